Context: an optimization exercise on an open-source flow, tuned for small area, a short achievable clock period and few clock cycles per item. The choices shown serve that exercise and are no tape-out recipe. RTL that was checked went through simulation tests only; none was proved equivalent to the original. The runs stand in the order in which they began. Some may have run side by side, so a run need not build on the results above it, and the first need not be the original design. The series may have gaps, and a smaller design here may also do less where the tests do not look. For run 2, only the layout was checked, not whether the RTL still works. Power and IR drop assume default switching activity.

==> flow/design.v <==
package rcrc_pkg;
    localparam int TIME_BITS = 48;
    localparam int FRAC_BITS = 16;
    localparam int RATE_BITS = 18 + FRAC_BITS;
    localparam logic [31:0] RESET_RTT     = 32'd100000;
    localparam logic [16:0] RESET_NOMINAL = 17'd10000;
    localparam logic [31:0] RESET_SCALE   = 32'd20752;
    localparam logic [31:0] RESET_INTERVAL = 32'd4;
    localparam logic [32:0] RESET_THALF    = 33'd360448000;
    localparam logic [15:0] LOSS_LIMIT = 16'd6553;
    localparam logic [1:0] REG_RTT     = 2'd0;
    localparam logic [1:0] REG_NOMINAL = 2'd1;
    localparam logic [1:0] REG_SCALE   = 2'd2;
endpackage
module rcrc_div10_digit
(
    input  logic [3:0] rem_i,
    input  logic [3:0] nib_i,
    output logic [3:0] q_o,
    output logic [3:0] rem_o
);
    logic [7:0] val;
    assign val = {rem_i, nib_i};
    assign q_o = 4'(val / 8'd10);
    assign rem_o = 4'(val % 8'd10);
endmodule
import rcrc_pkg::*;
module receiver_credit_rate_controller
(
    input  logic        aclk,
    input  logic        aresetn,
    input  logic        s_valid,
    output logic        s_ready,
    input  logic [81:0] s_data,
    output logic        m_valid,
    input  logic        m_ready,
    output logic [84:0] m_data,
    input  logic        cfg_valid,
    output logic        cfg_ready,
    input  logic [1:0]  cfg_index,
    input  logic [31:0] cfg_data
);
    typedef enum logic [3:0] {
        E_IDLE,
        E_LOSS,
        E_R1,
        E_D10,
        E_R2,
        E_CLAMP,
        E_IVSET,
        E_IV
    } eng_t;
    logic [31:0] rtt_reg, scale_reg;
    logic [16:0] nom_reg;
    logic [32:0] thalf_reg;
    logic [31:0] expected_reg, cnum_reg, iv_reg, sent_reg, lost_reg;
    logic        sending_reg;
    logic [47:0] lc_reg, lfb_reg;
    logic [33:0] rate_reg;
    logic [81:0] item_reg, skid_reg;
    logic        item_v, skid_v, s_ready_reg;
    logic        m_valid_reg;
    logic        o_cv, o_late, o_fb;
    logic [31:0] o_cseq;
    eng_t        eng;
    logic [4:0]  cnt;
    logic [1:0]  cmp_reg;    
    logic        th_mode;
    assign s_ready = s_ready_reg;
    assign cfg_ready = 1'b1;
    assign m_valid = m_valid_reg;
    assign m_data = {o_cv, o_cseq, expected_reg, rate_reg[33:16], o_late, o_fb};
    logic [47:0] tick;
    logic        pv, pe;
    logic [31:0] seq;
    assign tick = item_reg[81:34];
    assign pv   = item_reg[33];
    assign seq  = item_reg[32:1];
    assign pe   = item_reg[0];
    logic        go;
    logic        credit, fb, seq_eq, seq_gt;
    logic [47:0] credit_gap, fb_gap;
    logic [32:0] sent_inc;
    logic [33:0] lost_sum;
    logic [31:0] cnum_inc;
    assign go = item_v && (eng == E_IDLE) && (!m_valid_reg || m_ready);
    always_comb begin
        credit_gap = tick - lc_reg;
        fb_gap = tick - lfb_reg;
        credit = sending_reg && (credit_gap > {16'd0, iv_reg});
        fb = fb_gap > {16'd0, rtt_reg};
        seq_eq = seq == expected_reg;
        seq_gt = seq > expected_reg;
        sent_inc = {1'b0, sent_reg} + 33'd1;
        lost_sum = {2'b0, lost_reg} + {2'b0, seq} - {2'b0, expected_reg};
        cnum_inc = cnum_reg + 32'd1;
    end
    logic [49:0] acc;
    logic [35:0] v10;
    logic [3:0]  rem10;
    logic [33:0] ivr;
    logic [15:0] ivd;
    assign acc   = skid_reg[49:0];
    assign v10   = skid_reg[35:0];
    assign rem10 = skid_reg[39:36];
    assign ivr   = skid_reg[33:0];
    assign ivd   = skid_reg[49:34];
    logic [32:0] ls_trial;
    logic        ls_q;
    logic [31:0] ls_rem;
    logic [1:0]  cmp_next;
    logic        lim_bit;
    logic [15:0] lim_c;
    assign lim_c = LOSS_LIMIT;
    logic [49:0] acc_next;
    always_comb begin
        ls_trial = {lost_reg, 1'b0} - {1'b0, sent_reg};
        ls_q = !ls_trial[32];
        ls_rem = ls_q ? ls_trial[31:0] : {lost_reg[30:0], 1'b0};
        lim_bit = lim_c[cnt[3:0]];
        cmp_next = cmp_reg;
        if (cmp_reg == 2'd0) begin
            if (ls_q && !lim_bit) cmp_next = 2'd2;
            else if (!ls_q && lim_bit) cmp_next = 2'd1;
        end
        acc_next = {acc[48:0], 1'b0} + (ls_q ? {16'd0, rate_reg} : 50'd0);
    end
    logic [3:0] d10_q, d10_rem;
    rcrc_div10_digit u_d10 (.rem_i(rem10), .nib_i(v10[35:32]), .q_o(d10_q), .rem_o(d10_rem));
    logic [33:0] floor_q, rate_inc, r1;
    logic [34:0] r2;
    assign floor_q = {nom_reg, 15'd0};
    assign rate_inc = {1'b0, rate_reg[33:1]} + thalf_reg;
    assign r1 = rate_reg - acc[49:16] - 34'(acc[15:0] != 16'd0);
    assign r2 = {1'b0, rate_reg} + {1'b0, v10[33:0]};
    logic iv_lt8, iv_lt16, iv_lt24, iv_lt32;
    always_comb begin
        iv_lt8  = {scale_reg, 8'd0} < {6'd0, rate_reg};
        iv_lt16 = {2'd0, scale_reg} < rate_reg;
        iv_lt24 = {2'd0, scale_reg} < {rate_reg, 8'd0};
        iv_lt32 = {2'd0, scale_reg} < {rate_reg, 16'd0};
    end
    logic [34:0] iv_rs;
    logic [35:0] iv_trial;
    logic        iv_q;
    always_comb begin
        iv_rs = {ivr, ivd[15]};
        iv_trial = {1'b0, iv_rs} - {2'd0, rate_reg};
        iv_q = !iv_trial[35];
    end
    logic skid_v_next, item_v_next, busy_next;
    always_ff @(posedge aclk) begin
        if (go || !item_v) begin
            item_reg <= skid_v ? skid_reg : s_data;
        end
        if (s_valid && s_ready_reg && item_v && !go) begin
            skid_reg <= s_data;
        end
        if (go) begin
            o_cv <= credit;
            o_cseq <= credit ? cnum_inc : 32'd0;
            o_late <= pv && !seq_eq && !seq_gt;
            o_fb <= fb;
        end
        if (!aresetn) begin
            rtt_reg <= RESET_RTT;
            nom_reg <= RESET_NOMINAL;
            scale_reg <= RESET_SCALE;
            thalf_reg <= RESET_THALF;
            expected_reg <= '0;
            cnum_reg <= '0;
            sending_reg <= 1'b1;
            lc_reg <= '0;
            iv_reg <= RESET_INTERVAL;
            lfb_reg <= '0;
            rate_reg <= 34'(RESET_NOMINAL) << 16;
            sent_reg <= '0;
            lost_reg <= '0;
            item_v <= 1'b0;
            skid_v <= 1'b0;
            s_ready_reg <= 1'b1;
            m_valid_reg <= 1'b0;
            eng <= E_IDLE;
            cnt <= '0;
            cmp_reg <= '0;
            th_mode <= 1'b0;
        end else begin
            item_v <= item_v_next;
            skid_v <= skid_v_next;
            s_ready_reg <= !skid_v_next && !busy_next;
            if (go) begin
                m_valid_reg <= !fb;
            end else if (eng == E_IV && cnt == 5'd0) begin
                m_valid_reg <= 1'b1;
            end else if (eng == E_IVSET && !iv_lt32) begin
                m_valid_reg <= 1'b1;
            end else if (m_ready) begin
                m_valid_reg <= 1'b0;
            end
            if (cfg_valid) begin
                case (cfg_index)
                    REG_RTT:     rtt_reg <= cfg_data;
                    REG_NOMINAL: nom_reg <= cfg_data[16:0];
                    REG_SCALE:   scale_reg <= cfg_data;
                    default:     ;
                endcase
            end
            if (go) begin
                if (credit) begin
                    sent_reg <= sent_inc[32] ? 32'hFFFF_FFFF : sent_inc[31:0];
                    lc_reg <= tick;
                end
                if (pv && seq_gt) begin
                    cnum_reg <= expected_reg;
                end else if (credit) begin
                    cnum_reg <= cnum_inc;
                end
                if (pv) begin
                    if (pe) sending_reg <= 1'b0;
                    if (seq_eq) expected_reg <= expected_reg + 32'd1;
                    if (seq_gt) lost_reg <= lost_sum[33:32] != 2'd0 ? 32'hFFFF_FFFF : lost_sum[31:0];
                end
                if (fb) begin
                    lfb_reg <= tick;
                    eng <= E_LOSS;
                    cnt <= 5'd15;
                    cmp_reg <= 2'd0;
                    th_mode <= 1'b0;
                    skid_reg[49:0] <= '0;
                end
            end
            case (eng)
                E_LOSS: begin
                    if (cnt == 5'd15 && (sent_reg == 32'd0 || lost_reg == 32'd0)) begin
                        rate_reg <= rate_inc;
                        eng <= E_IVSET;
                    end else if (cnt == 5'd15 && lost_reg >= sent_reg) begin
                        rate_reg <= floor_q;
                        eng <= E_IVSET;
                    end else begin
                        lost_reg <= ls_rem;
                        cmp_reg <= cmp_next;
                        skid_reg[49:0] <= acc_next;
                        cnt <= cnt - 5'd1;
                        if (cmp_next == 2'd1) begin
                            rate_reg <= rate_inc;
                            eng <= E_IVSET;
                        end else if (cnt == 5'd0) begin
                            eng <= (cmp_next == 2'd2) ? E_R1 : E_IVSET;
                            if (cmp_next != 2'd2) rate_reg <= rate_inc;
                        end
                    end
                end
                E_R1: begin
                    rate_reg <= r1;
                    skid_reg[39:0] <= {4'd0, 2'd0, r1};
                    cnt <= 5'd8;
                    eng <= E_D10;
                end
                E_D10: begin
                    skid_reg[39:0] <= {d10_rem, v10[31:0], d10_q};
                    cnt <= cnt - 5'd1;
                    if (cnt == 5'd0) eng <= E_R2;
                end
                E_R2: begin
                    if (th_mode) begin
                        thalf_reg <= v10[32:0];
                        th_mode <= 1'b0;
                        eng <= E_IDLE;
                    end else begin
                        skid_reg[34:0] <= r2;
                        eng <= E_CLAMP;
                    end
                end
                E_CLAMP: begin
                    if (skid_reg[34]) begin
                        rate_reg <= {34{1'b1}};
                    end else if (skid_reg[33:0] < floor_q) begin
                        rate_reg <= floor_q;
                    end else begin
                        rate_reg <= skid_reg[33:0];
                    end
                    eng <= E_IVSET;
                end
                E_IVSET: begin
                    sent_reg <= '0;
                    lost_reg <= '0;
                    iv_reg <= '0;
                    if (!iv_lt32) begin
                        iv_reg <= 32'hFFFF_FFFF;
                        eng <= E_IDLE;
                    end else begin
                        eng <= E_IV;
                        if (iv_lt8) begin
                            skid_reg[49:0] <= {16'd0, scale_reg[25:0], 8'd0};
                            cnt <= 5'd7;
                        end else if (iv_lt16) begin
                            skid_reg[49:0] <= {16'd0, 2'd0, scale_reg};
                            cnt <= 5'd15;
                        end else if (iv_lt24) begin
                            skid_reg[49:0] <= {scale_reg[7:0], 8'd0, 10'd0, scale_reg[31:8]};
                            cnt <= 5'd23;
                        end else begin
                            skid_reg[49:0] <= {scale_reg[15:0], 18'd0, scale_reg[31:16]};
                            cnt <= 5'd31;
                        end
                    end
                end
                E_IV: begin
                    skid_reg[33:0] <= iv_q ? iv_trial[33:0] : iv_rs[33:0];
                    skid_reg[49:34] <= {ivd[14:0], 1'b0};
                    iv_reg <= {iv_reg[30:0], iv_q};
                    cnt <= cnt - 5'd1;
                    if (cnt == 5'd0) eng <= E_IDLE;
                end
                default: ;
            endcase
            if (cfg_valid && cfg_index == REG_NOMINAL && (eng == E_IDLE || th_mode)) begin
                skid_reg[39:0] <= {4'd0, 36'({cfg_data[16:0], 3'd0} + {cfg_data[16:0], 1'd0} + 21'(cfg_data[16:0])) << 15};
                cnt <= 5'd8;
                th_mode <= 1'b1;
                eng <= E_D10;
            end
        end
    end
    always_comb begin
        busy_next = (eng != E_IDLE)
            && !(eng == E_IV && cnt == 5'd0)
            && !(eng == E_IVSET && !iv_lt32)
            && !(eng == E_R2 && th_mode);
        if (go && fb) busy_next = 1'b1;
        if (cfg_valid && cfg_index == REG_NOMINAL && (eng == E_IDLE || th_mode)) busy_next = 1'b1;
        item_v_next = item_v;
        skid_v_next = skid_v;
        if (go || !item_v) begin
            item_v_next = skid_v || (s_valid && s_ready_reg);
            skid_v_next = 1'b0;
        end else if (s_valid && s_ready_reg) begin
            skid_v_next = 1'b1;
        end
    end
endmodule
==> flow/run.sh <==
#!/bin/bash
# synth_recipe.tcl (not shown) runs the flow's synth.tcl, then flattens the netlist and writes it again
# the make line also repeats each setting of config.mk as NAME=value (left out here)
make -C /OpenROAD-flow-scripts/flow DESIGN_CONFIG=/design/flow/config.mk WORK_HOME=/design/flow/orfs CLKGATE_MAP_FILE= SYNTH_SCRIPT=/design/flow/synth_recipe.tcl finish
==> flow/config.mk <==
export PLATFORM = sky130hd
export DESIGN_NAME = receiver_credit_rate_controller
export DESIGN_NICKNAME = receiver_credit_rate_controller
export VERILOG_FILES = /design/flow/design.v
export SDC_FILE = /design/flow/constraint.sdc
export NUM_CORES = 4
export LEC_CHECK = 0
export CAP_MARGIN = 20
export CORE_MARGIN = 2
export CORE_UTILIZATION = 40
export SLEW_MARGIN = 20
==> flow/constraint.sdc <==
create_clock -name core_clock -period 10.0 [get_ports {aclk}]
set_input_delay 2.0000 -clock core_clock [delete_from_list [all_inputs] [get_ports {aclk}]]
set_output_delay 2.0000 -clock core_clock [all_outputs]
set_load 0.01 [all_outputs]
==> results of run 1 <==
## cell families (layout without fill, tap and decap cells)
group / after synthesis / in the layout / synth area share, %
AND/OR/NAND/NOR: 2221 / 2221 / 18.7
AO/OA/AOI/OAI: 2183 / 2183 / 24.9
buffers and inverters: 894 / 1035 / 6.23
adder cells (fa/ha/maj): 678 / 678 / 16.0
flip-flops: 620 / 620 / 25.0
XOR/XNOR: 363 / 363 / 5.72
multiplexers: 177 / 177 / 3.40
other: 1 / 7 / 0.00675
## worst paths after layout
check,from,end,cells after the start
hold / removal,lfb_reg[40],lfb_reg[40],2
setup / recovery,item_reg[35],skid_reg[47],23
hold reg to reg,lfb_reg[40],lfb_reg[40],2
setup reg to reg,item_reg[35],skid_reg[47],23
## worst max-delay path: cells and delay by family (launching register included)
kind            cells  cell delay, ns
compound gates     10            3.22
fa+ha+maj           2            0.64
simple gates        9            2.23
flops               1            0.52
xor+xnor            1            0.12
buf+inv             1            0.45
## power by group through the flow
stage	Clock [W]	Sequential, W	Combinational, W
final	0.00305	0.00373	0.0141
after global placement	0	0.00374	0.0135
after detailed placement	0	0.00375	0.0136
after floorplan	0	0.00348	0.00977
after CTS	0.00310	0.00370	0.0137
after global routing	0.00319	0.00376	0.0153
## routing by layer
metal | vias up | track usage (%) | share of wire (%)
met3 | 546 | 5.51 | 8.8
met1 | 26800 | 42.8 | 44
met4 | 4 | 14.6 | 5.2
met2 | 2555 | 47.2 | 42
li1 | 26100 | - | -
met5 | - | 0 | 0.013
## per-stage QoR
step                utilization, %  power [W]
floorplan                        -     0.0133
global placement              43.3     0.0173
detailed placement            43.3     0.0174
CTS                           45.3     0.0205
global route                  45.3     0.0223
finish                        45.3     0.0208
## final cells by class
type                    count  area (um^2)  share of cell area [%]
diodes                      6         15.0                  0.0241
clock buffers              99         2110                    3.38
clock inverters            48          619                   0.993
inverters                 553         2080                    3.34
multi-input cells        5623        38400                    61.5
flip-flops and latches    620        13900                    22.3
well taps                1794         2240                    3.60
repair buffers            335         3040                    4.88
## synthesized netlist by cell type (all sizes together), types with 42 or more instances
cell type,number,area share [%]
nand2,764,5.2
a21oi,755,6.8
ha,621,14
inv,551,3.7
nor2,522,3.5
dfxtp,471,17
o21ai,401,3.6
clkbuf,282,1.9
nand3,259,2.3
xnor2,229,3.6
a21o,162,2.2
edfxtp,149,8.0
nor3,143,1.3
xor2,134,2.1
a211oi,116,1.6
mux2,96,1.9
nand4,91,1.0
o31ai,86,1.2
mux2i,81,1.5
o211ai,78,1.1
a31oi,68,0.77
nand2b,64,0.72
nor4,63,0.73
and3,62,0.70
o21a,62,0.84
buf,59,0.59
fa,56,2.0
o21bai,54,0.73
o221ai,53,0.84
nor2b,47,0.53
o22ai,45,0.51
a221oi,44,0.69
and2,42,0.47
==> flow_metrics.env, run 1 <==
export IMPL_outcome="timing/DRC/antenna clean"
export IMPL_power_switching_w=0.0107
export IMPL_synthesis_instances=7137
export IMPL_p_per_area_mw_per_mm2=334
export IMPL_portBuffers=207
export IMPL_final_common_cell="nand2_1"
export IMPL_path_cells="ha_1 > nor2b_1 > o2111ai_1 > and3_1 > o311a_1 > o21ai_0 > a21oi_1 > o21ai_0 > xor2_1 > ha_1 > and4_1 > nand4_1 > nor4_1 > nand2_1 > a2111oi_0 > o2111a_1 > o311ai_0 > nor4_1 > nand4_1 > nand2_4 > buf_4 > o22ai_1 > o21ai_0"
export IMPL_startpoint_type="flop"
export IMPL_maxCapViolations=0
export IMPL_end_kind="flop"
export IMPL_crit_arrival_ns=7.91
export IMPL_area_delta_synth_final_pct=12.3
export IMPL_post_cts_buffers=0
export IMPL_clockBufferDepth=3
export IMPL_core_area_mm2=0.138
export IMPL_die_y_um=377
export IMPL_final_layout_size_suffix_gt1_share_pct=6.13
export IMPL_clock_fmax_mhz=137
export IMPL_ir_drop_v=0.000300
export IMPL_rsz0062_at_grt="no"
export IMPL_htree_levels=3
export IMPL_fin_area_mm2=0.0624
export IMPL_avgRoutedWirePerCell_um=25.1
export IMPL_die_x_um=377
export IMPL_clock_latency_ns=0.72
export IMPL_overflow=0
export IMPL_place_hpwl_um=176000
export IMPL_place_inst=8924
export IMPL_placementRows=136
export IMPL_clk_pin_slew_ns=0.06
export IMPL_synth_edff_count=149
export IMPL_cp_required_ns=10.61
export IMPL_cts_sinks=620
export IMPL_stdcell_count=9078
export IMPL_drv_slew=0
export IMPL_p_leak_nw=25.0
export IMPL_critPathKind="reg2reg"
export IMPL_hold_ws_ns=0.454
export IMPL_fin_crit_ns=7.30
export IMPL_vias=56000
export IMPL_ys_seq_area_share_pct=25.0
export IMPL_synth_cell_type_count=93
export IMPL_cpPeakStageDelay_ns=0.59
export IMPL_power_frac_comb_pct=67.5
export IMPL_fill_cells=13700
export IMPL_drt_pass1_iterations=6
export IMPL_synth_nets=7935
export IMPL_drtIter0Drc=5930
export IMPL_min_period_over_period_pct=73.0
export IMPL_pwr_share_seq_pct=17.9
export IMPL_placed_area_mm2=0.0596
export IMPL_synth_main_ff_cell="dfxtp_1"
export IMPL_first_global_vias=52200
export IMPL_final_hold_viol_count=0
export IMPL_ys_warn_count=1
export IMPL_initial_core_util_pct=40.4
export IMPL_root_buffer="clkbuf_16"
export IMPL_setup_ws_ns=2.70
export IMPL_slowest_stage="o21ai_0"
export IMPL_rrSetupSlack_ns=2.70
export IMPL_grt_total_usage_pct=31.2
export IMPL_gp_congestion=1.05
export IMPL_cts_tree="done"
export IMPL_routed_wl_um=228000
export IMPL_p_sw_share_pct=51.4
export IMPL_ctsResizeCount=0
export IMPL_worstPathMaxFanout=45
export IMPL_place_ws_ns=2.87
export IMPL_ant_nets=0
export IMPL_cts_buffers=79
export IMPL_hp_class="reg2reg"
export IMPL_tightest_slew_ns=1.26
export IMPL_antenna_found_initial=10
export IMPL_viasPerCell=6.17
export IMPL_synthArstFlopShare_pct=0
export IMPL_grt_first_pass_wirelength_um=336000
export IMPL_dieArea_mm2=0.142
export IMPL_finClkSkew_ns=0.0436
export IMPL_cts_hold_buf=0
export IMPL_nets=8010
export IMPL_syn_area_mm2=0.0556
export IMPL_ioPinCount=209
export IMPL_avgSynthCellArea_um2=7.79
export IMPL_ys_ff_latch=620
export IMPL_grt_start_max_net_pins=129
export IMPL_relSlewSlack_pct=16.2
export IMPL_setup_violations=0
export IMPL_drc=0
export IMPL_final_setup_tns_ns=0
export IMPL_intPower_w=0.0101
export IMPL_crit_top_cell="o21ai_0"
export IMPL_mostFrequentLayoutCells="nand2_1 (762), a21oi_1 (753), ha_1 (621)"
export IMPL_clockPowerShare_pct=14.6
Testbench counts, summed over its fixed seeds: cycles 24,631, items 9,600.
==> inputs of run 2 (changes only) <==
==> flow/design.v (replaced) <==
package rcrc_pkg;
    localparam int TIME_BITS = 48;
    localparam int FRAC_BITS = 16;
    localparam int RATE_BITS = 18 + FRAC_BITS;
    localparam logic [31:0] RESET_RTT     = 32'd100000;
    localparam logic [16:0] RESET_NOMINAL = 17'd10000;
    localparam logic [31:0] RESET_SCALE   = 32'd20752;
    localparam logic [31:0] RESET_INTERVAL = 32'd4;
    localparam logic [32:0] RESET_THALF    = 33'd360448000;
    localparam logic [15:0] LOSS_LIMIT = 16'd6553;
    localparam logic [1:0] REG_RTT     = 2'd0;
    localparam logic [1:0] REG_NOMINAL = 2'd1;
    localparam logic [1:0] REG_SCALE   = 2'd2;
endpackage
import rcrc_pkg::*;
module receiver_credit_rate_controller
(
    input  logic        aclk,
    input  logic        aresetn,
    input  logic        s_valid,
    output logic        s_ready,
    input  logic [81:0] s_data,
    output logic        m_valid,
    input  logic        m_ready,
    output logic [84:0] m_data,
    input  logic        cfg_valid,
    output logic        cfg_ready,
    input  logic [1:0]  cfg_index,
    input  logic [31:0] cfg_data
);
    typedef enum logic [3:0] {
        E_IDLE,
        E_FIRST,     
        E_LOSS,      
        E_INC,       
        E_ACC,       
        E_R1,        
        E_D10,       
        E_R2,        
        E_CLAMP,     
        E_ITEST,     
        E_ISTEP,     
        E_CFG        
    } eng_t;
    logic [31:0] rtt_reg, scale_reg;
    logic [16:0] nom_reg;
    logic [32:0] thalf_reg;
    logic [31:0] ivf_reg;
    logic        cfg_pend;
    logic [31:0] expected_reg, cnum_reg, iv_reg, sent_reg, lost_reg;
    logic        sending_reg, ovw_reg;
    logic [47:0] lc_reg, lfb_reg;
    logic [33:0] rate_reg;
    logic [81:0] item_reg, skid_reg;
    logic        item_v, skid_v, s_ready_reg;
    logic        m_valid_reg;
    logic        o_cv, o_late, o_fb;
    eng_t        eng;
    logic [4:0]  cnt;
    logic [1:0]  kidx;
    logic [1:0]  cmp_reg;    
    logic        q_prev;
    logic        pre;        
    assign s_ready = s_ready_reg;
    assign cfg_ready = 1'b1;
    assign m_valid = m_valid_reg;
    assign m_data = {o_cv, cnum_reg & {32{o_cv}}, expected_reg, rate_reg[33:16], o_late, o_fb};
    logic [47:0] tick;
    logic        pv, pe;
    logic [31:0] seq;
    assign tick = item_reg[81:34];
    assign pv   = item_reg[33];
    assign seq  = item_reg[32:1];
    assign pe   = item_reg[0];
    logic go;
    assign go = item_v && (eng == E_IDLE) && !cfg_pend && (!m_valid_reg || m_ready);
    function automatic logic gap_gt(input logic [47:0] t, input logic [47:0] last,
                                    input logic [31:0] lim);
        logic [31:0] x, y, z, cs, cc;
        logic [33:0] s;
        logic        b32, ne0, ne1;
        x = t[31:0];
        y = ~last[31:0];
        z = ~lim;
        cs = x ^ y ^ z;
        cc = (x & y) | (x & z) | (y & z);
        s = {2'b00, cs} + {1'b0, cc, 1'b1};
        b32 = t[31:0] < last[31:0];
        ne0 = t[47:32] != last[47:32];
        ne1 = t[47:32] != (last[47:32] + 16'd1);
        gap_gt = (b32 ? ne1 : ne0) | s[33] | (b32 & s[32]);
    endfunction
    logic        credit, fb, seq_eq, seq_gt, late;
    logic [31:0] cnum_eff, cnum_inc, lost_new, sent_new;
    logic [33:0] lost_sum;
    always_comb begin
        credit = sending_reg && gap_gt(tick, lc_reg, iv_reg);
        fb = gap_gt(tick, lfb_reg, rtt_reg);
        seq_eq = seq == expected_reg;
        seq_gt = seq > expected_reg;
        late = pv && !seq_eq && !seq_gt;
        cnum_eff = ovw_reg ? expected_reg : cnum_reg;
        cnum_inc = cnum_eff + 32'd1;
        sent_new = (sent_reg == 32'hFFFF_FFFF) ? sent_reg : sent_reg + 32'd1;
        lost_sum = {2'b00, lost_reg} + {2'b00, seq} + {2'b00, ~expected_reg} + 34'd1;
        lost_new = lost_sum[31:0] | {32{lost_sum[33]}};
    end
    logic [49:0] acc;
    logic [33:0] wr;
    logic [15:0] wd;
    logic [35:0] v10;
    logic [3:0]  rem10;
    assign acc   = skid_reg[49:0];
    assign wr    = skid_reg[49:16];
    assign wd    = skid_reg[15:0];
    assign v10   = skid_reg[35:0];
    assign rem10 = skid_reg[39:36];
    logic [33:0] floor_q, divisor;
    assign floor_q = {nom_reg, 15'd0};
    assign divisor = pre ? floor_q : rate_reg;
    logic [34:0] da, db;
    logic [35:0] ddiff;
    logic        dborrow;
    always_comb begin
        case (eng)
            E_FIRST: begin da = {3'd0, lost_reg};        db = {3'd0, sent_reg}; end
            E_LOSS:  begin da = {2'd0, lost_reg, 1'b0};  db = {3'd0, sent_reg}; end
            E_ITEST: begin da = {1'b0, wr};              db = {1'b0, divisor};  end
            default: begin da = {wr, wd[15]};            db = {1'b0, divisor};  end
        endcase
        ddiff = {1'b0, da} - {1'b0, db};
        dborrow = ddiff[35];
    end
    logic [49:0] aa, ab, asum;
    logic        acin;
    always_comb begin
        aa = '0;
        ab = '0;
        acin = 1'b0;
        case (eng)
            E_FIRST, E_INC: begin
                aa = {16'd0, 1'b0, rate_reg[33:1]};
                ab = {17'd0, thalf_reg};
            end
            E_LOSS, E_ACC: begin
                aa = {acc[48:0], 1'b0};
                ab = q_prev ? {16'd0, rate_reg} : 50'd0;
            end
            E_R1: begin
                aa = {16'd0, rate_reg};
                ab = {16'd0, ~acc[49:16]};
                acin = acc[15:0] == 16'd0;
            end
            E_R2: begin
                aa = {16'd0, pre ? floor_q : rate_reg};
                ab = {14'd0, v10};
            end
            default: begin
                aa = {16'd0, rate_reg};
                ab = {16'd0, ~floor_q};
                acin = 1'b1;
            end
        endcase
        asum = aa + ab + 50'(acin);
    end
    logic       ls_q;
    logic [1:0] cmp_next;
    logic       lim_bit;
    logic [15:0] lim_c;
    assign lim_c = LOSS_LIMIT;
    always_comb begin
        ls_q = !dborrow;
        lim_bit = lim_c[cnt[3:0]];
        cmp_next = cmp_reg;
        if (cmp_reg == 2'd0) begin
            if (ls_q && !lim_bit) cmp_next = 2'd2;
            else if (!ls_q && lim_bit) cmp_next = 2'd1;
        end
    end
    function automatic logic [7:0] d10(input logic [3:0] r, input logic [3:0] n);
        logic [7:0] val;
        val = {r, n};
        d10 = {4'(val / 8'd10), 4'(val % 8'd10)};
    endfunction
    logic [7:0] d10a, d10b, d10c;
    assign d10a = d10(rem10, v10[35:32]);
    assign d10b = d10(d10a[3:0], v10[31:28]);
    assign d10c = d10(d10b[3:0], v10[27:24]);
    logic [49:0] w_load;
    logic        w_big;
    assign w_load = {scale_reg[25:0], 24'd0};
    assign w_big = scale_reg[31:26] != 6'd0;
    logic skid_v_next, item_v_next, busy_next, done_fb;
    always_comb begin
        item_v_next = item_v;
        skid_v_next = skid_v;
        if (go || !item_v) begin
            item_v_next = skid_v || (s_valid && s_ready_reg);
            skid_v_next = 1'b0;
        end else if (s_valid && s_ready_reg) begin
            skid_v_next = 1'b1;
        end
    end
    always_comb begin
        done_fb = 1'b0;
        if (!pre) begin
            if (eng == E_FIRST && sent_reg != 32'd0 && lost_reg != 32'd0 && !dborrow) done_fb = 1'b1;
            if (eng == E_ITEST && kidx == 2'd3 && !dborrow) done_fb = 1'b1;
            if (eng == E_ISTEP && cnt == 5'd0) done_fb = 1'b1;
        end
    end
    always_comb begin
        busy_next = (eng != E_IDLE) && !done_fb
            && !(pre && eng == E_ITEST && kidx == 2'd3 && !dborrow)
            && !(pre && eng == E_ISTEP && cnt == 5'd0);
        if (go && fb) busy_next = 1'b1;
        if (cfg_valid && (cfg_index == REG_NOMINAL || cfg_index == REG_SCALE)) busy_next = 1'b1;
        if (cfg_pend) busy_next = 1'b1;
    end
    always_ff @(posedge aclk) begin
        if (go || !item_v) begin
            item_reg <= skid_v ? skid_reg : s_data;
        end
        if (s_valid && s_ready_reg && item_v && !go) begin
            skid_reg <= s_data;
        end
        if (go) begin
            o_cv <= credit;
            o_late <= late;
            o_fb <= fb;
        end
        if (!aresetn) begin
            rtt_reg <= RESET_RTT;
            nom_reg <= RESET_NOMINAL;
            scale_reg <= RESET_SCALE;
            thalf_reg <= RESET_THALF;
            ivf_reg <= RESET_INTERVAL;
            cfg_pend <= 1'b0;
            expected_reg <= '0;
            cnum_reg <= '0;
            ovw_reg <= 1'b0;
            sending_reg <= 1'b1;
            lc_reg <= '0;
            iv_reg <= RESET_INTERVAL;
            lfb_reg <= '0;
            rate_reg <= 34'(RESET_NOMINAL) << 16;
            sent_reg <= '0;
            lost_reg <= '0;
            item_v <= 1'b0;
            skid_v <= 1'b0;
            s_ready_reg <= 1'b1;
            m_valid_reg <= 1'b0;
            eng <= E_IDLE;
            cnt <= '0;
            kidx <= '0;
            cmp_reg <= '0;
            q_prev <= 1'b0;
            pre <= 1'b0;
        end else begin
            item_v <= item_v_next;
            skid_v <= skid_v_next;
            s_ready_reg <= !skid_v_next && !busy_next;
            if (go) begin
                m_valid_reg <= !fb;
            end else if (done_fb) begin
                m_valid_reg <= 1'b1;
            end else if (m_ready) begin
                m_valid_reg <= 1'b0;
            end
            if (cfg_valid) begin
                case (cfg_index)
                    REG_RTT:     rtt_reg <= cfg_data;
                    REG_NOMINAL: nom_reg <= cfg_data[16:0];
                    REG_SCALE:   scale_reg <= cfg_data;
                    default:     ;
                endcase
            end
            if (go) begin
                ovw_reg <= pv && seq_gt;
                cnum_reg <= credit ? cnum_inc : cnum_eff;
                if (credit) begin
                    sent_reg <= sent_new;
                    lc_reg <= tick;
                end
                if (pv) begin
                    if (pe) sending_reg <= 1'b0;
                    if (seq_eq) expected_reg <= expected_reg + 32'd1;
                    if (seq_gt) lost_reg <= lost_new;
                end
                if (fb) begin
                    lfb_reg <= tick;
                    eng <= E_FIRST;
                end
            end
            case (eng)
                E_FIRST: begin
                    cnt <= 5'd15;
                    cmp_reg <= 2'd0;
                    q_prev <= 1'b0;
                    skid_reg[49:0] <= '0;
                    if (sent_reg == 32'd0 || lost_reg == 32'd0) begin
                        rate_reg <= asum[33:0];
                        skid_reg[49:0] <= w_load;
                        kidx <= 2'd0;
                        sent_reg <= '0;
                        lost_reg <= '0;
                        eng <= E_ITEST;
                    end else if (!dborrow) begin
                        rate_reg <= floor_q;
                        iv_reg <= ivf_reg;
                        sent_reg <= '0;
                        lost_reg <= '0;
                        eng <= E_IDLE;
                    end else begin
                        eng <= E_LOSS;
                    end
                end
                E_LOSS: begin
                    lost_reg <= ls_q ? ddiff[31:0] : {lost_reg[30:0], 1'b0};
                    q_prev <= ls_q;
                    cmp_reg <= cmp_next;
                    skid_reg[49:0] <= asum;
                    cnt <= cnt - 5'd1;
                    if (cmp_next == 2'd1) begin
                        eng <= E_INC;
                    end else if (cnt == 5'd0) begin
                        eng <= (cmp_next == 2'd2) ? E_ACC : E_INC;
                    end
                end
                E_INC: begin
                    rate_reg <= asum[33:0];
                    skid_reg[49:0] <= w_load;
                    kidx <= 2'd0;
                    sent_reg <= '0;
                    lost_reg <= '0;
                    eng <= E_ITEST;
                end
                E_ACC: begin
                    skid_reg[49:0] <= asum;
                    eng <= E_R1;
                end
                E_R1: begin
                    rate_reg <= asum[33:0];
                    skid_reg[39:0] <= {4'd0, 2'd0, asum[33:0]};
                    cnt <= 5'd2;
                    eng <= E_D10;
                end
                E_D10: begin
                    skid_reg[39:0] <= {d10c[3:0], v10[23:0], d10a[7:4], d10b[7:4], d10c[7:4]};
                    cnt <= cnt - 5'd1;
                    if (cnt == 5'd0) eng <= E_R2;
                end
                E_R2: begin
                    if (pre) begin
                        thalf_reg <= asum[32:0];
                        skid_reg[49:0] <= w_load;
                        kidx <= 2'd0;
                        eng <= E_ITEST;
                    end else begin
                        rate_reg <= asum[33:0] | {34{asum[34]}};
                        eng <= E_CLAMP;
                    end
                end
                E_CLAMP: begin
                    if (!asum[34]) rate_reg <= floor_q;
                    skid_reg[49:0] <= w_load;
                    kidx <= 2'd0;
                    sent_reg <= '0;
                    lost_reg <= '0;
                    eng <= E_ITEST;
                end
                E_ITEST: begin
                    if (dborrow && !(kidx == 2'd0 && w_big)) begin
                        cnt <= {kidx, 3'b111};
                        if (pre) ivf_reg <= '0; else iv_reg <= '0;
                        eng <= E_ISTEP;
                    end else if (kidx == 2'd3) begin
                        if (pre) ivf_reg <= 32'hFFFF_FFFF; else iv_reg <= 32'hFFFF_FFFF;
                        pre <= 1'b0;
                        eng <= E_IDLE;
                    end else begin
                        skid_reg[49:0] <= (kidx == 2'd0) ? {2'd0, scale_reg, 16'd0} : {8'd0, skid_reg[49:8]};
                        kidx <= kidx + 2'd1;
                    end
                end
                E_ISTEP: begin
                    skid_reg[49:16] <= dborrow ? da[33:0] : ddiff[33:0];
                    skid_reg[15:0] <= {wd[14:0], 1'b0};
                    if (pre) ivf_reg <= {ivf_reg[30:0], !dborrow};
                    else iv_reg <= {iv_reg[30:0], !dborrow};
                    cnt <= cnt - 5'd1;
                    if (cnt == 5'd0) begin
                        pre <= 1'b0;
                        eng <= E_IDLE;
                    end
                end
                E_CFG: begin
                    pre <= 1'b1;
                    skid_reg[39:0] <= {4'd0, 2'd0, floor_q};
                    cnt <= 5'd2;
                    eng <= E_D10;
                end
                default: ;
            endcase
            if (cfg_valid && (cfg_index == REG_NOMINAL || cfg_index == REG_SCALE)) begin
                cfg_pend <= 1'b1;
            end
            if (cfg_pend && (eng == E_IDLE || pre)) begin
                cfg_pend <= cfg_valid && (cfg_index == REG_NOMINAL || cfg_index == REG_SCALE);
                pre <= 1'b1;
                eng <= E_CFG;
            end
        end
    end
endmodule
--- a/flow/config.mk
+++ b/flow/config.mk
@@ -9,3 +9,4 @@
 export CORE_MARGIN = 2
 export CORE_UTILIZATION = 40
+export SETUP_SLACK_MARGIN = 5
 export SLEW_MARGIN = 20
==> flow_metrics.env, run 2 <==
export IMPL_holdPathStages=2
export IMPL_place_hpwl_um=135000
export IMPL_cpPeakStageDelay_ns=0.47
export IMPL_core_area_mm2=0.114
export IMPL_synthesis_instances=5645
export IMPL_synth_nets=6137
export IMPL_maxCapViolations=0
export IMPL_place_inst=7039
export IMPL_synth_edff_count=117
export IMPL_final_common_cell="nand2_1"
export IMPL_ys_seq_area_share_pct=29.8
export IMPL_rsz0062_at_grt="yes"
export IMPL_synth_most_common_cell="nand2_1"
export IMPL_fin_area_mm2=0.0622
export IMPL_grt_first_pass_wirelength_um=301000
export IMPL_viasPerCell=6.25
export IMPL_drc=0
export IMPL_netlist_area_leader_share_pct=22.1
export IMPL_startpoint_type="flop"
export IMPL_root_buffer="clkbuf_16"
export IMPL_synth_area_top_cells="dfxtp_1 (22%), edfxtp_1 (7.6%), ha_1 (7.4%), a21oi_1 (5.5%), nand2_1 (5.2%)"
export IMPL_dieArea_mm2=0.118
export IMPL_synthAdderAreaFrac_pct=11.8
export IMPL_synth_cell_type_count=118
export IMPL_nets=6606
export IMPL_cts_buffers=77
export IMPL_worstPathMaxFanout=8
export IMPL_placed_area_mm2=0.0494
export IMPL_drtIter0Drc=6254
export IMPL_cts_sinks=625
export IMPL_clock_fmax_mhz=177
export IMPL_tightest_slew_ns=1.24
export IMPL_die_y_um=343
export IMPL_critPathKind="reg2reg"
export IMPL_synth_comb_area_leader="compound AO/OA/AOI/OAI gates"
export IMPL_synth_xor_xnor_area_share_pct=4.34
export IMPL_avgSynthCellArea_um2=8.14
export IMPL_grt_met1_usage_pct=44.6
export IMPL_drv_slew=0
export IMPL_grtUsageMet2_pct=50.0
export IMPL_clockBufferDepth=3
export IMPL_synth_compound_area_share_pct=22.5
export IMPL_ioPinCount=209
export IMPL_die_x_um=343
export IMPL_fill_cells=10400
export IMPL_synth_top_area_cell="dfxtp_1"
export IMPL_htree_levels=3
export IMPL_reg2reg_from="eng[1]"
export IMPL_relSlewSlack_pct=17.3
export IMPL_hp_class="reg2reg"
export IMPL_fin_crit_ns=5.65
export IMPL_final_setup_tns_ns=0
export IMPL_outcome="timing/DRC/antenna clean"
export IMPL_cts_tree="done"
export IMPL_grt_start_max_net_pins=96
export IMPL_setup_violations=0
export IMPL_synth_simple_area_share_pct=18.8
export IMPL_cp_top_family="compound AO/OA/AOI/OAI gates"
export IMPL_final_layout_size_suffix_gt1_share_pct=25.7
export IMPL_crit_buf_inv=8
export IMPL_synth_common_cells="nand2_1 (633), nor2_1 (538), dfxtp_1 (508)"
export IMPL_finClkSkew_ns=0.0385
export IMPL_synth_main_ff_cell="dfxtp_1"
export IMPL_stdcell_count=7697
export IMPL_synthArstFlopShare_pct=0
export IMPL_mostFrequentLayoutCells="nand2_1 (580), dfxtp_1 (480), nor2_1 (433)"
export IMPL_top_usage_layer="met2"
export IMPL_clk_pin_slew_ns=0.06
export IMPL_routed_wl_um=209000
export IMPL_drt_pass1_iterations=14
export IMPL_vias=48100
export IMPL_ys_warn_count=1
export IMPL_portBuffers=207
export IMPL_min_period_over_period_pct=56.5
export IMPL_gp_congestion=1.04
export IMPL_final_hold_viol_count=0
export IMPL_use_met3_pct=9.25
export IMPL_placementRows=124
export IMPL_syn_area_mm2=0.0459
export IMPL_area_delta_synth_final_pct=35.4
export IMPL_end_kind="flop"
export IMPL_grt_total_usage_pct=34.0
export IMPL_slowest_stage="a222oi_1"
export IMPL_synthMuxAreaShare_pct=6.88
export IMPL_rrSetupSlack_ns=4.35
export IMPL_initial_core_util_pct=40.2
export IMPL_crit_arrival_ns=6.25
export IMPL_reg2reg_depth=29
export IMPL_avgRoutedWirePerCell_um=27.2
export IMPL_hold_ws_ns=0.448
export IMPL_clock_latency_ns=0.69
export IMPL_ant_nets=0
export IMPL_cp_required_ns=10.60
export IMPL_antenna_found_initial=8
export IMPL_ys_ff_latch=625
export IMPL_reg2reg_to="iv_reg[10]"
export IMPL_overflow=0
export IMPL_min_from="thalf_reg[6]"
export IMPL_first_global_vias=44800
export IMPL_min_to="thalf_reg[6]"
## run 2: tightest hold or removal path, cell delays in order, from the launching register on
cell and delay, ns:
dfxtp_1 0.30, nand2_1 0.05, a21oi_1 0.05
## run 2: cell type report
class / instances / area [um^2] / area share [%]
multi-input cells: 4362 / 34400 / 55.2
flip-flops and latches: 625 / 13800 / 22.1
repair buffers: 784 / 8590 / 13.8
clock buffers: 104 / 2150 / 3.45
well taps: 1512 / 1890 / 3.04
inverters: 264 / 1030 / 1.66
clock inverters: 39 / 410 / 0.660
diodes: 7 / 17.5 / 0.0282
## run 2: cell families (layout without fill, tap and decap cells)
group / count (synthesis) / after routing
and+or+nand+nor: 1874 / 1896
muxes: 303 / 303
other: 1 / 8
buffers and inverters: 682 / 1191
AOI/OAI and AO/OA: 1558 / 1560
xor gates and xnor gates: 226 / 226
adders and majority gates: 376 / 376
DFF: 625 / 625
## run 2: metrics by stage
step           setup slack [ns]  util [%]
3_5_place_dp               1.61      43.2
5_1_grt                    4.25      54.5
4_1_cts                    4.59      52.1
2_1_floorplan              4.73         -
6_report                   4.35      54.5
3_3_place_gp               1.79      43.2
## run 2: worst max-delay path by stage
stage | from | endpoint | slack [ns] | cells past startpoint
floorplan | eng[2] | iv_reg[2] | 4.73 | 31
global placement | eng[0] | skid_reg[6] | 1.79 | 25
detailed placement | eng[0] | skid_reg[48] | 1.61 | 25
CTS | eng[0] | iv_reg[19] | 4.59 | 30
global route | eng[1] | iv_reg[10] | 4.25 | 29
finish | eng[1] | iv_reg[10] | 4.35 | 29
## run 2: timing repair
action,4_1_cts,5_1_grt
pin swaps,360,249
resized for setup,748,400
hold buffers,0,0
endpoints found under the setup margin,396,373
gates cloned,57,10
setup buffers,352,89
## run 2: metal layers
metal	vias up	part of all wire (%)
met3	751	11
met5	-	0.011
met4	4	7.3
met1	23100	40
met2	2794	42
li1	21500	-
Power of run 2 is not shown: the default activity estimate is doubtful for this run.
==> inputs of run 3 (changes only) <==
==> flow/design.v (replaced) <==
package rcrc_pkg;
    localparam int TIME_BITS = 48;
    localparam int FRAC_BITS = 16;
    localparam int RATE_BITS = 18 + FRAC_BITS;
    localparam logic [31:0] RESET_RTT     = 32'd100000;
    localparam logic [16:0] RESET_NOMINAL = 17'd10000;
    localparam logic [31:0] RESET_SCALE   = 32'd20752;
    localparam logic [31:0] RESET_INTERVAL = 32'd4;
    localparam logic [32:0] RESET_THALF    = 33'd360448000;
    localparam logic [15:0] LOSS_LIMIT = 16'd6553;
    localparam logic [1:0] REG_RTT     = 2'd0;
    localparam logic [1:0] REG_NOMINAL = 2'd1;
    localparam logic [1:0] REG_SCALE   = 2'd2;
endpackage
import rcrc_pkg::*;
module receiver_credit_rate_controller
(
    input  logic        aclk,
    input  logic        aresetn,
    input  logic        s_valid,
    output logic        s_ready,
    input  logic [81:0] s_data,
    output logic        m_valid,
    input  logic        m_ready,
    output logic [84:0] m_data,
    input  logic        cfg_valid,
    output logic        cfg_ready,
    input  logic [1:0]  cfg_index,
    input  logic [31:0] cfg_data
);
    localparam int E_FIRST = 0;     
    localparam int E_LOSS  = 1;     
    localparam int E_INC   = 2;     
    localparam int E_ACC   = 3;     
    localparam int E_R1    = 4;     
    localparam int E_D10   = 5;     
    localparam int E_R2    = 6;     
    localparam int E_CLAMP = 7;     
    localparam int E_ITEST = 8;     
    localparam int E_ISTEP = 9;     
    localparam int E_CFG   = 10;    
    localparam int NST     = 11;
    logic [31:0] rtt_reg, scale_reg;
    logic [16:0] nom_reg;
    logic [32:0] thalf_reg;
    logic [31:0] ivf_reg;
    logic        cfg_pend;
    logic [31:0] expected_reg, cnum_reg, iv_reg, sent_reg, lost_reg;
    logic        sending_reg, ovw_reg;
    logic [47:0] lc_reg, lfb_reg;
    logic [33:0] rate_reg;
    logic [81:0] item_reg, skid_reg;
    logic        item_v, skid_v, s_ready_reg;
    logic        m_valid_reg;
    logic        o_cv, o_late, o_fb;
    logic [NST-1:0] st;
    logic        idle;
    assign idle = st == '0;
    logic [4:0]  cnt;
    logic [1:0]  kidx;
    logic [1:0]  cmp_reg;    
    logic        q_prev;
    logic        pre;        
    assign s_ready = s_ready_reg;
    assign cfg_ready = 1'b1;
    assign m_valid = m_valid_reg;
    assign m_data = {o_cv, cnum_reg & {32{o_cv}}, expected_reg, rate_reg[33:16], o_late, o_fb};
    logic [47:0] tick;
    logic        pv, pe;
    logic [31:0] seq;
    assign tick = item_reg[81:34];
    assign pv   = item_reg[33];
    assign seq  = item_reg[32:1];
    assign pe   = item_reg[0];
    logic go;
    assign go = item_v && idle && !cfg_pend && (!m_valid_reg || m_ready);
    function automatic logic gap_gt(input logic [47:0] t, input logic [47:0] last,
                                    input logic [31:0] lim);
        logic [31:0] x, y, z, cs, cc;
        logic [33:0] s;
        logic        b32, ne0, ne1;
        x = t[31:0];
        y = ~last[31:0];
        z = ~lim;
        cs = x ^ y ^ z;
        cc = (x & y) | (x & z) | (y & z);
        s = {2'b00, cs} + {1'b0, cc, 1'b1};
        b32 = t[31:0] < last[31:0];
        ne0 = t[47:32] != last[47:32];
        ne1 = t[47:32] != (last[47:32] + 16'd1);
        gap_gt = (b32 ? ne1 : ne0) | s[33] | (b32 & s[32]);
    endfunction
    logic        credit, fb, seq_eq, seq_gt, late;
    logic [31:0] cnum_eff, cnum_inc, lost_new, sent_new;
    logic [33:0] lost_sum;
    always_comb begin
        credit = sending_reg && gap_gt(tick, lc_reg, iv_reg);
        fb = gap_gt(tick, lfb_reg, rtt_reg);
        seq_eq = seq == expected_reg;
        seq_gt = seq > expected_reg;
        late = pv && !seq_eq && !seq_gt;
        cnum_eff = ovw_reg ? expected_reg : cnum_reg;
        cnum_inc = cnum_eff + 32'd1;
        sent_new = (sent_reg == 32'hFFFF_FFFF) ? sent_reg : sent_reg + 32'd1;
        lost_sum = {2'b00, lost_reg} + {2'b00, seq} + {2'b00, ~expected_reg} + 34'd1;
        lost_new = lost_sum[31:0] | {32{lost_sum[33]}};
    end
    logic [33:0] wr;
    logic [15:0] wd;
    logic [49:0] acc;
    logic [35:0] v10;
    logic [3:0]  rem10;
    assign wr    = skid_reg[49:16];
    assign wd    = skid_reg[15:0];
    assign acc   = {skid_reg[67:50], lost_reg};
    assign v10   = skid_reg[35:0];
    assign rem10 = skid_reg[39:36];
    logic [33:0] floor_q;
    assign floor_q = {nom_reg, 15'd0};
    logic        div_loss;     
    logic [34:0] da, db;
    logic [35:0] ddiff;
    logic        dborrow;
    always_comb begin
        if (st[E_FIRST]) da = {3'd0, lost_reg};
        else if (st[E_ITEST]) da = {1'b0, wr};
        else da = {wr, wd[15]};
        if (div_loss) db = {3'd0, sent_reg};
        else if (pre) db = {1'b0, floor_q};
        else db = {1'b0, rate_reg};
        ddiff = {1'b0, da} - {1'b0, db};
        dborrow = ddiff[35];
    end
    logic [49:0] aa, ab, asum;
    logic        acin;
    always_comb begin
        aa = '0;
        ab = '0;
        acin = 1'b0;
        if (st[E_FIRST] || st[E_INC]) begin
            aa = {16'd0, 1'b0, rate_reg[33:1]};
            ab = {17'd0, thalf_reg};
        end
        if (st[E_LOSS] || st[E_ACC]) begin
            aa = {acc[48:0], 1'b0};
            ab = q_prev ? {16'd0, rate_reg} : 50'd0;
        end
        if (st[E_R1]) begin
            aa = {16'd0, rate_reg};
            ab = {16'd0, ~acc[49:16]};
            acin = acc[15:0] == 16'd0;
        end
        if (st[E_R2]) begin
            aa = {16'd0, pre ? floor_q : rate_reg};
            ab = {14'd0, v10};
        end
        if (st[E_CLAMP]) begin
            aa = {16'd0, rate_reg};
            ab = {16'd0, ~floor_q};
            acin = 1'b1;
        end
        asum = aa + ab + 50'(acin);
    end
    logic        ls_q;
    logic [1:0]  cmp_next;
    logic        lim_bit;
    logic [15:0] lim_c;
    assign lim_c = LOSS_LIMIT;
    always_comb begin
        ls_q = !dborrow;
        lim_bit = lim_c[cnt[3:0]];
        cmp_next = cmp_reg;
        if (cmp_reg == 2'd0) begin
            if (ls_q && !lim_bit) cmp_next = 2'd2;
            else if (!ls_q && lim_bit) cmp_next = 2'd1;
        end
    end
    function automatic logic [7:0] d10(input logic [3:0] r, input logic [3:0] n);
        logic [7:0] val;
        val = {r, n};
        d10 = {4'(val / 8'd10), 4'(val % 8'd10)};
    endfunction
    logic [7:0] d10a, d10b, d10c;
    assign d10a = d10(rem10, v10[35:32]);
    assign d10b = d10(d10a[3:0], v10[31:28]);
    assign d10c = d10(d10b[3:0], v10[27:24]);
    logic [49:0] w_load;
    logic        w_big;
    assign w_load = {scale_reg[25:0], 24'd0};
    assign w_big = scale_reg[31:26] != 6'd0;
    logic skid_v_next, item_v_next, busy_next, done_fb, done_pre, cfg_wr;
    assign cfg_wr = cfg_valid && (cfg_index == REG_NOMINAL || cfg_index == REG_SCALE);
    always_comb begin
        item_v_next = item_v;
        skid_v_next = skid_v;
        if (go || !item_v) begin
            item_v_next = skid_v || (s_valid && s_ready_reg);
            skid_v_next = 1'b0;
        end else if (s_valid && s_ready_reg) begin
            skid_v_next = 1'b1;
        end
    end
    logic fin_sat, fin_step, fin_full;
    always_comb begin
        fin_full = st[E_FIRST] && sent_reg != 32'd0 && lost_reg != 32'd0 && !dborrow;
        fin_sat  = st[E_ITEST] && kidx == 2'd3 && !dborrow;
        fin_step = st[E_ISTEP] && cnt == 5'd0;
        done_fb  = !pre && (fin_full || fin_sat || fin_step);
        done_pre = pre && (fin_sat || fin_step);
        busy_next = !idle && !done_fb && !done_pre;
        if (go && fb) busy_next = 1'b1;
        if (cfg_wr || cfg_pend) busy_next = 1'b1;
    end
    always_ff @(posedge aclk) begin
        if (go || !item_v) begin
            item_reg <= skid_v ? skid_reg : s_data;
        end
        if (s_valid && s_ready_reg && item_v && !go) begin
            skid_reg <= s_data;
        end
        if (go) begin
            o_cv <= credit;
            o_late <= late;
            o_fb <= fb;
        end
        if (!aresetn) begin
            rtt_reg <= RESET_RTT;
            nom_reg <= RESET_NOMINAL;
            scale_reg <= RESET_SCALE;
            thalf_reg <= RESET_THALF;
            ivf_reg <= RESET_INTERVAL;
            cfg_pend <= 1'b0;
            expected_reg <= '0;
            cnum_reg <= '0;
            ovw_reg <= 1'b0;
            sending_reg <= 1'b1;
            lc_reg <= '0;
            iv_reg <= RESET_INTERVAL;
            lfb_reg <= '0;
            rate_reg <= 34'(RESET_NOMINAL) << 16;
            sent_reg <= '0;
            lost_reg <= '0;
            item_v <= 1'b0;
            skid_v <= 1'b0;
            s_ready_reg <= 1'b1;
            m_valid_reg <= 1'b0;
            st <= '0;
            cnt <= '0;
            kidx <= '0;
            cmp_reg <= '0;
            q_prev <= 1'b0;
            pre <= 1'b0;
            div_loss <= 1'b0;
        end else begin
            item_v <= item_v_next;
            skid_v <= skid_v_next;
            s_ready_reg <= !skid_v_next && !busy_next;
            if (go) begin
                m_valid_reg <= !fb;
            end else if (done_fb) begin
                m_valid_reg <= 1'b1;
            end else if (m_ready) begin
                m_valid_reg <= 1'b0;
            end
            if (cfg_valid) begin
                case (cfg_index)
                    REG_RTT:     rtt_reg <= cfg_data;
                    REG_NOMINAL: nom_reg <= cfg_data[16:0];
                    REG_SCALE:   scale_reg <= cfg_data;
                    default:     ;
                endcase
            end
            if (go) begin
                ovw_reg <= pv && seq_gt;
                cnum_reg <= credit ? cnum_inc : cnum_eff;
                if (credit) begin
                    sent_reg <= sent_new;
                    lc_reg <= tick;
                end
                if (pv) begin
                    if (pe) sending_reg <= 1'b0;
                    if (seq_eq) expected_reg <= expected_reg + 32'd1;
                    if (seq_gt) lost_reg <= lost_new;
                end
                if (fb) begin
                    lfb_reg <= tick;
                    st <= NST'(1) << E_FIRST;
                    div_loss <= 1'b1;
                end
            end
            if (st[E_FIRST]) begin
                cnt <= 5'd15;
                cmp_reg <= 2'd0;
                q_prev <= 1'b0;
                skid_reg[49:0] <= {2'd0, lost_reg, 16'd0};
                skid_reg[67:50] <= '0;
                lost_reg <= '0;
                if (sent_reg == 32'd0 || lost_reg == 32'd0) begin
                    rate_reg <= asum[33:0];
                    skid_reg[49:0] <= w_load;
                    kidx <= 2'd0;
                    iv_reg <= '0;
                    sent_reg <= '0;
                    div_loss <= 1'b0;
                    st <= NST'(1) << E_ITEST;
                end else if (!dborrow) begin
                    rate_reg <= floor_q;
                    iv_reg <= ivf_reg;
                    sent_reg <= '0;
                    div_loss <= 1'b0;
                    st <= '0;
                end else begin
                    st <= NST'(1) << E_LOSS;
                end
            end
            if (st[E_LOSS]) begin
                skid_reg[49:16] <= dborrow ? da[33:0] : ddiff[33:0];
                q_prev <= ls_q;
                cmp_reg <= cmp_next;
                {skid_reg[67:50], lost_reg} <= asum;
                cnt <= cnt - 5'd1;
                if (cmp_next == 2'd1) begin
                    st <= NST'(1) << E_INC;
                end else if (cnt == 5'd0) begin
                    st <= NST'(1) << ((cmp_next == 2'd2) ? E_ACC : E_INC);
                end
            end
            if (st[E_INC]) begin
                rate_reg <= asum[33:0];
                skid_reg[49:0] <= w_load;
                kidx <= 2'd0;
                iv_reg <= '0;
                sent_reg <= '0;
                lost_reg <= '0;
                div_loss <= 1'b0;
                st <= NST'(1) << E_ITEST;
            end
            if (st[E_ACC]) begin
                {skid_reg[67:50], lost_reg} <= asum;
                st <= NST'(1) << E_R1;
            end
            if (st[E_R1]) begin
                rate_reg <= asum[33:0];
                skid_reg[39:0] <= {4'd0, 2'd0, asum[33:0]};
                cnt <= 5'd2;
                st <= NST'(1) << E_D10;
            end
            if (st[E_D10]) begin
                skid_reg[39:0] <= {d10c[3:0], v10[23:0], d10a[7:4], d10b[7:4], d10c[7:4]};
                cnt <= cnt - 5'd1;
                if (cnt == 5'd0) st <= NST'(1) << E_R2;
            end
            if (st[E_R2]) begin
                if (pre) begin
                    thalf_reg <= asum[32:0];
                    skid_reg[49:0] <= w_load;
                    kidx <= 2'd0;
                    ivf_reg <= '0;
                    st <= NST'(1) << E_ITEST;
                end else begin
                    rate_reg <= asum[33:0] | {34{asum[34]}};
                    st <= NST'(1) << E_CLAMP;
                end
            end
            if (st[E_CLAMP]) begin
                if (!asum[34]) rate_reg <= floor_q;
                skid_reg[49:0] <= w_load;
                kidx <= 2'd0;
                iv_reg <= '0;
                sent_reg <= '0;
                lost_reg <= '0;
                div_loss <= 1'b0;
                st <= NST'(1) << E_ITEST;
            end
            if (st[E_ITEST]) begin
                if (dborrow && !(kidx == 2'd0 && w_big)) begin
                    cnt <= {kidx, 3'b111};
                    st <= NST'(1) << E_ISTEP;
                end else if (kidx == 2'd3) begin
                    if (pre) ivf_reg <= 32'hFFFF_FFFF; else iv_reg <= 32'hFFFF_FFFF;
                    pre <= 1'b0;
                    st <= '0;
                end else begin
                    skid_reg[49:0] <= (kidx == 2'd0) ? {2'd0, scale_reg, 16'd0} : {8'd0, skid_reg[49:8]};
                    kidx <= kidx + 2'd1;
                end
            end
            if (st[E_ISTEP]) begin
                skid_reg[49:16] <= dborrow ? da[33:0] : ddiff[33:0];
                skid_reg[15:0] <= {wd[14:0], 1'b0};
                if (pre) ivf_reg <= {ivf_reg[30:0], !dborrow};
                else iv_reg <= {iv_reg[30:0], !dborrow};
                cnt <= cnt - 5'd1;
                if (cnt == 5'd0) begin
                    pre <= 1'b0;
                    st <= '0;
                end
            end
            if (st[E_CFG]) begin
                skid_reg[39:0] <= {4'd0, 2'd0, floor_q};
                cnt <= 5'd2;
                st <= NST'(1) << E_D10;
            end
            if (cfg_wr) begin
                cfg_pend <= 1'b1;
            end
            if (cfg_pend && (idle || pre)) begin
                cfg_pend <= cfg_wr;
                pre <= 1'b1;
                div_loss <= 1'b0;
                st <= NST'(1) << E_CFG;
            end
        end
    end
endmodule
==> flow_metrics.env, run 3 <==
export IMPL_ir_drop_v=0.000333
export IMPL_overflow=0
export IMPL_cts_sinks=633
export IMPL_drt_pass1_iterations=8
export IMPL_holdPathStages=2
export IMPL_fin_crit_ns=5.66
export IMPL_nets=6932
export IMPL_setup_violations=0
export IMPL_ys_seq_area_share_pct=28.2
export IMPL_syn_area_mm2=0.0484
export IMPL_reg2reg_to="rate_reg[10]"
export IMPL_synth_edff_count=99
export IMPL_grt_met1_usage_pct=46.1
export IMPL_clockBufferDepth=3
export IMPL_relSlewSlack_pct=14.7
export IMPL_drc=0
export IMPL_ys_ff_latch=633
export IMPL_crit_buf_inv=5
export IMPL_synthArstFlopShare_pct=0
export IMPL_viasPerCell=6.51
export IMPL_ioPinCount=209
export IMPL_finClkSkew_ns=0.0510
export IMPL_synth_area_top_cells="dfxtp_1 (22%), ha_1 (7.0%), edfxtp_1 (6.1%), a21oi_1 (6.1%), nand2_1 (5.3%)"
export IMPL_crit_top_cell="a21oi_2"
export IMPL_fill_cells=11100
export IMPL_ys_warn_count=1
export IMPL_grt_first_pass_wirelength_um=331000
export IMPL_top_usage_layer="met2"
export IMPL_cp_depth=31
export IMPL_p_per_area_mw_per_mm2=309
export IMPL_rrSetupSlack_ns=4.34
export IMPL_min_from="lfb_reg[22]"
export IMPL_slowest_stage="dfxtp_4"
export IMPL_clock_fmax_mhz=177
export IMPL_first_global_vias=48000
export IMPL_outcome="timing/DRC/antenna clean"
export IMPL_final_common_cell="nand2_1"
export IMPL_netlist_area_leader_share_pct=22.1
export IMPL_cp_required_ns=10.59
export IMPL_final_layout_size_suffix_gt1_share_pct=21.2
export IMPL_drv_slew=0
export IMPL_dieArea_mm2=0.124
export IMPL_rsz0062_at_grt="yes"
export IMPL_avgRoutedWirePerCell_um=28.8
export IMPL_portBuffers=207
export IMPL_reg2reg_from="st[1]"
export IMPL_placed_area_mm2=0.0520
export IMPL_mostFrequentLayoutCells="nand2_1 (610), nor2_1 (502), dfxtp_1 (502)"
export IMPL_ant_nets=0
export IMPL_cts_tree="done"
export IMPL_place_hpwl_um=154000
export IMPL_min_to="lfb_reg[22]"
export IMPL_worstPathMaxFanout=6
export IMPL_synth_common_cells="nand2_1 (677), a21oi_1 (589), nor2_1 (548)"
export IMPL_cts_buffers=79
export IMPL_crit_arrival_ns=6.26
export IMPL_gp_congestion=1.02
export IMPL_startpoint="st[1]"
export IMPL_synth_most_common_cell="nand2_1"
export IMPL_use_met3_pct=11.6
export IMPL_critPathKind="reg2reg"
export IMPL_initial_core_util_pct=40.3
export IMPL_avgSynthCellArea_um2=7.89
export IMPL_die_x_um=352
export IMPL_synth_top_area_cell="dfxtp_1"
export IMPL_core_area_mm2=0.120
export IMPL_clock_latency_ns=0.72
export IMPL_p_leak_nw=23.9
export IMPL_final_hold_viol_count=0
export IMPL_grt_total_usage_pct=36.2
export IMPL_synth_main_ff_cell="dfxtp_1"
export IMPL_hp_class="reg2reg"
export IMPL_final_setup_tns_ns=0
export IMPL_grt_start_max_net_pins=193
export IMPL_synth_cell_type_count=117
export IMPL_cts_hold_buf=0
export IMPL_antenna_found_initial=16
export IMPL_drtIter0Drc=7433
export IMPL_min_period_over_period_pct=56.6
export IMPL_root_buffer="clkbuf_16"
export IMPL_reg2reg_depth=31
export IMPL_routed_wl_um=234000
export IMPL_grtUsageMet2_pct=51.9
export IMPL_clk_pin_slew_ns=0.06
export IMPL_vias=52900
export IMPL_placementRows=127
export IMPL_area_delta_synth_final_pct=29.8
export IMPL_cpPeakStageDelay_ns=0.45
export IMPL_synthesis_instances=6130
export IMPL_die_y_um=352
export IMPL_end_kind="flop"
export IMPL_cp_top_family="compound AO/OA/AOI/OAI gates"
export IMPL_tightest_slew_ns=1.27
export IMPL_synth_nets=6622
export IMPL_fin_area_mm2=0.0628
export IMPL_htree_levels=3
export IMPL_startpoint_type="flop"
export IMPL_maxCapViolations=0
[run 3: how the worst max path moves through the flow]
stage / end / slack (ns)
CTS: rate_reg[14] / 4.50
global route: rate_reg[11] / 4.14
detailed placement: rate_reg[32] / 2.16
global placement: rate_reg[32] / 2.19
finish: rate_reg[10] / 4.34
floorplan: rate_reg[23] / 4.72
[run 3: routing by layer]
layer	up-vias	wire length [um]
li1	23000	-
met1	25400	89900
met2	3506	95300
met3	1042	28400
met4	18	20000
met5	-	212
[run 3: worst min-delay path: stages, from the launching register on]
cell and delay (ns):
dfxtp_1 0.31, nand2_2 0.06, a21oi_2 0.04
[run 3: layout make-up]
cell class | instances | area (um^2) | area share, %
Clock buffer | 110 | 2320 | 3.69
Timing Repair Buffer | 673 | 7390 | 11.8
Multi-Input combinational cell | 4774 | 35700 | 56.9
Clock inverter | 38 | 492 | 0.783
Sequential cell | 633 | 13700 | 21.9
Inverter | 279 | 1070 | 1.70
Tap cell | 1612 | 2020 | 3.21
Antenna cell | 10 | 25.0 | 0.0399
[run 3: timing repair]
| item | CTS | global route |
|---|---|---|
| endpoints found under the hold margin | 0 | 0 |
| setup buffers | 179 | 103 |
| cloned | 44 | 12 |
| resized for setup | 559 | 455 |
| pin swaps | 218 | 299 |
| endpoints found under the setup margin | 425 | 394 |
[run 3: power by group]
part | internal [W] | switching, W | total (W)
Sequential | 0.00305 | 0.000918 | 0.00397
Combinational | 0.00511 | 0.00715 | 0.0123
Clock | 0.00187 | 0.00131 | 0.00318
[run 3: cells by family after synthesis]
| kind of cell | share of synthesized area [%] |
|---|---|
| xor+xnor | 3.62 |
| mux | 6.26 |
| compound gates | 25.5 |
| fa+ha+maj | 11.3 |
| other cells | 0.00775 |
| buf+inv | 6.06 |
| flops | 28.2 |
| simple gates | 19.0 |
[run 3: metrics by stage]
stage / utilization (%) / setup WS, ns / instances / hold slack [ns] / total power [W]
after floorplan: - / 4.72 / 6130 / 0.432 / 0.00992
after global placement: 43.3 / 2.19 / 7633 / 0.438 / 0.0128
after detailed placement: 43.3 / 2.16 / 7633 / 0.443 / 0.0129
after CTS: 49.7 / 4.50 / 8004 / 0.454 / 0.0177
after global routing: 52.3 / 4.14 / 8122 / 0.475 / 0.0202
final: 52.3 / 4.34 / 8129 / 0.453 / 0.0194
Testbench counts for the RTL of run 3, summed over its fixed seeds: cycles 21,812, items 9,600.
==> inputs of run 4 (changes only) <==
--- a/flow/design.v
+++ b/flow/design.v
@@ -40,5 +40,6 @@
     localparam int E_ISTEP = 9;     
     localparam int E_CFG   = 10;    
-    localparam int NST     = 11;
+    localparam int E_SWAP  = 11;    
+    localparam int NST     = 12;
     logic [31:0] rtt_reg, scale_reg;
     logic [16:0] nom_reg;
@@ -50,6 +51,6 @@
     logic [47:0] lc_reg, lfb_reg;
     logic [33:0] rate_reg;
-    logic [81:0] item_reg, skid_reg;
-    logic        item_v, skid_v, s_ready_reg;
+    logic [81:0] item_reg;
+    logic        item_v;
     logic        m_valid_reg;
     logic        o_cv, o_late, o_fb;
@@ -62,5 +63,4 @@
     logic        q_prev;
     logic        pre;        
-    assign s_ready = s_ready_reg;
     assign cfg_ready = 1'b1;
     assign m_valid = m_valid_reg;
@@ -73,6 +73,8 @@
     assign seq  = item_reg[32:1];
     assign pe   = item_reg[0];
-    logic go;
-    assign go = item_v && idle && !cfg_pend && (!m_valid_reg || m_ready);
+    logic go_ok, go;
+    assign go_ok = idle && !cfg_pend && (!m_valid_reg || m_ready);
+    assign go = item_v && go_ok;
+    assign s_ready = !item_v || go_ok;
     function automatic logic gap_gt(input logic [47:0] t, input logic [47:0] last,
                                     input logic [31:0] lim);
@@ -106,29 +108,29 @@
         lost_new = lost_sum[31:0] | {32{lost_sum[33]}};
     end
-    logic [33:0] wr;
-    logic [15:0] wd;
+    logic [33:0] er;
+    logic [17:0] eh;
+    logic        ex;
     logic [49:0] acc;
     logic [35:0] v10;
     logic [3:0]  rem10;
-    assign wr    = skid_reg[49:16];
-    assign wd    = skid_reg[15:0];
-    assign acc   = {skid_reg[67:50], lost_reg};
-    assign v10   = skid_reg[35:0];
-    assign rem10 = skid_reg[39:36];
+    assign acc   = {eh, lost_reg};
+    assign v10   = {eh[1:0], er};
+    assign rem10 = eh[5:2];
     logic [33:0] floor_q;
     assign floor_q = {nom_reg, 15'd0};
-    logic        div_loss;     
+    logic        dv_sent, dv_rate, dv_floor;    
     logic [34:0] da, db;
     logic [35:0] ddiff;
-    logic        dborrow;
+    logic        dborrow, dq;
+    logic [33:0] dnext;      
     always_comb begin
-        if (st[E_FIRST]) da = {3'd0, lost_reg};
-        else if (st[E_ITEST]) da = {1'b0, wr};
-        else da = {wr, wd[15]};
-        if (div_loss) db = {3'd0, sent_reg};
-        else if (pre) db = {1'b0, floor_q};
-        else db = {1'b0, rate_reg};
+        db = ({35{dv_sent}} & {3'd0, sent_reg})
+           | ({35{dv_rate}} & {1'b0, rate_reg})
+           | ({35{dv_floor}} & {1'b0, floor_q});
+        da = {er, ex};
         ddiff = {1'b0, da} - {1'b0, db};
         dborrow = ddiff[35];
+        dq = !dborrow;
+        dnext = dborrow ? da[33:0] : ddiff[33:0];
     end
     logic [49:0] aa, ab, asum;
@@ -155,12 +157,6 @@
             ab = {14'd0, v10};
         end
-        if (st[E_CLAMP]) begin
-            aa = {16'd0, rate_reg};
-            ab = {16'd0, ~floor_q};
-            acin = 1'b1;
-        end
         asum = aa + ab + 50'(acin);
     end
-    logic        ls_q;
     logic [1:0]  cmp_next;
     logic        lim_bit;
@@ -168,10 +164,9 @@
     assign lim_c = LOSS_LIMIT;
     always_comb begin
-        ls_q = !dborrow;
         lim_bit = lim_c[cnt[3:0]];
         cmp_next = cmp_reg;
         if (cmp_reg == 2'd0) begin
-            if (ls_q && !lim_bit) cmp_next = 2'd2;
-            else if (!ls_q && lim_bit) cmp_next = 2'd1;
+            if (dq && !lim_bit) cmp_next = 2'd2;
+            else if (!dq && lim_bit) cmp_next = 2'd1;
         end
     end
@@ -185,37 +180,21 @@
     assign d10b = d10(d10a[3:0], v10[31:28]);
     assign d10c = d10(d10b[3:0], v10[27:24]);
-    logic [49:0] w_load;
+    logic [33:0] er_load;
     logic        w_big;
-    assign w_load = {scale_reg[25:0], 24'd0};
+    assign er_load = {1'b0, scale_reg[25:0], 7'd0};
     assign w_big = scale_reg[31:26] != 6'd0;
-    logic skid_v_next, item_v_next, busy_next, done_fb, done_pre, cfg_wr;
+    logic l_ge_s;
+    assign l_ge_s = lost_reg >= sent_reg;
+    logic done_fb, cfg_wr, ovf;
     assign cfg_wr = cfg_valid && (cfg_index == REG_NOMINAL || cfg_index == REG_SCALE);
     always_comb begin
-        item_v_next = item_v;
-        skid_v_next = skid_v;
-        if (go || !item_v) begin
-            item_v_next = skid_v || (s_valid && s_ready_reg);
-            skid_v_next = 1'b0;
-        end else if (s_valid && s_ready_reg) begin
-            skid_v_next = 1'b1;
-        end
-    end
-    logic fin_sat, fin_step, fin_full;
-    always_comb begin
-        fin_full = st[E_FIRST] && sent_reg != 32'd0 && lost_reg != 32'd0 && !dborrow;
-        fin_sat  = st[E_ITEST] && kidx == 2'd3 && !dborrow;
-        fin_step = st[E_ISTEP] && cnt == 5'd0;
-        done_fb  = !pre && (fin_full || fin_sat || fin_step);
-        done_pre = pre && (fin_sat || fin_step);
-        busy_next = !idle && !done_fb && !done_pre;
-        if (go && fb) busy_next = 1'b1;
-        if (cfg_wr || cfg_pend) busy_next = 1'b1;
+        done_fb = !pre && (
+            (st[E_FIRST] && sent_reg != 32'd0 && lost_reg != 32'd0 && l_ge_s)
+            || (st[E_ITEST] && kidx == 2'd3 && dq)
+            || (st[E_ISTEP] && cnt == 5'd0));
     end
     always_ff @(posedge aclk) begin
-        if (go || !item_v) begin
-            item_reg <= skid_v ? skid_reg : s_data;
-        end
-        if (s_valid && s_ready_reg && item_v && !go) begin
-            skid_reg <= s_data;
+        if (s_ready) begin
+            item_reg <= s_data;
         end
         if (go) begin
@@ -242,6 +221,4 @@
             lost_reg <= '0;
             item_v <= 1'b0;
-            skid_v <= 1'b0;
-            s_ready_reg <= 1'b1;
             m_valid_reg <= 1'b0;
             st <= '0;
@@ -251,9 +228,10 @@
             q_prev <= 1'b0;
             pre <= 1'b0;
-            div_loss <= 1'b0;
+            ovf <= 1'b0;
+            dv_sent <= 1'b0;
+            dv_rate <= 1'b0;
+            dv_floor <= 1'b0;
         end else begin
-            item_v <= item_v_next;
-            skid_v <= skid_v_next;
-            s_ready_reg <= !skid_v_next && !busy_next;
+            if (s_ready) item_v <= s_valid;
             if (go) begin
                 m_valid_reg <= !fb;
@@ -286,5 +264,4 @@
                     lfb_reg <= tick;
                     st <= NST'(1) << E_FIRST;
-                    div_loss <= 1'b1;
                 end
             end
@@ -293,34 +270,35 @@
                 cmp_reg <= 2'd0;
                 q_prev <= 1'b0;
-                skid_reg[49:0] <= {2'd0, lost_reg, 16'd0};
-                skid_reg[67:50] <= '0;
+                er <= lost_reg;
+                ex <= 1'b0;
+                eh <= '0;
                 lost_reg <= '0;
+                iv_reg <= '0;
                 if (sent_reg == 32'd0 || lost_reg == 32'd0) begin
                     rate_reg <= asum[33:0];
-                    skid_reg[49:0] <= w_load;
+                    er <= er_load;
+                    ex <= 1'b0;
                     kidx <= 2'd0;
-                    iv_reg <= '0;
                     sent_reg <= '0;
-                    div_loss <= 1'b0;
+                    dv_rate <= 1'b1;
                     st <= NST'(1) << E_ITEST;
-                end else if (!dborrow) begin
+                end else if (l_ge_s) begin
                     rate_reg <= floor_q;
                     iv_reg <= ivf_reg;
                     sent_reg <= '0;
-                    div_loss <= 1'b0;
                     st <= '0;
                 end else begin
+                    dv_sent <= 1'b1;
                     st <= NST'(1) << E_LOSS;
                 end
             end
             if (st[E_LOSS]) begin
-                skid_reg[49:16] <= dborrow ? da[33:0] : ddiff[33:0];
-                q_prev <= ls_q;
+                er <= dnext;
+                q_prev <= dq;
                 cmp_reg <= cmp_next;
-                {skid_reg[67:50], lost_reg} <= asum;
+                {eh, lost_reg} <= asum;
                 cnt <= cnt - 5'd1;
-                if (cmp_next == 2'd1) begin
-                    st <= NST'(1) << E_INC;
-                end else if (cnt == 5'd0) begin
+                if (cmp_next == 2'd1 || cnt == 5'd0) begin
+                    dv_sent <= 1'b0;
                     st <= NST'(1) << ((cmp_next == 2'd2) ? E_ACC : E_INC);
                 end
@@ -328,24 +306,24 @@
             if (st[E_INC]) begin
                 rate_reg <= asum[33:0];
-                skid_reg[49:0] <= w_load;
+                er <= er_load;
+                ex <= 1'b0;
                 kidx <= 2'd0;
-                iv_reg <= '0;
                 sent_reg <= '0;
                 lost_reg <= '0;
-                div_loss <= 1'b0;
+                dv_rate <= 1'b1;
                 st <= NST'(1) << E_ITEST;
             end
             if (st[E_ACC]) begin
-                {skid_reg[67:50], lost_reg} <= asum;
+                {eh, lost_reg} <= asum;
                 st <= NST'(1) << E_R1;
             end
             if (st[E_R1]) begin
                 rate_reg <= asum[33:0];
-                skid_reg[39:0] <= {4'd0, 2'd0, asum[33:0]};
+                {eh[5:0], er} <= {4'd0, 2'd0, asum[33:0]};
                 cnt <= 5'd2;
                 st <= NST'(1) << E_D10;
             end
             if (st[E_D10]) begin
-                skid_reg[39:0] <= {d10c[3:0], v10[23:0], d10a[7:4], d10b[7:4], d10c[7:4]};
+                {eh[5:0], er} <= {d10c[3:0], v10[23:0], d10a[7:4], d10b[7:4], d10c[7:4]};
                 cnt <= cnt - 5'd1;
                 if (cnt == 5'd0) st <= NST'(1) << E_R2;
@@ -354,49 +332,68 @@
                 if (pre) begin
                     thalf_reg <= asum[32:0];
-                    skid_reg[49:0] <= w_load;
+                    er <= er_load;
+                    ex <= 1'b0;
                     kidx <= 2'd0;
-                    ivf_reg <= '0;
+                    iv_reg <= '0;
+                    dv_floor <= 1'b1;
                     st <= NST'(1) << E_ITEST;
                 end else begin
-                    rate_reg <= asum[33:0] | {34{asum[34]}};
+                    rate_reg <= asum[33:0];
+                    ovf <= asum[34];
+                    er <= {1'b0, asum[33:1]};
+                    ex <= asum[0];
+                    dv_floor <= 1'b1;
                     st <= NST'(1) << E_CLAMP;
                 end
             end
             if (st[E_CLAMP]) begin
-                if (!asum[34]) rate_reg <= floor_q;
-                skid_reg[49:0] <= w_load;
+                if (ovf) rate_reg <= {34{1'b1}};
+                else if (dborrow) rate_reg <= floor_q;
+                er <= er_load;
+                ex <= 1'b0;
                 kidx <= 2'd0;
-                iv_reg <= '0;
                 sent_reg <= '0;
                 lost_reg <= '0;
-                div_loss <= 1'b0;
+                dv_floor <= 1'b0;
+                dv_rate <= 1'b1;
                 st <= NST'(1) << E_ITEST;
             end
             if (st[E_ITEST]) begin
                 if (dborrow && !(kidx == 2'd0 && w_big)) begin
+                    {er, ex, iv_reg} <= {dnext, iv_reg, 1'b0};
                     cnt <= {kidx, 3'b111};
                     st <= NST'(1) << E_ISTEP;
                 end else if (kidx == 2'd3) begin
-                    if (pre) ivf_reg <= 32'hFFFF_FFFF; else iv_reg <= 32'hFFFF_FFFF;
-                    pre <= 1'b0;
-                    st <= '0;
+                    iv_reg <= 32'hFFFF_FFFF;
+                    dv_rate <= 1'b0;
+                    dv_floor <= 1'b0;
+                    st <= pre ? (NST'(1) << E_SWAP) : '0;
+                end else if (kidx == 2'd0) begin
+                    {er, ex, iv_reg} <= {3'd0, scale_reg, 32'd0};
+                    kidx <= 2'd1;
                 end else begin
-                    skid_reg[49:0] <= (kidx == 2'd0) ? {2'd0, scale_reg, 16'd0} : {8'd0, skid_reg[49:8]};
+                    {er, ex, iv_reg} <= {8'd0, er, ex, iv_reg[31:8]};
                     kidx <= kidx + 2'd1;
                 end
             end
             if (st[E_ISTEP]) begin
-                skid_reg[49:16] <= dborrow ? da[33:0] : ddiff[33:0];
-                skid_reg[15:0] <= {wd[14:0], 1'b0};
-                if (pre) ivf_reg <= {ivf_reg[30:0], !dborrow};
-                else iv_reg <= {iv_reg[30:0], !dborrow};
+                {er, ex, iv_reg} <= {dnext, iv_reg, dq};
                 cnt <= cnt - 5'd1;
                 if (cnt == 5'd0) begin
-                    pre <= 1'b0;
-                    st <= '0;
+                    dv_rate <= 1'b0;
+                    dv_floor <= 1'b0;
+                    st <= pre ? (NST'(1) << E_SWAP) : '0;
                 end
             end
+            if (st[E_SWAP]) begin
+                iv_reg <= ivf_reg;
+                ivf_reg <= iv_reg;
+                pre <= 1'b0;
+                st <= '0;
+            end
             if (st[E_CFG]) begin
-                skid_reg[39:0] <= {4'd0, 2'd0, floor_q};
+                if (!pre) ivf_reg <= iv_reg;
+                pre <= 1'b1;
+                {eh[5:0], er} <= {4'd0, 2'd0, floor_q};
                 cnt <= 5'd2;
                 st <= NST'(1) << E_D10;
@@ -407,6 +404,6 @@
             if (cfg_pend && (idle || pre)) begin
                 cfg_pend <= cfg_wr;
-                pre <= 1'b1;
-                div_loss <= 1'b0;
+                dv_rate <= 1'b0;
+                dv_floor <= 1'b0;
                 st <= NST'(1) << E_CFG;
             end
==> flow_metrics.env, run 4 <==
export IMPL_cp_top_family="compound AO/OA/AOI/OAI gates"
export IMPL_cpPeakStageDelay_ns=0.63
export IMPL_synth_edff_count=138
export IMPL_power_switching_w=0.00557
export IMPL_routed_wl_um=220000
export IMPL_cp_required_ns=10.50
export IMPL_clockPowerShare_pct=24.1
export IMPL_drv_slew=0
export IMPL_synth_most_common_cell="nand2_1"
export IMPL_rsz0062_at_grt="yes"
export IMPL_ioPinCount=209
export IMPL_final_common_cell="nand2_1"
export IMPL_final_setup_tns_ns=0
export IMPL_drt_pass1_iterations=12
export IMPL_ys_warn_count=1
export IMPL_outcome="timing/DRC/antenna clean"
export IMPL_min_to="rtt_reg[2]"
export IMPL_grt_first_pass_wirelength_um=313000
export IMPL_place_hpwl_um=151000
export IMPL_antenna_found_initial=22
export IMPL_cts_hold_buf=0
export IMPL_relSlewSlack_pct=10.9
export IMPL_netlist_area_leader_share_pct=19.7
export IMPL_core_area_mm2=0.118
export IMPL_drc=0
export IMPL_nets=6682
export IMPL_hold_ws_ns=0.454
export IMPL_ir_drop_v=0.000164
export IMPL_synth_top_area_cell="dfxtp_1"
export IMPL_largest_reg_flops=82
export IMPL_cts_tree="done"
export IMPL_placementRows=126
export IMPL_synth_main_ff_cell="dfxtp_1"
export IMPL_die_x_um=348
export IMPL_clock_latency_ns=0.70
export IMPL_viasPerCell=6.50
export IMPL_rrSetupSlack_ns=4.77
export IMPL_intPower_w=0.00709
export IMPL_startpoint_type="flop"
export IMPL_ant_nets=0
export IMPL_place_ws_ns=2.62
export IMPL_gp_congestion=1.11
export IMPL_mostFrequentLayoutCells="nand2_1 (810), a21oi_1 (585), dfxtp_1 (440)"
export IMPL_min_period_over_period_pct=52.3
export IMPL_clk_pin_slew_ns=0.06
export IMPL_holdPathStages=2
export IMPL_path_cells="buf_12 > and2b_2 > xnor2_1 > a2111oi_1 > o21a_2 > nor2_1 > a221o_1 > a21oi_4 > buf_4 > nor3_1 > o211ai_1 > a31oi_2 > or3_4 > and3_4 > o211ai_1 > nand3_1 > a221oi_2"
export IMPL_pwr_share_seq_pct=26.3
export IMPL_final_hold_viol_count=0
export IMPL_initial_core_util_pct=40.2
export IMPL_finClkSkew_ns=0.0280
export IMPL_crit_buf_inv=2
export IMPL_area_delta_synth_final_pct=20.5
export IMPL_crit_top_cell="o211ai_1"
export IMPL_dieArea_mm2=0.121
export IMPL_reg2reg_depth=17
export IMPL_ys_seq_area_share_pct=28.5
export IMPL_power_frac_comb_pct=49.6
export IMPL_clock_fmax_mhz=191
export IMPL_synth_cell_type_count=126
export IMPL_cts_sinks=606
export IMPL_reg2reg_from="eh[2]"
export IMPL_crit_arrival_ns=5.73
export IMPL_htree_levels=3
export IMPL_cts_buffers=76
export IMPL_p_per_area_mw_per_mm2=221
export IMPL_synth_nets=6512
export IMPL_p_sw_share_pct=44.0
export IMPL_maxCapViolations=0
export IMPL_p_leak_nw=20.8
export IMPL_synth_area_top_cells="dfxtp_1 (20%), edfxtp_1 (8.7%), ha_1 (8.0%), nand2_1 (6.5%), a21oi_1 (6.5%)"
export IMPL_grt_total_usage_pct=34.3
export IMPL_die_y_um=348
export IMPL_synthArstFlopShare_pct=0
export IMPL_clockBufferDepth=3
export IMPL_synthesis_instances=5990
export IMPL_hp_class="reg2reg"
export IMPL_reg2reg_to="er[1]"
export IMPL_fin_crit_ns=5.23
export IMPL_ys_ff_latch=606
export IMPL_synth_common_cells="nand2_1 (826), a21oi_1 (614), dfxtp_1 (468)"
export IMPL_first_global_vias=46200
export IMPL_worstPathMaxFanout=11
export IMPL_min_from="rtt_reg[2]"
export IMPL_avgSynthCellArea_um2=7.92
export IMPL_overflow=0
export IMPL_drtIter0Drc=7018
export IMPL_vias=50500
export IMPL_setup_ws_ns=4.77
export IMPL_slowest_stage="o211ai_1"
export IMPL_critPathKind="reg2reg"
export IMPL_avgRoutedWirePerCell_um=28.3
export IMPL_end_kind="flop"
export IMPL_root_buffer="clkbuf_16"
export IMPL_syn_area_mm2=0.0474
export IMPL_setup_violations=0
export IMPL_final_layout_size_suffix_gt1_share_pct=13.4
export IMPL_fin_util_pct=48.5
export IMPL_tightest_slew_ns=1.33
export IMPL_grt_start_max_net_pins=132
export IMPL_portBuffers=207
run 4: changes by cell type after synthesis, moves of 33 or more:
cell	before	now
nand2_1	677	826
nor2_1	548	423
mux2i_1	197	111
dfxtp_1	534	468
mux2_2	94	39
a221o_1	33	77
a211oi_1	89	50
a21o_1	84	123
edfxtp_1	99	138
nor3_1	65	100
nand3_1	204	171
run 4: worst max-delay path by stage:
stage / depth (start not counted) / start / end / slack (ns)
final: 17 / eh[2] / er[1] / 4.77
after global routing: 18 / eh[1] / er[1] / 4.66
after CTS: 19 / item_reg[35] / sent_reg[31] / 4.92
after detailed placement: 22 / st[1] / er[25] / 2.62
after global placement: 23 / st[1] / er[26] / 2.66
after floorplan: 23 / st[1] / er[30] / 5.00
run 4: cell families (layout without fill, tap and decap cells):
family          count (synthesis)  count (layout)  synth area share, %
xor+xnor                      191             191                 3.54
mux                           151             151                 3.32
flops                         606             606                 28.5
buf+inv                       742             967                 6.26
simple gates                 1979            1986                 19.2
other cells                     1              10              0.00790
compound gates               1917            1918                 27.0
fa+ha+maj                     403             403                 12.2
run 4: power groups by stage:
stage,registers [W],clock network [W],logic (W)
after floorplan,0.00306,0,0.00359
after global placement,0.00336,0,0.00502
after detailed placement,0.00336,0,0.00506
after CTS,0.00328,0.00308,0.00563
after global routing,0.00332,0.00317,0.00663
final,0.00332,0.00306,0.00627
run 4: area by class of cell:
| class | instances | area, um^2 |
|---|---|---|
| inverter | 309 | 1190 |
| sequential | 606 | 13600 |
| multi-input combinational | 4650 | 32600 |
| clock buffer | 108 | 2250 |
| tap | 1536 | 1920 |
| fill | 11500 | 60800 |
| antenna | 9 | 22.5 |
| clock inverter | 33 | 503 |
| timing repair buffer | 517 | 5120 |
run 4: what timing repair did:
item | 4_1_cts | 5_1_grt
cloned | 12 | 10
pin swaps | 58 | 87
resized for setup | 250 | 206
setup buffers | 101 | 63
setup endpoints to repair | 381 | 299
run 4: worst min-delay path, stage by stage, from the launching register on:
cell and delay, ns:
dfxtp_1 0.31, nand2_1 0.05, a21oi_1 0.05
run 4: metrics by stage:
stage | instance area (um^2) | total power, W | instances
after CTS | 55600 | 0.0120 | 7685
final | 57200 | 0.0127 | 7768
after global routing | 57100 | 0.0131 | 7760
after floorplan | 47500 | 0.00665 | 5990
after detailed placement | 50800 | 0.00842 | 7431
after global placement | 50800 | 0.00838 | 7431
run 4: routing by layer:
layer  vias up  track usage (%)  share of wire (%)
li1      22200                -                  -
met1     24200             43.6                 39
met2      3105             50.6                 41
met3       879             12.2                 13
met4        36             18.6                6.8
met5         -            0.960               0.14
Testbench counts for the RTL of run 4, summed over its fixed seeds: cycles 21,844, items 9,600.
==> inputs of run 5 (changes only) <==
--- a/flow/design.v
+++ b/flow/design.v
@@ -182,5 +182,6 @@
     logic [33:0] er_load;
     logic        w_big;
-    assign er_load = {1'b0, scale_reg[25:0], 7'd0};
+    logic        fast8;
+    assign er_load = fast8 ? {scale_reg[25:0], 8'd0} : {1'b0, scale_reg[25:0], 7'd0};
     assign w_big = scale_reg[31:26] != 6'd0;
     logic l_ge_s;
@@ -232,4 +233,5 @@
             dv_rate <= 1'b0;
             dv_floor <= 1'b0;
+            fast8 <= 1'b1;
         end else begin
             if (s_ready) item_v <= s_valid;
@@ -280,7 +282,8 @@
                     ex <= 1'b0;
                     kidx <= 2'd0;
+                    cnt <= 5'd7;
                     sent_reg <= '0;
                     dv_rate <= 1'b1;
-                    st <= NST'(1) << E_ITEST;
+                    st <= NST'(1) << (fast8 ? E_ISTEP : E_ITEST);
                 end else if (l_ge_s) begin
                     rate_reg <= floor_q;
@@ -309,8 +312,9 @@
                 ex <= 1'b0;
                 kidx <= 2'd0;
+                cnt <= 5'd7;
                 sent_reg <= '0;
                 lost_reg <= '0;
                 dv_rate <= 1'b1;
-                st <= NST'(1) << E_ITEST;
+                st <= NST'(1) << (fast8 ? E_ISTEP : E_ITEST);
             end
             if (st[E_ACC]) begin
@@ -332,5 +336,5 @@
                 if (pre) begin
                     thalf_reg <= asum[32:0];
-                    er <= er_load;
+                    er <= {1'b0, scale_reg[25:0], 7'd0};
                     ex <= 1'b0;
                     kidx <= 2'd0;
@@ -353,11 +357,13 @@
                 ex <= 1'b0;
                 kidx <= 2'd0;
+                cnt <= 5'd7;
                 sent_reg <= '0;
                 lost_reg <= '0;
                 dv_floor <= 1'b0;
                 dv_rate <= 1'b1;
-                st <= NST'(1) << E_ITEST;
+                st <= NST'(1) << (fast8 ? E_ISTEP : E_ITEST);
             end
             if (st[E_ITEST]) begin
+                if (pre && kidx == 2'd0) fast8 <= dborrow && !w_big;
                 if (dborrow && !(kidx == 2'd0 && w_big)) begin
                     {er, ex, iv_reg} <= {dnext, iv_reg, 1'b0};
--- a/flow/config.mk
+++ b/flow/config.mk
@@ -8,5 +8,5 @@
 export CAP_MARGIN = 20
 export CORE_MARGIN = 2
-export CORE_UTILIZATION = 40
+export CORE_UTILIZATION = 50
 export SETUP_SLACK_MARGIN = 5
 export SLEW_MARGIN = 20
==> flow_metrics.env, run 5 <==
export IMPL_startpoint_type="flop"
export IMPL_die_y_um=310
export IMPL_ioPinCount=209
export IMPL_final_common_cell="nand2_1"
export IMPL_viasPerCell=6.81
export IMPL_slowest_stage="edfxtp_1"
export IMPL_cp_required_ns=10.44
export IMPL_place_inst=7111
export IMPL_initial_core_util_pct=50.3
export IMPL_clk_pin_slew_ns=0.06
export IMPL_final_setup_tns_ns=0
export IMPL_rsz0062_at_grt="yes"
export IMPL_drc=0
export IMPL_syn_area_mm2=0.0468
export IMPL_grt_first_pass_wirelength_um=319000
export IMPL_ys_seq_area_share_pct=28.9
export IMPL_tightest_slew_ns=1.35
export IMPL_synth_common_cells="nand2_1 (782), a21oi_1 (644), dfxtp_1 (469)"
export IMPL_reg2reg_from="eh[1]"
export IMPL_place_hpwl_um=154000
export IMPL_cpPeakStageDelay_ns=0.54
export IMPL_path_cells="buf_6 > or4b_1 > a21o_1 > nand4_1 > mux2i_2 > or3_4 > a22oi_2 > nor3_4 > a221oi_4 > nand4_1 > buf_4 > o22ai_4 > a221oi_4 > or4b_1 > o2111a_1 > a22oi_2 > mux2i_1 > o22ai_1"
export IMPL_outcome="timing/DRC/antenna clean"
export IMPL_placed_area_mm2=0.0501
export IMPL_clock_fmax_mhz=188
export IMPL_synth_main_ff_cell="dfxtp_1"
export IMPL_p_per_area_mw_per_mm2=285
export IMPL_grt_start_max_net_pins=114
export IMPL_dieArea_mm2=0.0961
export IMPL_synth_cell_type_count=113
export IMPL_maxCapViolations=0
export IMPL_mostFrequentLayoutCells="nand2_1 (735), a21oi_1 (575), dfxtp_1 (437)"
export IMPL_stdcell_count=7456
export IMPL_fin_util_pct=61.4
export IMPL_ant_nets=0
export IMPL_reg2reg_to="eh[5]"
export IMPL_portBuffers=207
export IMPL_min_period_over_period_pct=53.2
export IMPL_worstPathMaxFanout=4
export IMPL_cts_sinks=607
export IMPL_cts_buffers=75
export IMPL_synthArstFlopShare_pct=0
export IMPL_synth_nets=6444
export IMPL_die_x_um=310
export IMPL_netlist_area_leader_share_pct=20.1
export IMPL_avgSynthCellArea_um2=7.91
export IMPL_reg2reg_depth=18
export IMPL_gp_congestion=1.10
export IMPL_synth_edff_count=138
export IMPL_power_w=0.0163
export IMPL_end_kind="flop"
export IMPL_final_layout_size_suffix_gt1_share_pct=14.4
export IMPL_endpoint="eh[5]"
export IMPL_finClkSkew_ns=0.0409
export IMPL_grt_total_usage_pct=45.2
export IMPL_antenna_found_initial=17
export IMPL_avgRoutedWirePerCell_um=30.3
export IMPL_clockBufferDepth=3
export IMPL_nets=6659
export IMPL_ys_warn_count=1
export IMPL_drtIter0Drc=6694
export IMPL_core_area_mm2=0.0930
export IMPL_synth_area_top_cells="dfxtp_1 (20%), edfxtp_1 (8.9%), ha_1 (8.1%), a21oi_1 (6.9%), nand2_1 (6.3%)"
export IMPL_fin_area_mm2=0.0571
export IMPL_fin_crit_ns=5.32
export IMPL_relSlewSlack_pct=9.61
export IMPL_clock_latency_ns=0.72
export IMPL_setup_violations=0
export IMPL_ir_drop_v=0.000209
export IMPL_routed_wl_um=226000
export IMPL_final_hold_viol_count=0
export IMPL_synth_most_common_cell="nand2_1"
export IMPL_rrSetupSlack_ns=4.68
export IMPL_vias=50800
export IMPL_root_buffer="clkbuf_16"
export IMPL_synth_top_area_cell="dfxtp_1"
export IMPL_synthesis_instances=5922
export IMPL_crit_arrival_ns=5.76
export IMPL_placementRows=112
export IMPL_ys_ff_latch=607
export IMPL_p_leak_nw=21.6
export IMPL_area_delta_synth_final_pct=21.9
export IMPL_cts_tree="done"
export IMPL_drt_pass1_iterations=9
export IMPL_startpoint="eh[1]"
export IMPL_critPathKind="reg2reg"
export IMPL_largest_reg_flops=82
export IMPL_overflow=0
export IMPL_htree_levels=3
export IMPL_hp_class="reg2reg"
export IMPL_fill_cells=8363
export IMPL_first_global_vias=46500
export IMPL_drv_slew=0
run 5: cells by family (layout without fill, tap and decap cells):
| kind of cell | Yosys count | after routing | share of synthesized area (%) |
|---|---|---|---|
| DFF | 607 | 607 | 28.9 |
| muxes | 158 | 158 | 3.43 |
| AOI/OAI and AO/OA | 1924 | 1927 | 26.7 |
| buffers and inverters | 713 | 983 | 5.97 |
| xor gates and xnor gates | 193 | 193 | 3.64 |
| other | 1 | 6 | 0.00801 |
| and+or+nand+nor | 1919 | 1921 | 18.9 |
| adders and majority gates | 407 | 407 | 12.4 |
run 5: metrics by stage:
step                worst slack (ns)  hold WS, ns
global route                    4.59        0.471
global placement                3.02        0.442
CTS                             4.92        0.455
detailed placement              2.80        0.446
floorplan                       5.01        0.436
finish                          4.68        0.457
run 5: layer usage:
metal	share of wire, %	GRT usage (%)	vias to the layer above
met4	8.7	31.8	28
met3	12	13.5	941
li1	-	-	22100
met1	38	57.6	24200
met2	41	65.1	3495
met5	0.20	0.607	-
run 5: how the worst min path moves through the flow:
| stage | endpoint | from | slack, ns | cells past startpoint |
|---|---|---|---|---|
| detailed placement | lc_reg[22] | lc_reg[22] | 0.45 | 2 |
| CTS | lc_reg[10] | lc_reg[10] | 0.45 | 2 |
| floorplan | lc_reg[10] | lc_reg[10] | 0.44 | 2 |
| global placement | lc_reg[16] | lc_reg[16] | 0.44 | 2 |
| global route | lc_reg[16] | lc_reg[16] | 0.47 | 2 |
| finish | thalf_reg[30] | thalf_reg[30] | 0.46 | 2 |
run 5: power by group:
part / switching, W / internal, W / leakage (nW) / total, W
clock network: 0.00125 / 0.00165 / 1.23 / 0.00290
registers: 0.000848 / 0.00295 / 5.21 / 0.00380
logic: 0.00587 / 0.00371 / 15.1 / 0.00959
total: 0.00797 / 0.00831 / 21.6 / 0.0163
run 5: repair_timing:
action                     in CTS  in global routing
hold buffers                    0                  0
setup buffers                 110                 67
gates cloned                   14                 12
pin swaps                      88                174
setup endpoints to repair     384                252
resized for setup             272                310
run 5: layout make-up:
type / instances / area (um^2) / share of cell area [%]
tap: 1254 / 1570 / 2.75
timing repair buffer: 543 / 5380 / 9.42
antenna: 5 / 12.5 / 0.0219
inverter: 303 / 1170 / 2.05
clock inverter: 43 / 548 / 0.960
multi-input combinational: 4607 / 32800 / 57.5
sequential: 607 / 13600 / 23.8
clock buffer: 94 / 2000 / 3.50
run 5: critical path: cells and delay by family (launching register included):
kind                   cells  cell delay (ns)
and+or+nand+nor            6             1.95
AOI/OAI and AO/OA          8             1.77
DFF                        1             0.54
buffers and inverters      2             0.41
muxes                      2             0.37
Testbench counts for the RTL of run 5, summed over its fixed seeds: cycles 21,215, items 9,600.
==> inputs of run 6 (changes only) <==
--- a/flow/design.v
+++ b/flow/design.v
@@ -180,8 +180,8 @@
     assign d10b = d10(d10a[3:0], v10[31:28]);
     assign d10c = d10(d10b[3:0], v10[27:24]);
-    logic [33:0] er_load;
-    logic        w_big;
-    logic        fast8;
-    assign er_load = fast8 ? {scale_reg[25:0], 8'd0} : {1'b0, scale_reg[25:0], 7'd0};
+    logic [33:0] er_load, er0;
+    logic [4:0]  kc0;
+    logic        w_big, fastk, seen1;
+    assign er_load = {1'b0, scale_reg[25:0], 7'd0};
     assign w_big = scale_reg[31:26] != 6'd0;
     logic l_ge_s;
@@ -192,4 +192,5 @@
         done_fb = !pre && (
             (st[E_FIRST] && sent_reg != 32'd0 && lost_reg != 32'd0 && l_ge_s)
+            || (st[E_CLAMP] && !ovf && dborrow)
             || (st[E_ITEST] && kidx == 2'd3 && dq)
             || (st[E_ISTEP] && cnt == 5'd0));
@@ -233,5 +234,8 @@
             dv_rate <= 1'b0;
             dv_floor <= 1'b0;
-            fast8 <= 1'b1;
+            fastk <= 1'b1;
+            er0 <= 34'd170000384;    
+            kc0 <= 5'd2;
+            seen1 <= 1'b0;
         end else begin
             if (s_ready) item_v <= s_valid;
@@ -279,11 +283,11 @@
                 if (sent_reg == 32'd0 || lost_reg == 32'd0) begin
                     rate_reg <= asum[33:0];
-                    er <= er_load;
+                    er <= fastk ? er0 : er_load;
                     ex <= 1'b0;
                     kidx <= 2'd0;
-                    cnt <= 5'd7;
+                    cnt <= kc0;
                     sent_reg <= '0;
                     dv_rate <= 1'b1;
-                    st <= NST'(1) << (fast8 ? E_ISTEP : E_ITEST);
+                    st <= NST'(1) << (fastk ? E_ISTEP : E_ITEST);
                 end else if (l_ge_s) begin
                     rate_reg <= floor_q;
@@ -309,12 +313,12 @@
             if (st[E_INC]) begin
                 rate_reg <= asum[33:0];
-                er <= er_load;
+                er <= fastk ? er0 : er_load;
                 ex <= 1'b0;
                 kidx <= 2'd0;
-                cnt <= 5'd7;
+                cnt <= kc0;
                 sent_reg <= '0;
                 lost_reg <= '0;
                 dv_rate <= 1'b1;
-                st <= NST'(1) << (fast8 ? E_ISTEP : E_ITEST);
+                st <= NST'(1) << (fastk ? E_ISTEP : E_ITEST);
             end
             if (st[E_ACC]) begin
@@ -336,5 +340,6 @@
                 if (pre) begin
                     thalf_reg <= asum[32:0];
-                    er <= {1'b0, scale_reg[25:0], 7'd0};
+                    seen1 <= 1'b0;
+                    er <= er_load;
                     ex <= 1'b0;
                     kidx <= 2'd0;
@@ -352,18 +357,23 @@
             end
             if (st[E_CLAMP]) begin
-                if (ovf) rate_reg <= {34{1'b1}};
-                else if (dborrow) rate_reg <= floor_q;
-                er <= er_load;
+                er <= fastk ? er0 : er_load;
                 ex <= 1'b0;
                 kidx <= 2'd0;
-                cnt <= 5'd7;
+                cnt <= kc0;
                 sent_reg <= '0;
                 lost_reg <= '0;
                 dv_floor <= 1'b0;
                 dv_rate <= 1'b1;
-                st <= NST'(1) << (fast8 ? E_ISTEP : E_ITEST);
+                st <= NST'(1) << (fastk ? E_ISTEP : E_ITEST);
+                if (ovf) begin
+                    rate_reg <= {34{1'b1}};
+                end else if (dborrow) begin
+                    rate_reg <= floor_q;
+                    iv_reg <= ivf_reg;
+                    dv_rate <= 1'b0;
+                    st <= '0;
+                end
             end
             if (st[E_ITEST]) begin
-                if (pre && kidx == 2'd0) fast8 <= dborrow && !w_big;
                 if (dborrow && !(kidx == 2'd0 && w_big)) begin
                     {er, ex, iv_reg} <= {dnext, iv_reg, 1'b0};
@@ -385,4 +395,9 @@
             if (st[E_ISTEP]) begin
                 {er, ex, iv_reg} <= {dnext, iv_reg, dq};
+                if (pre && dq && !seen1) begin
+                    seen1 <= 1'b1;
+                    er0 <= er;
+                    kc0 <= cnt;
+                end
                 cnt <= cnt - 5'd1;
                 if (cnt == 5'd0) begin
@@ -395,4 +410,9 @@
                 iv_reg <= ivf_reg;
                 ivf_reg <= iv_reg;
+                fastk <= kidx[1] == 1'b0;
+                if (!seen1) begin
+                    er0 <= {scale_reg[18:0], 15'd0};
+                    kc0 <= 5'd0;
+                end
                 pre <= 1'b0;
                 st <= '0;
==> flow_metrics.env, run 6 <==
export IMPL_clockBufferDepth=3
export IMPL_synth_cell_type_count=102
export IMPL_synth_main_ff_cell="dfxtp_1"
export IMPL_fin_crit_ns=5.38
export IMPL_final_layout_size_suffix_gt1_share_pct=15.5
export IMPL_portBuffers=207
export IMPL_gp_congestion=1.05
export IMPL_synth_nets=6684
export IMPL_ys_ff_latch=647
export IMPL_htree_levels=3
export IMPL_synth_simple_area_share_pct=18.0
export IMPL_synth_xor_xnor_area_share_pct=3.66
export IMPL_p_leak_nw=22.3
export IMPL_vias=52400
export IMPL_overflow=0
export IMPL_mostFrequentLayoutCells="nand2_1 (713), a21oi_1 (664), nor2_1 (510)"
export IMPL_critPathKind="reg2reg"
export IMPL_grt_first_pass_wirelength_um=321000
export IMPL_hp_class="reg2reg"
export IMPL_avgSynthCellArea_um2=7.92
export IMPL_first_global_vias=47900
export IMPL_synthesis_instances=6162
export IMPL_initial_core_util_pct=50.5
export IMPL_cts_hold_buf=0
export IMPL_viasPerCell=6.72
export IMPL_fin_area_mm2=0.0600
export IMPL_crit_arrival_ns=5.82
export IMPL_synth_compound_area_share_pct=26.4
export IMPL_antenna_found_initial=19
export IMPL_clock_latency_ns=0.72
export IMPL_ant_nets=0
export IMPL_synth_top_area_cell="dfxtp_1"
export IMPL_synth_comb_area_leader="compound AO/OA/AOI/OAI gates"
export IMPL_final_common_cell="nand2_1"
export IMPL_grt_start_max_net_pins=98
export IMPL_drc=0
export IMPL_ys_warn_count=1
export IMPL_ir_drop_v=0.000261
export IMPL_clock_fmax_mhz=186
export IMPL_setup_violations=0
export IMPL_avgRoutedWirePerCell_um=29.2
export IMPL_nets=6971
export IMPL_setup_ws_ns=4.62
export IMPL_die_y_um=316
export IMPL_placementRows=114
export IMPL_outcome="timing/DRC/antenna clean"
export IMPL_p_per_area_mw_per_mm2=256
export IMPL_clk_pin_slew_ns=0.07
export IMPL_synth_most_common_cell="nand2_1"
export IMPL_place_ws_ns=3.13
export IMPL_area_delta_synth_final_pct=22.9
export IMPL_largest_reg_flops=82
export IMPL_fin_util_pct=62.0
export IMPL_relSlewSlack_pct=18.5
export IMPL_worstPathMaxFanout=4
export IMPL_ys_seq_area_share_pct=29.4
export IMPL_placed_area_mm2=0.0520
export IMPL_final_setup_tns_ns=0
export IMPL_synthAdderAreaFrac_pct=11.9
export IMPL_ioPinCount=209
export IMPL_die_x_um=316
export IMPL_synth_common_cells="nand2_1 (735), a21oi_1 (709), nor2_1 (536)"
export IMPL_tightest_slew_ns=1.22
export IMPL_place_hpwl_um=150000
export IMPL_core_area_mm2=0.0967
export IMPL_synth_edff_count=138
export IMPL_routed_wl_um=228000
export IMPL_synth_area_top_cells="dfxtp_1 (21%), edfxtp_1 (8.5%), ha_1 (7.7%), a21oi_1 (7.3%), nand2_1 (5.7%)"
export IMPL_grt_total_usage_pct=43.1
export IMPL_cts_sinks=647
export IMPL_dieArea_mm2=0.100
export IMPL_drtIter0Drc=7456
export IMPL_end_kind="flop"
export IMPL_min_period_over_period_pct=53.8
export IMPL_drv_slew=0
export IMPL_netlist_area_leader_share_pct=20.9
export IMPL_finClkSkew_ns=0.0384
export IMPL_startpoint_type="flop"
export IMPL_root_buffer="clkbuf_16"
export IMPL_power_w=0.0154
export IMPL_cp_required_ns=10.45
export IMPL_cts_tree="done"
export IMPL_maxCapViolations=0
export IMPL_syn_area_mm2=0.0488
export IMPL_rsz0062_at_grt="yes"
export IMPL_synthArstFlopShare_pct=0
export IMPL_synthMuxAreaShare_pct=4.58
export IMPL_final_hold_viol_count=0
export IMPL_drt_pass1_iterations=10
export IMPL_cts_buffers=78
[run 6: changes by cell type after synthesis, sizes merged, moves of 15 or more]
cell / change
o21ai: +20
mux2i: +37
nand3: -42
nor2: +108
nand2b: +15
dfxtp: +40
nor4: -22
mux2: +23
nand2: -48
clkbuf: +35
a21oi: +64
a311oi: -17
a22oi: +30
[run 6: metrics by stage]
stage | hold slack (ns) | std cells
after floorplan | 0.422 | 6162
after global placement | 0.437 | 7354
after detailed placement | 0.445 | 7355
after CTS | 0.451 | 7637
after global routing | 0.460 | 7789
final | 0.454 | 7797
[run 6: routing by layer]
| metal | wire length, um | GRT usage, % |
|---|---|---|
| met5 | 127 | 0 |
| met1 | 86100 | 53.8 |
| met4 | 19800 | 28.7 |
| met2 | 93800 | 63.5 |
| met3 | 27600 | 14.2 |
[run 6: cell families after synthesis]
logic type / count (synthesis)
flops: 647
mux: 218
simple gates: 1940
other cells: 1
fa+ha+maj: 406
xor+xnor: 202
buf+inv: 739
compound gates: 2009
[run 6: worst paths after layout]
kind / start / end / slack [ns] / cells past startpoint
hold / removal: ivf_reg[4] / ivf_reg[4] / 0.45 / 2
setup / recovery: st[1] / eh[4] / 4.62 / 27
hold reg to reg: ivf_reg[4] / ivf_reg[4] / 0.45 / 2
setup reg to reg: st[1] / eh[4] / 4.62 / 27
[run 6: area by class of cell]
cell class              count  area (um^2)
fillers                  8707        36800
multi-input cells        4781        33600
clock inverters            32          430
well taps                1276         1600
repair buffers            647         6450
flip-flops and latches    647        14400
diodes                      8         20.0
inverters                 294         1120
clock buffers             112         2290
[run 6: critical path: stages, from the launching register on]
cell and delay [ns]:
dfxtp_4 0.34, or2_4 0.26, and2_4 0.20, buf_12 0.15
a22oi_2 0.11, a21o_1 0.16, fa_2 0.23, inv_2 0.04
fa_2 0.33, a21o_1 0.18, a21oi_2 0.16, o21bai_1 0.09
a21oi_2 0.17, o21bai_2 0.09, a221o_2 0.44, a2111oi_4 0.39
o21bai_2 0.14, a2111oi_2 0.31, a21o_1 0.16, nor2_2 0.05
a211oi_2 0.16, buf_4 0.19, buf_6 0.11, a21oi_4 0.07
buf_12 0.15, and3_4 0.14, o21ai_2 0.15, o31ai_2 0.08
[run 6: power breakdown]
group          switching (W)  internal (W)
logic                0.00521       0.00338
clock network        0.00129       0.00177
registers           0.000662       0.00305
[run 6: timing repair]
action | in CTS | in global routing
setup buffers | 124 | 135
gates resized for setup | 253 | 351
pin swaps | 90 | 220
gates cloned | 14 | 16
setup endpoints to repair | 374 | 317
Testbench counts for the RTL of run 6, summed over its fixed seeds: cycles 19,065, items 9,600.
==> inputs of run 7 (changes only) <==
--- a/flow/design.v
+++ b/flow/design.v
@@ -112,9 +112,9 @@
     logic        ex;
     logic [49:0] acc;
-    logic [35:0] v10;
+    logic [31:0] v10;
     logic [3:0]  rem10;
     assign acc   = {eh, lost_reg};
-    assign v10   = {eh[1:0], er};
-    assign rem10 = eh[5:2];
+    assign v10   = er[31:0];
+    assign rem10 = eh[3:0];
     logic [33:0] floor_q;
     assign floor_q = {nom_reg, 15'd0};
@@ -140,5 +140,5 @@
         ab = '0;
         acin = 1'b0;
-        if (st[E_FIRST] || st[E_INC]) begin
+        if (idle || st[E_INC]) begin
             aa = {16'd0, 1'b0, rate_reg[33:1]};
             ab = {17'd0, thalf_reg};
@@ -155,5 +155,5 @@
         if (st[E_R2]) begin
             aa = {16'd0, pre ? floor_q : rate_reg};
-            ab = {14'd0, v10};
+            ab = {18'd0, v10};
         end
         asum = aa + ab + 50'(acin);
@@ -176,8 +176,7 @@
         d10 = {4'(val / 8'd10), 4'(val % 8'd10)};
     endfunction
-    logic [7:0] d10a, d10b, d10c;
-    assign d10a = d10(rem10, v10[35:32]);
-    assign d10b = d10(d10a[3:0], v10[31:28]);
-    assign d10c = d10(d10b[3:0], v10[27:24]);
+    logic [7:0] d10a, d10b;
+    assign d10a = d10(rem10, v10[31:28]);
+    assign d10b = d10(d10a[3:0], v10[27:24]);
     logic [33:0] er_load, er0;
     logic [4:0]  kc0;
@@ -187,9 +186,14 @@
     logic l_ge_s;
     assign l_ge_s = lost_reg >= sent_reg;
+    logic inc0;
+    assign inc0 = (sent_reg == 32'd0 && !credit) || (lost_reg == 32'd0 && !(pv && seq_gt));
+    logic        r1_low;
+    assign r1_low = dborrow;
     logic done_fb, cfg_wr, ovf;
     assign cfg_wr = cfg_valid && (cfg_index == REG_NOMINAL || cfg_index == REG_SCALE);
     always_comb begin
         done_fb = !pre && (
-            (st[E_FIRST] && sent_reg != 32'd0 && lost_reg != 32'd0 && l_ge_s)
+            (st[E_FIRST] && l_ge_s)
+            || (st[E_D10] && cnt == 5'd3 && r1_low)
             || (st[E_CLAMP] && !ovf && dborrow)
             || (st[E_ITEST] && kidx == 2'd3 && dq)
@@ -269,5 +273,18 @@
                 if (fb) begin
                     lfb_reg <= tick;
-                    st <= NST'(1) << E_FIRST;
+                    if (inc0) begin
+                        rate_reg <= asum[33:0];
+                        er <= fastk ? er0 : er_load;
+                        ex <= 1'b0;
+                        iv_reg <= '0;
+                        kidx <= 2'd0;
+                        cnt <= kc0;
+                        sent_reg <= '0;
+                        lost_reg <= '0;
+                        dv_rate <= 1'b1;
+                        st <= NST'(1) << (fastk ? E_ISTEP : E_ITEST);
+                    end else begin
+                        st <= NST'(1) << E_FIRST;
+                    end
                 end
             end
@@ -281,14 +298,5 @@
                 lost_reg <= '0;
                 iv_reg <= '0;
-                if (sent_reg == 32'd0 || lost_reg == 32'd0) begin
-                    rate_reg <= asum[33:0];
-                    er <= fastk ? er0 : er_load;
-                    ex <= 1'b0;
-                    kidx <= 2'd0;
-                    cnt <= kc0;
-                    sent_reg <= '0;
-                    dv_rate <= 1'b1;
-                    st <= NST'(1) << (fastk ? E_ISTEP : E_ITEST);
-                end else if (l_ge_s) begin
+                if (l_ge_s) begin
                     rate_reg <= floor_q;
                     iv_reg <= ivf_reg;
@@ -328,12 +336,24 @@
             if (st[E_R1]) begin
                 rate_reg <= asum[33:0];
-                {eh[5:0], er} <= {4'd0, 2'd0, asum[33:0]};
-                cnt <= 5'd2;
+                ex <= 1'b0;
+                dv_floor <= 1'b1;
+                er <= asum[33:0];
+                eh[3:0] <= {2'd0, asum[33:32]};
+                cnt <= 5'd3;
                 st <= NST'(1) << E_D10;
             end
             if (st[E_D10]) begin
-                {eh[5:0], er} <= {d10c[3:0], v10[23:0], d10a[7:4], d10b[7:4], d10c[7:4]};
+                er[31:0] <= {v10[23:0], d10a[7:4], d10b[7:4]};
+                eh[3:0] <= d10b[3:0];
                 cnt <= cnt - 5'd1;
                 if (cnt == 5'd0) st <= NST'(1) << E_R2;
+                if (cnt == 5'd3) dv_floor <= pre;
+                if (!pre && cnt == 5'd3 && r1_low) begin
+                    rate_reg <= floor_q;
+                    iv_reg <= ivf_reg;
+                    sent_reg <= '0;
+                    lost_reg <= '0;
+                    st <= '0;
+                end
             end
             if (st[E_R2]) begin
@@ -421,6 +441,7 @@
                 if (!pre) ivf_reg <= iv_reg;
                 pre <= 1'b1;
-                {eh[5:0], er} <= {4'd0, 2'd0, floor_q};
-                cnt <= 5'd2;
+                er <= floor_q;
+                eh[3:0] <= {2'd0, floor_q[33:32]};
+                cnt <= 5'd3;
                 st <= NST'(1) << E_D10;
             end
==> flow_metrics.env, run 7 <==
export IMPL_outcome="timing/DRC/antenna clean"
export IMPL_largest_reg_flops=82
export IMPL_fin_util_pct=61.8
export IMPL_die_x_um=317
export IMPL_final_hold_viol_count=0
export IMPL_crit_arrival_ns=5.65
export IMPL_cp_required_ns=10.47
export IMPL_hp_class="reg2reg"
export IMPL_end_kind="flop"
export IMPL_synth_common_cells="nand2_1 (833), a21oi_1 (652), dfxtp_1 (509)"
export IMPL_reg2reg_from="st[1]"
export IMPL_cts_buffers=78
export IMPL_startpoint_type="flop"
export IMPL_routed_wl_um=255000
export IMPL_min_from="lfb_reg[20]"
export IMPL_synth_main_ff_cell="dfxtp_1"
export IMPL_drt_pass1_iterations=15
export IMPL_ir_drop_v=0.000371
export IMPL_syn_area_mm2=0.0490
export IMPL_synth_top_area_cell="dfxtp_1"
export IMPL_critPathKind="reg2reg"
export IMPL_fin_area_mm2=0.0598
export IMPL_mostFrequentLayoutCells="nand2_1 (818), a21oi_1 (625), dfxtp_1 (473)"
export IMPL_synth_most_common_cell="nand2_1"
export IMPL_htree_levels=3
export IMPL_drtIter0Drc=9044
export IMPL_synth_nets=6755
export IMPL_portBuffers=207
export IMPL_placed_area_mm2=0.0522
export IMPL_setup_ws_ns=4.82
export IMPL_synth_cell_type_count=100
export IMPL_clock_latency_ns=0.73
export IMPL_synth_edff_count=138
export IMPL_cts_sinks=647
export IMPL_setup_violations=0
export IMPL_p_leak_nw=22.1
export IMPL_antenna_found_initial=25
export IMPL_drc=0
export IMPL_p_per_area_mw_per_mm2=323
export IMPL_synth_area_top_cells="dfxtp_1 (21%), edfxtp_1 (8.5%), ha_1 (7.7%), a21oi_1 (6.7%), nand2_1 (6.4%)"
export IMPL_fin_crit_ns=5.18
export IMPL_cts_tree="done"
export IMPL_dieArea_mm2=0.100
export IMPL_cpPeakStageDelay_ns=0.42
export IMPL_drv_slew=0
export IMPL_synthesis_instances=6232
export IMPL_rrSetupSlack_ns=4.82
export IMPL_initial_core_util_pct=50.5
export IMPL_min_period_over_period_pct=51.8
export IMPL_area_delta_synth_final_pct=22.2
export IMPL_final_common_cell="nand2_1"
export IMPL_avgRoutedWirePerCell_um=32.5
export IMPL_final_layout_size_suffix_gt1_share_pct=14.9
export IMPL_place_hpwl_um=176000
export IMPL_relSlewSlack_pct=14.3
export IMPL_core_area_mm2=0.0969
export IMPL_viasPerCell=7.05
export IMPL_synthArstFlopShare_pct=0
export IMPL_avgSynthCellArea_um2=7.86
export IMPL_tightest_slew_ns=1.28
export IMPL_ioPinCount=209
export IMPL_grt_first_pass_wirelength_um=352000
export IMPL_first_global_vias=49000
export IMPL_placementRows=114
export IMPL_gp_congestion=1.11
export IMPL_startpoint="st[1]"
export IMPL_netlist_area_leader_share_pct=20.8
export IMPL_vias=55200
export IMPL_clock_fmax_mhz=193
export IMPL_crit_top_cell="buf_12"
export IMPL_clk_pin_slew_ns=0.07
export IMPL_nets=7008
export IMPL_ys_ff_latch=647
export IMPL_rsz0062_at_grt="yes"
export IMPL_ant_nets=0
export IMPL_grt_total_usage_pct=48.3
export IMPL_place_ws_ns=3.36
export IMPL_grt_start_max_net_pins=117
export IMPL_clockBufferDepth=3
export IMPL_final_setup_tns_ns=0
export IMPL_ys_seq_area_share_pct=29.3
export IMPL_path_cells="buf_12 > nor4_4 > nand4_1 > a21oi_4 > buf_12 > buf_4 > buf_16 > buf_12 > a221oi_1 > a221oi_1 > ha_1 > a21boi_0 > o22ai_2 > o31a_1 > o21ai_2 > a41oi_2 > o21bai_1 > a21oi_2 > xor2_2 > o211a_1 > a21oi_1 > a32oi_1 > o21ai_0"
export IMPL_maxCapViolations=0
export IMPL_slowest_stage="ha_1"
export IMPL_ys_warn_count=1
export IMPL_root_buffer="clkbuf_16"
export IMPL_overflow=0
export IMPL_finClkSkew_ns=0.0338
export IMPL_die_y_um=317
export IMPL_worstPathMaxFanout=12
## run 7: layout make-up
class | instances | area, um^2
Sequential cell | 647 | 14400
Timing Repair Buffer | 608 | 6060
Tap cell | 1276 | 1600
Clock inverter | 31 | 370
Antenna cell | 14 | 35.0
Multi-Input combinational cell | 4832 | 33800
Clock buffer | 113 | 2320
Fill cell | 8579 | 37000
Inverter | 318 | 1250
## run 7: critical path: cells and delay by family, from the launching register on
kind | cells | cell delay (ns)
and+or+nand+nor | 2 | 0.43
AOI/OAI and AO/OA | 14 | 2.64
buffers and inverters | 5 | 0.77
adders and majority gates | 1 | 0.42
xor gates and xnor gates | 1 | 0.30
DFF | 1 | 0.37
## run 7: path summary, 6_finish.rpt
check,endpoint,cells after the start
setup reg to reg,er[29],23
setup / recovery,er[29],23
hold / removal,lfb_reg[20],2
hold reg to reg,lfb_reg[20],2
## run 7: layer usage
layer | global-route usage [%] | routed length [um]
met1 | 61.5 | 95300
met2 | 65.4 | 97800
met3 | 21.1 | 38900
met4 | 32.5 | 22100
met5 | 1.23 | 428
## run 7: power by group
| part | internal, W | switching (W) |
|---|---|---|
| logic | 0.00454 | 0.00779 |
| registers | 0.00313 | 0.000806 |
| clock network | 0.00171 | 0.00133 |
## run 7: repair_timing
action | CTS | global route
setup buffers | 86 | 143
gates resized for setup | 243 | 319
pin swaps | 63 | 142
setup endpoints to repair | 319 | 282
cloned | 10 | 12
hold buffers | 0 | 0
## run 7: logic make-up (layout without fill, tap and decap cells)
family,Yosys count,count (layout),synth area share (%)
AND/OR/NAND/NOR,1986,1989,18.4
AO/OA/AOI/OAI,2112,2112,28.2
flip-flops,647,647,29.3
other,1,15,0.00766
XOR/XNOR,186,186,3.33
multiplexers,139,139,2.93
adder cells (fa/ha/maj),405,405,11.9
buffers and inverters,756,1070,6.03
## run 7: stage by stage
step	power, W	cells	hold WS (ns)
after global placement	0.0131	7425	0.438
after global routing	0.0197	7827	0.460
after CTS	0.0173	7667	0.452
after floorplan	0.00943	6232	0.432
after detailed placement	0.0131	7427	0.443
final	0.0193	7839	0.450
Testbench counts for the RTL of run 7, summed over its fixed seeds: cycles 18,663, items 9,600.
==> inputs of run 8 (changes only) <==
--- a/flow/design.v
+++ b/flow/design.v
@@ -285,4 +285,10 @@
                         st <= NST'(1) << (fastk ? E_ISTEP : E_ITEST);
                     end else begin
+                        er <= (pv && seq_gt) ? lost_new : lost_reg;
+                        ex <= 1'b0;
+                        cnt <= 5'd15;
+                        cmp_reg <= 2'd0;
+                        q_prev <= 1'b0;
+                        dv_sent <= 1'b1;
                         st <= NST'(1) << E_FIRST;
                     end
@@ -290,20 +296,19 @@
             end
             if (st[E_FIRST]) begin
-                cnt <= 5'd15;
-                cmp_reg <= 2'd0;
-                q_prev <= 1'b0;
-                er <= lost_reg;
-                ex <= 1'b0;
+                er <= dnext;
+                q_prev <= dq;
+                cmp_reg <= cmp_next;
+                cnt <= cnt - 5'd1;
                 eh <= '0;
                 lost_reg <= '0;
                 iv_reg <= '0;
+                st <= NST'(1) << ((cmp_next == 2'd1) ? E_INC : E_LOSS);
+                if (cmp_next == 2'd1) dv_sent <= 1'b0;
                 if (l_ge_s) begin
                     rate_reg <= floor_q;
                     iv_reg <= ivf_reg;
                     sent_reg <= '0;
+                    dv_sent <= 1'b0;
                     st <= '0;
-                end else begin
-                    dv_sent <= 1'b1;
-                    st <= NST'(1) << E_LOSS;
                 end
             end
--- a/flow/config.mk
+++ b/flow/config.mk
@@ -8,5 +8,5 @@
 export CAP_MARGIN = 20
 export CORE_MARGIN = 2
-export CORE_UTILIZATION = 50
+export CORE_UTILIZATION = 45
 export SETUP_SLACK_MARGIN = 5
 export SLEW_MARGIN = 20
==> flow_metrics.env, run 8 <==
export IMPL_drv_slew=0
export IMPL_drtIter0Drc=7752
export IMPL_setup_violations=0
export IMPL_place_hpwl_um=162000
export IMPL_ys_warn_count=1
export IMPL_place_ws_ns=3.02
export IMPL_gp_congestion=1.10
export IMPL_power_frac_comb_pct=67.9
export IMPL_grt_total_usage_pct=40.4
export IMPL_avgSynthCellArea_um2=7.91
export IMPL_clk_pin_slew_ns=0.06
export IMPL_cts_sinks=647
export IMPL_final_hold_viol_count=0
export IMPL_clockBufferDepth=3
export IMPL_critPathKind="reg2reg"
export IMPL_vias=53200
export IMPL_met3_length_um=32100
export IMPL_drc=0
export IMPL_setup_ws_ns=4.68
export IMPL_relSlewSlack_pct=2.46
export IMPL_largest_reg_flops=82
export IMPL_hp_class="reg2reg"
export IMPL_final_layout_size_suffix_gt1_share_pct=13.4
export IMPL_first_global_vias=47700
export IMPL_ant_nets=0
export IMPL_routed_wl_um=239000
export IMPL_final_setup_tns_ns=0
export IMPL_synth_nets=6749
export IMPL_netlist_area_leader_share_pct=20.7
export IMPL_ioPinCount=209
export IMPL_rsz0062_at_grt="yes"
export IMPL_mostFrequentLayoutCells="nand2_1 (811), a21oi_1 (547), dfxtp_1 (483)"
export IMPL_ir_drop_v=0.000393
export IMPL_clock_fmax_mhz=188
export IMPL_clock_latency_ns=0.71
export IMPL_root_buffer="clkbuf_16"
export IMPL_core_area_mm2=0.109
export IMPL_viasPerCell=6.73
export IMPL_crit_arrival_ns=5.75
export IMPL_synth_main_ff_cell="dfxtp_1"
export IMPL_die_x_um=335
export IMPL_maxCapViolations=0
export IMPL_avgRoutedWirePerCell_um=30.2
export IMPL_ys_ff_latch=647
export IMPL_placementRows=121
export IMPL_syn_area_mm2=0.0493
export IMPL_dieArea_mm2=0.112
export IMPL_p_sw_share_pct=51.5
export IMPL_end_kind="flop"
export IMPL_startpoint_type="flop"
export IMPL_intPower_w=0.0109
export IMPL_nets=6953
export IMPL_drt_pass1_iterations=12
export IMPL_dr_wl_met2_um=94800
export IMPL_clockPowerShare_pct=13.9
export IMPL_die_y_um=335
export IMPL_rrSetupSlack_ns=4.68
export IMPL_final_common_cell="nand2_1"
export IMPL_worstPathMaxFanout=35
export IMPL_cts_hold_buf=0
export IMPL_htree_levels=3
export IMPL_synth_top_area_cell="dfxtp_1"
export IMPL_ys_seq_area_share_pct=29.1
export IMPL_power_switching_w=0.0116
export IMPL_initial_core_util_pct=45.3
export IMPL_synth_area_top_cells="dfxtp_1 (21%), edfxtp_1 (8.4%), ha_1 (7.7%), nand2_1 (6.3%), a21oi_1 (5.9%)"
export IMPL_wl_met1_um=90700
export IMPL_portBuffers=207
export IMPL_grt_first_pass_wirelength_um=335000
export IMPL_synth_edff_count=138
export IMPL_synth_common_cells="nand2_1 (831), a21oi_1 (576), dfxtp_1 (509)"
export IMPL_cts_buffers=81
export IMPL_fill_cells=10200
export IMPL_synth_most_common_cell="nand2_1"
export IMPL_reg2reg_depth=21
export IMPL_synthesis_instances=6226
export IMPL_antenna_found_initial=16
export IMPL_tightest_slew_ns=1.45
export IMPL_top_layer_used="met5"
export IMPL_grt_start_max_net_pins=98
export IMPL_fin_area_mm2=0.0594
export IMPL_min_period_over_period_pct=53.2
export IMPL_synth_cell_type_count=105
export IMPL_p_per_area_mw_per_mm2=380
export IMPL_outcome="timing/DRC/antenna clean"
export IMPL_placed_area_mm2=0.0525
export IMPL_overflow=0
export IMPL_synthArstFlopShare_pct=0
export IMPL_area_delta_synth_final_pct=20.7
export IMPL_finClkSkew_ns=0.0441
export IMPL_cp_required_ns=10.43
export IMPL_pwr_share_seq_pct=18.2
export IMPL_cts_tree="done"
export IMPL_p_leak_nw=22.1
export IMPL_holdPathStages=2
export IMPL_power_w=0.0226
export IMPL_hold_ws_ns=0.449
export IMPL_fin_crit_ns=5.32
[run 8: logic make-up after synthesis]
kind of cell / Yosys count / share of synthesized area (%)
AOI/OAI and AO/OA: 1963 / 26.4
xor gates and xnor gates: 210 / 3.73
adders and majority gates: 403 / 11.7
buffers and inverters: 751 / 6.04
DFF: 647 / 29.1
muxes: 171 / 3.57
other: 1 / 0.00761
and+or+nand+nor: 2080 / 19.4
[run 8: power by group through the flow]
| stage | clock network [W] | registers [W] | logic [W] |
|---|---|---|---|
| floorplan | 0 | 0.00366 | 0.00768 |
| global placement | 0 | 0.00415 | 0.0113 |
| detailed placement | 0 | 0.00415 | 0.0114 |
| CTS | 0.00315 | 0.00408 | 0.0130 |
| global route | 0.00327 | 0.00412 | 0.0158 |
| finish | 0.00314 | 0.00410 | 0.0153 |
[run 8: metrics by stage]
stage                     utilization (%)  instances
after CTS                            52.6       7784
after global routing                 54.7       7908
final                                54.7       7915
after floorplan                         -       6226
after global placement               48.3       7541
after detailed placement             48.3       7541
[run 8: worst paths after layout]
| path | from | end |
|---|---|---|
| max | st[4] | eh[15] |
| min | lfb_reg[22] | lfb_reg[22] |
| max reg2reg | st[4] | eh[15] |
| min reg2reg | lfb_reg[22] | lfb_reg[22] |
[run 8: cell type report]
cell class / instances / area (um^2) / area share (%)
inverters: 314 / 1200 / 2.02
diodes: 7 / 17.5 / 0.0295
repair buffers: 551 / 5460 / 9.18
clock buffers: 110 / 2290 / 3.85
clock inverters: 37 / 473 / 0.796
multi-input cells: 4835 / 33800 / 56.9
well taps: 1414 / 1770 / 2.98
flip-flops and latches: 647 / 14400 / 24.2
[run 8: per-layer routing]
layer | vias to the layer above | global-route usage [%]
li1 | 23200 | -
met1 | 25200 | 51.2
met2 | 3698 | 57.2
met3 | 1120 | 14.1
met4 | 18 | 27.5
met5 | - | 0
[run 8: worst max-delay path: stages (launching register included)]
cell and delay (ns):
dfxtp_2 0.34, buf_6 0.32, clkinv_4 0.23, nand2_1 0.13
buf_6 0.40, a221o_1 0.20, o211ai_1 0.11, fa_2 0.40
buf_4 0.16, nor2b_4 0.12, o2111ai_2 0.18, a31oi_4 0.35
o2111ai_4 0.21, a21o_4 0.27, a311oi_2 0.29, o21ai_2 0.11
buf_4 0.15, a21o_4 0.24, nor4_4 0.28, nand3_1 0.17
xor2_1 0.20, nor2_1 0.06
[run 8: timing repair]
item | in CTS | in global routing
endpoints found under the setup margin | 386 | 277
pin swaps | 80 | 121
setup buffers | 83 | 111
cloned | 13 | 10
gates resized for setup | 241 | 251
Testbench counts for the RTL of run 8, summed over its fixed seeds: cycles 18,433, items 9,600.
==> inputs of run 9 (changes only) <==
--- a/flow/config.mk
+++ b/flow/config.mk
@@ -8,5 +8,5 @@
 export CAP_MARGIN = 20
 export CORE_MARGIN = 2
-export CORE_UTILIZATION = 45
+export CORE_UTILIZATION = 40
 export SETUP_SLACK_MARGIN = 5
 export SLEW_MARGIN = 20
==> flow_metrics.env, run 9 <==
export IMPL_clk_pin_slew_ns=0.06
export IMPL_cts_buffers=83
export IMPL_setup_violations=0
export IMPL_clockBufferDepth=3
export IMPL_root_buffer="clkbuf_16"
export IMPL_gp_congestion=1.06
export IMPL_core_area_mm2=0.122
export IMPL_avgRoutedWirePerCell_um=30.2
export IMPL_final_setup_tns_ns=0
export IMPL_nets=6959
export IMPL_initial_core_util_pct=40.4
export IMPL_grt_start_max_net_pins=96
export IMPL_cts_sinks=647
export IMPL_drtIter0Drc=7418
export IMPL_slowest_stage="or3_4"
export IMPL_ioPinCount=209
export IMPL_end_kind="flop"
export IMPL_routed_wl_um=246000
export IMPL_critPathKind="reg2reg"
export IMPL_worstPathMaxFanout=8
export IMPL_clock_fmax_mhz=189
export IMPL_die_x_um=355
export IMPL_maxCapViolations=0
export IMPL_fill_cells=11800
export IMPL_ant_nets=0
export IMPL_cp_required_ns=10.58
export IMPL_synth_edff_count=138
export IMPL_avgSynthCellArea_um2=7.91
export IMPL_synth_nets=6749
export IMPL_clock_latency_ns=0.71
export IMPL_cts_tree="done"
export IMPL_synth_top_area_cell="dfxtp_1"
export IMPL_synth_area_top_cells="dfxtp_1 (21%), edfxtp_1 (8.4%), ha_1 (7.7%), nand2_1 (6.3%), a21oi_1 (5.9%)"
export IMPL_htree_levels=3
export IMPL_relSlewSlack_pct=18.4
export IMPL_rsz0062_at_grt="yes"
export IMPL_synth_main_ff_cell="dfxtp_1"
export IMPL_synth_cell_type_count=105
export IMPL_cpPeakStageDelay_ns=0.41
export IMPL_portBuffers=207
export IMPL_ys_seq_area_share_pct=29.1
export IMPL_mostFrequentLayoutCells="nand2_1 (812), a21oi_1 (538), dfxtp_1 (482)"
export IMPL_fin_crit_ns=5.28
export IMPL_hold_ws_ns=0.451
export IMPL_die_y_um=355
export IMPL_final_hold_viol_count=0
export IMPL_drc=0
export IMPL_viasPerCell=6.54
export IMPL_netlist_area_leader_share_pct=20.7
export IMPL_synthesis_instances=6226
export IMPL_place_hpwl_um=170000
export IMPL_cp_top_family="compound AO/OA/AOI/OAI gates"
export IMPL_crit_arrival_ns=5.86
export IMPL_first_global_vias=48900
export IMPL_dieArea_mm2=0.126
export IMPL_final_common_cell="nand2_1"
export IMPL_ys_warn_count=1
export IMPL_hp_class="reg2reg"
export IMPL_largest_reg_flops=82
export IMPL_drv_slew=0
export IMPL_ys_ff_latch=647
export IMPL_tightest_slew_ns=1.22
export IMPL_grt_total_usage_pct=37.6
export IMPL_vias=53200
export IMPL_syn_area_mm2=0.0493
export IMPL_synth_common_cells="nand2_1 (831), a21oi_1 (576), dfxtp_1 (509)"
export IMPL_crit_top_cell="buf_6"
export IMPL_final_layout_size_suffix_gt1_share_pct=14.5
export IMPL_crit_buf_inv=8
export IMPL_finClkSkew_ns=0.0431
export IMPL_outcome="timing/DRC/antenna clean"
export IMPL_overflow=0
export IMPL_grt_first_pass_wirelength_um=350000
export IMPL_startpoint_type="flop"
export IMPL_area_delta_synth_final_pct=21.9
export IMPL_antenna_found_initial=20
export IMPL_drt_pass1_iterations=10
export IMPL_min_period_over_period_pct=52.8
export IMPL_synthArstFlopShare_pct=0
export IMPL_placementRows=128
export IMPL_synth_most_common_cell="nand2_1"
[run 9: cell counts after synthesis]
No cell type changed its count.
[run 9: repair_timing]
action                     CTS  global route
gates resized for setup    274           295
setup buffers              100            99
hold buffers                 0             0
setup endpoints to repair  402           271
pin swaps                   94           142
cloned                      11             0
[run 9: cells by family after synthesis]
group	count (synthesis)	synth area share (%)
AOI/OAI and AO/OA	1963	26.4
xor gates and xnor gates	210	3.73
adders and majority gates	403	11.7
buffers and inverters	751	6.04
DFF	647	29.1
muxes	171	3.57
other	1	0.00761
and+or+nand+nor	2080	19.4
[run 9: layout make-up]
cell class / instances / area, um^2 / area share (%)
antenna: 7 / 17.5 / 0.0292
clock buffer: 123 / 2510 / 4.19
clock inverter: 31 / 292 / 0.486
inverter: 314 / 1210 / 2.02
multi-input combinational: 4831 / 34100 / 56.8
sequential: 647 / 14400 / 24.0
tap: 1625 / 2030 / 3.39
timing repair buffer: 559 / 5440 / 9.07
[run 9: path summary, 6_finish.rpt]
check	startpoint	to	cells after the start	slack (ns)
setup / recovery	st[2]	er[32]	28	4.72
hold / removal	lfb_reg[18]	lfb_reg[18]	2	0.45
setup reg to reg	st[2]	er[32]	28	4.72
hold reg to reg	lfb_reg[18]	lfb_reg[18]	2	0.45
[run 9: tightest hold or removal path: cells and delay by family, from the launching register on]
kind | cells | cell delay (ns)
AO/OA/AOI/OAI | 1 | 0.05
flip-flops | 1 | 0.31
AND/OR/NAND/NOR | 1 | 0.05
[run 9: metal layers]
layer / routed length (um) / up-vias / GRT usage [%] / part of all wire (%)
li1: - / 23200 / - / -
met1: 96500 / 25600 / 48.8 / 39
met2: 99500 / 3449 / 54.3 / 40
met3: 28800 / 960 / 10.3 / 12
met4: 20800 / 22 / 24.9 / 8.5
met5: 253 / - / 0 / 0.10
[run 9: through the flow]
| step | util, % | setup slack (ns) | cells | area (um^2) |
|---|---|---|---|---|
| final | 49.2 | 4.72 | 8137 | 60000 |
| after detailed placement | 43.3 | 2.95 | 7764 | 52900 |
| after CTS | 47.4 | 4.92 | 8029 | 57900 |
| after floorplan | - | 4.93 | 6226 | 49400 |
| after global routing | 49.2 | 4.62 | 8132 | 60000 |
| after global placement | 43.3 | 3.02 | 7764 | 52900 |
Power of run 9 is not shown: the default activity estimate is doubtful for this run.

## what the ideal ports hide
Ports are ideal in the flow. The routed layouts listed here were re-timed in OpenROAD.
Step 1: set_driving_cell puts a clkbuf_16 on aclk and a buf_2 on each other input, an assumption about the parent block.
Step 2 adds t to the input delays and takes it off the output delays; t is the mean of the earliest and latest rising clock arrival at the registers after step 1. Input paths then give back, and output paths get back, about the clock's delay inside the block.
Three values: no drivers, after step 1, after step 2; two values: the first two.
run | t, ns | setup WS [ns] | cell pins on the clock port's net
run 1 | 0.782 | 2.699 / 2.699 / 2.699 | 1
run 2 | 0.754 | 4.351 / 4.351 / 3.951 | 1
run 3 | 0.778 | 4.339 / 4.339 / 4.107 | 1
run 4 | 0.763 | 4.774 / 4.774 / 4.497 | 1
run 5 | 0.772 | 4.683 / 4.683 / 4.631 | 1
run 6 | 0.778 | 4.625 / 4.625 / 4.625 | 1
run 7 | 0.787 | 4.822 / 4.822 / 4.343 | 1
run 8 | 0.761 | 4.678 / 4.678 / 4.423 | 1
run 9 | 0.774 | 4.719 / 4.719 / 4.461 | 1
After both steps every run listed still meets setup and hold. The setup slack of run 7, which loses most, moves by 0.000 ns with the drivers and by -0.479 ns with both steps.
